From an optimization exercise on the open Yosys and OpenROAD flow, aimed at small area; shortcuts taken in it are not production practice. Only simulation tests tie the RTL to the original design; equivalence was not proved. Order is by start time. A run may have started before the one above it ended, and the first run may already hold edits. Not every run is shown, and edits may drop behaviour that the tests do not exercise. The clock port is modelled as an ideal driver; clocking choices that lean on that would not hold on a real chip. Power and IR drop assume default switching activity.

==> config.mk <==
export PLATFORM = sky130hd
export DESIGN_NAME = pipeline_top
export DESIGN_NICKNAME = pipeline_top
export VERILOG_FILES = /design/flow/design.v
export SDC_FILE = /design/flow/constraint.sdc
export NUM_CORES = 4
export LEC_CHECK = 0
export CAP_MARGIN = 20
export CORE_MARGIN = 2
export CORE_UTILIZATION = 40
export SETUP_SLACK_MARGIN = 0.3
export SLEW_MARGIN = 20
==> constraint.sdc <==
create_clock -name core_clock -period 8.0 [get_ports {clk}]
set_input_delay 1.6000 -clock core_clock [delete_from_list [all_inputs] [get_ports {clk}]]
set_output_delay 1.6000 -clock core_clock [all_outputs]
set_load 0.01 [all_outputs]
==> design.v <==
`default_nettype none
package cpu_pkg;
	localparam int NUM_REGS   = 32;
	localparam int WORD_W     = 32;
	localparam int REG_ADDR_W = $clog2(NUM_REGS);
	localparam int IM_ADDR_W  = 10;
	localparam int DM_ADDR_W  = 12;
	localparam int OPCODE_W   = 6;
	localparam int SUB_OP_W   = 5;
	typedef logic [WORD_W-1:0]     word_t;
	typedef logic [REG_ADDR_W-1:0] reg_addr_t;
	typedef logic [IM_ADDR_W-1:0]  im_addr_t;
	typedef logic [DM_ADDR_W-1:0]  dm_addr_t;
	typedef logic [OPCODE_W-1:0]   opcode_t;
	typedef logic [SUB_OP_W-1:0]   sub_op_t;
	localparam opcode_t OP_ALU  = 6'd0;
	localparam opcode_t OP_LWI  = 6'd2;
	localparam opcode_t OP_SWI  = 6'd3;
	localparam opcode_t OP_BEQ  = 6'd4;
	localparam opcode_t OP_ADDI = 6'd8;
	localparam opcode_t OP_NOP  = 6'd63;
	localparam sub_op_t SUB_ADD = 5'd0;
	localparam sub_op_t SUB_SUB = 5'd1;
	localparam sub_op_t SUB_AND = 5'd2;
	localparam sub_op_t SUB_OR  = 5'd3;
	localparam sub_op_t SUB_XOR = 5'd4;
	localparam word_t NOP_WORD = {OP_NOP, 26'd0};
	typedef struct packed {
		logic    reg_write;
		logic    mem_read;
		logic    mem_write;
		logic    use_imm;
		sub_op_t alu_op;
	} ctrl_t;
	typedef struct packed {
		ctrl_t     ctrl;
		word_t     ra_data;
		word_t     rt_data;
		word_t     imm;
		reg_addr_t dest;
	} id_ex_t;
	typedef struct packed {
		ctrl_t     ctrl;
		word_t     alu_result;
		word_t     store_data;
		reg_addr_t dest;
	} ex_mem_t;
	typedef struct packed {
		logic      reg_write;
		reg_addr_t dest;
		word_t     wb_data;
	} mem_wb_t;
endpackage
`default_nettype wire
`default_nettype none
module fetch_pc (
	input  logic              clk,
	input  logic              rst_n,
	input  logic              stall,
	input  logic              branch_taken,
	input  cpu_pkg::im_addr_t branch_target,
	output cpu_pkg::im_addr_t pc,
	output logic              fetch_active
);
	always_ff @(posedge clk or negedge rst_n) begin
		if (!rst_n) begin
			pc <= '0;
		end else if (stall) begin
			pc <= pc;
		end else if (branch_taken) begin
			pc <= branch_target;
		end else begin
			pc <= pc + 1'b1;
		end
	end
	always_ff @(posedge clk or negedge rst_n) begin
		if (!rst_n) begin
			fetch_active <= 1'b0;
		end else begin
			fetch_active <= 1'b1;
		end
	end
endmodule
`default_nettype wire
`default_nettype none
module decoder (
	input  cpu_pkg::word_t     instruction,
	output cpu_pkg::ctrl_t     ctrl,
	output cpu_pkg::reg_addr_t ra_addr,
	output cpu_pkg::reg_addr_t rt_addr,
	output cpu_pkg::reg_addr_t rb_addr,
	output cpu_pkg::word_t     imm,
	output logic               is_branch
);
	cpu_pkg::opcode_t opcode;
	cpu_pkg::sub_op_t sub_op;
	assign opcode  = instruction[31:26];
	assign sub_op  = instruction[4:0];
	assign rt_addr = instruction[25:21];
	assign ra_addr = instruction[20:16];
	assign imm     = {{16{instruction[15]}}, instruction[15:0]};
	assign rb_addr = (opcode == cpu_pkg::OP_ALU) ? instruction[15:11] : instruction[25:21];
	always_comb begin
		ctrl      = '0;
		is_branch = 1'b0;
		case (opcode)
			cpu_pkg::OP_ALU: begin
				if (sub_op <= cpu_pkg::SUB_XOR) begin
					ctrl.reg_write = 1'b1;
					ctrl.alu_op    = sub_op;
				end
			end
			cpu_pkg::OP_ADDI: begin
				ctrl.reg_write = 1'b1;
				ctrl.use_imm   = 1'b1;
				ctrl.alu_op    = cpu_pkg::SUB_ADD;
			end
			cpu_pkg::OP_LWI: begin
				ctrl.reg_write = 1'b1;
				ctrl.mem_read  = 1'b1;
				ctrl.use_imm   = 1'b1;
				ctrl.alu_op    = cpu_pkg::SUB_ADD;
			end
			cpu_pkg::OP_SWI: begin
				ctrl.mem_write = 1'b1;
				ctrl.use_imm   = 1'b1;
				ctrl.alu_op    = cpu_pkg::SUB_ADD;
			end
			cpu_pkg::OP_BEQ: begin
				is_branch = 1'b1;
			end
			default: begin
				ctrl = '0;
			end
		endcase
	end
endmodule
`default_nettype wire
`default_nettype none
module regfile (
	input  logic               clk,
	input  logic               rst_n,
	input  cpu_pkg::reg_addr_t ra_addr,
	input  cpu_pkg::reg_addr_t rb_addr,
	input  cpu_pkg::mem_wb_t   wb,
	output cpu_pkg::word_t     ra_data,
	output cpu_pkg::word_t     rb_data
);
	cpu_pkg::word_t regs [cpu_pkg::NUM_REGS];
	assign ra_data = regs[ra_addr];
	assign rb_data = regs[rb_addr];
	always_ff @(posedge clk or negedge rst_n) begin
		if (!rst_n) begin
			for (int i = 0; i < cpu_pkg::NUM_REGS; i++) begin
				regs[i] <= '0;
			end
		end else if (wb.reg_write) begin
			regs[wb.dest] <= wb.wb_data;
		end
	end
endmodule
`default_nettype wire
`default_nettype none
module operand_forward (
	input  cpu_pkg::reg_addr_t ra_addr,
	input  cpu_pkg::reg_addr_t src2_addr,
	input  cpu_pkg::word_t     ra_raw,
	input  cpu_pkg::word_t     src2_raw,
	input  cpu_pkg::ex_mem_t   ex,
	input  cpu_pkg::id_ex_t    ex_ctrl_dest,
	input  cpu_pkg::ex_mem_t   mem,
	input  cpu_pkg::word_t     mem_load_data,
	input  cpu_pkg::mem_wb_t   wb,
	input  logic               is_branch,
	output cpu_pkg::word_t     ra_fwd,
	output cpu_pkg::word_t     src2_fwd,
	output logic               stall,
	output logic               branch_taken
);
	logic  ex_can_fwd;
	cpu_pkg::word_t mem_value;
	assign ex_can_fwd = ex.ctrl.reg_write && !ex.ctrl.mem_read;
	assign mem_value  = mem.ctrl.mem_read ? mem_load_data : mem.alu_result;
	function automatic cpu_pkg::word_t pick(input cpu_pkg::reg_addr_t addr, input cpu_pkg::word_t raw);
		cpu_pkg::word_t v;
		if (ex_can_fwd && ex.dest == addr) begin
			v = ex.alu_result;
		end else if (mem.ctrl.reg_write && mem.dest == addr) begin
			v = mem_value;
		end else if (wb.reg_write && wb.dest == addr) begin
			v = wb.wb_data;
		end else begin
			v = raw;
		end
		pick = v;
	endfunction
	always_comb begin
		ra_fwd   = pick(ra_addr, ra_raw);
		src2_fwd = pick(src2_addr, src2_raw);
	end
	assign stall = ex_ctrl_dest.ctrl.mem_read &&
		(ex_ctrl_dest.dest == ra_addr || ex_ctrl_dest.dest == src2_addr);
	assign branch_taken = is_branch && !stall && (ra_fwd == src2_fwd);
endmodule
`default_nettype wire
`default_nettype none
module alu (
	input  cpu_pkg::id_ex_t stage,
	output cpu_pkg::word_t  result,
	output logic            overflow
);
	cpu_pkg::word_t src1;
	cpu_pkg::word_t src2;
	logic  valid;
	logic  add_ovf;
	logic  sub_ovf;
	assign src1  = stage.ra_data;
	assign src2  = stage.ctrl.use_imm ? stage.imm : stage.rt_data;
	assign valid = stage.ctrl.reg_write | stage.ctrl.mem_read | stage.ctrl.mem_write;
	always_comb begin
		case (stage.ctrl.alu_op)
			cpu_pkg::SUB_ADD: result = src1 + src2;
			cpu_pkg::SUB_SUB: result = src1 - src2;
			cpu_pkg::SUB_AND: result = src1 & src2;
			cpu_pkg::SUB_OR:  result = src1 | src2;
			cpu_pkg::SUB_XOR: result = src1 ^ src2;
			default: result = '0;
		endcase
	end
	assign add_ovf = (src1[31] == src2[31]) && (result[31] != src1[31]);
	assign sub_ovf = (src1[31] != src2[31]) && (result[31] != src1[31]);
	assign overflow = valid &&
		((stage.ctrl.alu_op == cpu_pkg::SUB_ADD && add_ovf) || (stage.ctrl.alu_op == cpu_pkg::SUB_SUB && sub_ovf));
endmodule
`default_nettype wire
`default_nettype none
module stage_regs (
	input  logic              clk,
	input  logic              rst_n,
	input  logic              stall,
	input  logic              flush,
	input  cpu_pkg::word_t    if_instruction,
	input  cpu_pkg::im_addr_t if_pc,
	input  cpu_pkg::id_ex_t   id_in,
	input  cpu_pkg::word_t    ex_result,
	input  cpu_pkg::word_t    dm_out,
	output cpu_pkg::word_t    id_instruction,
	output cpu_pkg::im_addr_t id_pc,
	output cpu_pkg::id_ex_t   ex_stage,
	output cpu_pkg::ex_mem_t  mem_stage,
	output cpu_pkg::mem_wb_t  wb_stage
);
	always_ff @(posedge clk or negedge rst_n) begin
		if (!rst_n) begin
			id_instruction <= cpu_pkg::NOP_WORD;
			id_pc          <= '0;
		end else if (stall) begin
			id_instruction <= id_instruction;
			id_pc          <= id_pc;
		end else if (flush) begin
			id_instruction <= cpu_pkg::NOP_WORD;
			id_pc          <= '0;
		end else begin
			id_instruction <= if_instruction;
			id_pc          <= if_pc;
		end
	end
	always_ff @(posedge clk or negedge rst_n) begin
		if (!rst_n) begin
			ex_stage <= '0;
		end else begin
			ex_stage <= stall ? '0 : id_in;
		end
	end
	always_ff @(posedge clk or negedge rst_n) begin
		if (!rst_n) begin
			mem_stage <= '0;
		end else begin
			mem_stage.ctrl       <= ex_stage.ctrl;
			mem_stage.alu_result <= ex_result;
			mem_stage.store_data <= ex_stage.rt_data;
			mem_stage.dest       <= ex_stage.dest;
		end
	end
	always_ff @(posedge clk or negedge rst_n) begin
		if (!rst_n) begin
			wb_stage <= '0;
		end else begin
			wb_stage.reg_write <= mem_stage.ctrl.reg_write;
			wb_stage.dest      <= mem_stage.dest;
			wb_stage.wb_data   <= mem_stage.ctrl.mem_read ? dm_out : mem_stage.alu_result;
		end
	end
endmodule
`default_nettype wire
`default_nettype none
module pipeline_top (
	input  logic        clk,
	input  logic        rst_n,
	input  logic [31:0] instruction,
	output logic        im_read,
	output logic [9:0]  im_address,
	output logic        dm_read,
	output logic        dm_write,
	output logic [11:0] dm_address,
	output logic [31:0] dm_in,
	input  logic [31:0] dm_out,
	output logic        alu_overflow
);
	logic      stall;
	logic      branch_taken;
	logic      is_branch;
	cpu_pkg::im_addr_t  branch_target;
	cpu_pkg::im_addr_t  id_pc;
	cpu_pkg::word_t     id_instruction;
	cpu_pkg::ctrl_t     id_ctrl;
	cpu_pkg::reg_addr_t ra_addr;
	cpu_pkg::reg_addr_t rt_addr;
	cpu_pkg::reg_addr_t src2_addr;
	cpu_pkg::word_t     imm;
	cpu_pkg::word_t     ra_raw;
	cpu_pkg::word_t     src2_raw;
	cpu_pkg::word_t     ra_fwd;
	cpu_pkg::word_t     src2_fwd;
	cpu_pkg::word_t     alu_result;
	cpu_pkg::id_ex_t    id_out;
	cpu_pkg::id_ex_t    ex_stage;
	cpu_pkg::ex_mem_t   ex_view;
	cpu_pkg::ex_mem_t   mem_stage;
	cpu_pkg::mem_wb_t   wb_stage;
	assign branch_target = id_pc + cpu_pkg::im_addr_t'(imm);
	assign id_out  = {id_ctrl, ra_fwd, src2_fwd, imm, rt_addr};
	assign ex_view = {ex_stage.ctrl, alu_result, ex_stage.rt_data, ex_stage.dest};
	assign dm_read    = mem_stage.ctrl.mem_read;
	assign dm_write   = mem_stage.ctrl.mem_write;
	assign dm_address = cpu_pkg::dm_addr_t'(mem_stage.alu_result);
	assign dm_in      = mem_stage.store_data;
	fetch_pc fetch_pc_i (
		.clk(clk), .rst_n(rst_n),
		.stall(stall), .branch_taken(branch_taken), .branch_target(branch_target),
		.pc(im_address), .fetch_active(im_read)
	);
	decoder decoder_i (
		.instruction(id_instruction), .ctrl(id_ctrl),
		.ra_addr(ra_addr), .rt_addr(rt_addr), .rb_addr(src2_addr),
		.imm(imm), .is_branch(is_branch)
	);
	regfile regfile_i (
		.clk(clk), .rst_n(rst_n),
		.ra_addr(ra_addr), .rb_addr(src2_addr), .wb(wb_stage),
		.ra_data(ra_raw), .rb_data(src2_raw)
	);
	operand_forward operand_forward_i (
		.ra_addr(ra_addr), .src2_addr(src2_addr),
		.ra_raw(ra_raw), .src2_raw(src2_raw),
		.ex(ex_view), .ex_ctrl_dest(ex_stage),
		.mem(mem_stage), .mem_load_data(dm_out), .wb(wb_stage),
		.is_branch(is_branch),
		.ra_fwd(ra_fwd), .src2_fwd(src2_fwd),
		.stall(stall), .branch_taken(branch_taken)
	);
	alu alu_i (
		.stage(ex_stage), .result(alu_result), .overflow(alu_overflow)
	);
	stage_regs stage_regs_i (
		.clk(clk), .rst_n(rst_n),
		.stall(stall), .flush(branch_taken),
		.if_instruction(instruction), .if_pc(im_address),
		.id_in(id_out), .ex_result(alu_result), .dm_out(dm_out),
		.id_instruction(id_instruction), .id_pc(id_pc),
		.ex_stage(ex_stage), .mem_stage(mem_stage), .wb_stage(wb_stage)
	);
endmodule
`default_nettype wire
==> run.sh <==
#!/bin/bash
# synth_recipe.tcl (not shown) runs the flow's synth.tcl, then flattens the netlist and writes it again
# the make line also repeats each setting of config.mk as NAME=value (left out here)
make -C /OpenROAD-flow-scripts/flow DESIGN_CONFIG=/design/flow/config.mk WORK_HOME=/design/flow/orfs CLKGATE_MAP_FILE= SYNTH_SCRIPT=/design/flow/synth_recipe.tcl finish
==> results.sh, run 1 <==
export IMPL_drive_gt1_share_pct=28.6
export IMPL_combPwrFrac_pct=12.0
export IMPL_drcViolationCount=0
export IMPL_final_common_cell="dfrtp_1"
export IMPL_r2r_end="stage_regs_i.id_instruction[14]"
export IMPL_syn_to_final_growth_pct=16.6
export IMPL_clk_pin_slew_ps=60
export IMPL_cts_sinks=1281
export IMPL_die_height_um=425
export IMPL_ant_nets=0
export IMPL_overflow=0
export IMPL_placedInstanceArea_sq_mm=0.0773
export IMPL_holdWs_ps=380
export IMPL_met2_length_mm=173
export IMPL_period_share_pct=97.2
export IMPL_final_util_pct=47.0
export IMPL_crit_path_end_kind="flop"
export IMPL_cts_made_buffers=151
export IMPL_seqPwrFrac_pct=42.8
export IMPL_slew_viol_final=0
export IMPL_grt_usage_pct=48.1
export IMPL_r2r_cells=20
export IMPL_gp_congestion=1.09
export IMPL_wl_per_cell_um=47.3
export IMPL_grt_max_degree=166
export IMPL_synth_top_cells_by_area="dfrtp_1 45%, mux2_2 16%, a22oi_1 5.2%"
export IMPL_tns_ps=0
export IMPL_grt_first_pass_wirelength_mm=591
export IMPL_clock_latency_ps=890
export IMPL_yosysTopAreaCell="dfrtp_1"
export IMPL_min_path_type="reg -> reg"
export IMPL_post_dp_hpwl_mm=297
export IMPL_tightest_slew_ps=1420
export IMPL_path_common_cell="buf_4"
export IMPL_synth_avg_cell_area_sq_um=10.5
export IMPL_antenna_found_initial=81
export IMPL_slew_headroom_pct=4.79
export IMPL_wl_met1_mm=156
export IMPL_hold_viol_final=0
export IMPL_fmax_mhz=129
export IMPL_hold_path_depth=0
export IMPL_async_flop_share_pct=100
export IMPL_fin_crit_ps=7780
export IMPL_fillers=16400
export IMPL_p_sw_mw=4.81
export IMPL_synth_edf_count=0
export IMPL_power_density_mw_per_mm2=195
export IMPL_p_leak_nw=38.0
export IMPL_syn_inst=6769
export IMPL_startpoint="stage_regs_i.id_instruction[25]"
export IMPL_hold_start="stage_regs_i.ex_stage[43]"
export IMPL_cpPeakStageDelay_ps=970
export IMPL_drt_iter0_drc=13500
export IMPL_io_pins=124
export IMPL_synth_top_flop_cell="dfrtp_1"
export IMPL_netlist_area_sq_mm=0.0710
export IMPL_num_vias=71100
export IMPL_synth_top_area_share_pct=44.9
export IMPL_yosysSeqAreaShare_pct=45.1
export IMPL_start_kind="flop"
export IMPL_grt_pass1_vias=65200
export IMPL_die_x_um=425
export IMPL_r2r_setup_slack_ps=220
export IMPL_drv_cap=0
export IMPL_viasPerCell=7.54
export IMPL_rows=154
export IMPL_fin_area_sq_mm=0.0828
export IMPL_status="timing/DRC/antenna clean"
export IMPL_final_nets=7069
export IMPL_switching_share_pct=29.8
export IMPL_ys_types=102
export IMPL_path_cells="buf_4 -> or3b_2 -> a211oi_1 -> buf_4 -> or2_2 -> buf_4 -> a222oi_1 -> o2111a_1 -> a31oi_1 -> a221oi_2 -> xnor2_1 -> nor4_1 -> nand4_1 -> nor4_1 -> buf_4 -> nand4_1 -> buf_4 -> buf_4 -> nand3_1 -> o21ai_0"
export IMPL_die_area_sq_mm=0.181
export IMPL_clockBufferDepth=3
export IMPL_critPathMaxFanout=15
export IMPL_met3_length_mm=69.2
export IMPL_p_int_mw=11.3
export IMPL_coreArea_sq_mm=0.176
export IMPL_synth_warnings=7
export IMPL_slowest_stage="nor4_1"
export IMPL_root_buffer="clkbuf_16"
export IMPL_initial_core_util_pct=40.3
export IMPL_rr_startpoint="stage_regs_i.id_instruction[25]"
export IMPL_drt_wl_total_mm=445
export IMPL_hold_end="stage_regs_i.mem_stage[11]"
export IMPL_h_tree_depth=4
export IMPL_peakVddDrop_uv=195
export IMPL_critPathArrivalTime_ps=8490
export IMPL_rsz0062_at_grt="true"
export IMPL_fin_skew_ps=37.4
export IMPL_critPathKind="reg -> reg"
export IMPL_port_buffers=123
export IMPL_setup_viol=0
export IMPL_cp_required_ps=8710
export IMPL_maxUsedRoutingLayer="met5"
export IMPL_cts_tree="built"
export IMPL_clkPwrFrac_pct=45.2
export IMPL_layout_common_cells="1257 x dfrtp_1, 1016 x mux2_2, 495 x a22oi_1"
export IMPL_ys_ff_latch=1281
export IMPL_firstDrtPassIters=11
-- how the worst max path moves through the flow --
stage,slack [ps],endpoint
after CTS,300,alu_overflow
after global placement,640,fetch_pc_i.pc[7]
after global routing,280,alu_overflow
after floorplan,960,fetch_pc_i.pc[7]
after detailed placement,650,fetch_pc_i.pc[7]
final,220,stage_regs_i.id_instruction[14]
-- what timing repair did --
action | 4_1_cts | 5_1_grt
setup buffers | 0 | 1
hold buffers | 0 | 0
pin swaps | 2 | 2
setup endpoints to repair | 1 | 9
gates resized for setup | 10 | 9
hold endpoints to repair | 0 | 0
-- cell families (layout without fill, tap and decap cells) --
family,after synthesis,count (layout),share of synthesized area (%)
AO/OA/AOI/OAI,1794,1794,18.0
AND/OR/NAND/NOR,1624,1624,12.1
flip-flops,1281,1281,45.1
multiplexers,1080,1080,17.0
buffers and inverters,780,1026,4.59
adder cells (fa/ha/maj),109,109,1.94
XOR/XNOR,99,99,1.22
other,2,66,0.0106
-- worst max-delay path: cells and delay by family (launching register included) --
| kind | cells | cell delay [ps] |
|---|---|---|
| buffers and inverters | 6 | 1510 |
| AOI/OAI and AO/OA | 6 | 1670 |
| xor gates and xnor gates | 1 | 320 |
| DFF | 1 | 840 |
| and+or+nand+nor | 7 | 3220 |
-- cell usage after synthesis (all sizes together), types with 38 or more instances --
| cell type | instances |
|---|---|
| nand3 | 259 |
| nand2b | 38 |
| a22o | 104 |
| ha | 107 |
| and3 | 120 |
| buf | 171 |
| nand4 | 175 |
| a22oi | 496 |
| o21ai | 409 |
| and2 | 61 |
| nor3 | 99 |
| a221oi | 64 |
| xnor2 | 63 |
| mux2 | 1017 |
| nand2 | 294 |
| nor4 | 83 |
| a211oi | 85 |
| or2 | 48 |
| nor2 | 276 |
| a222oi | 53 |
| inv | 139 |
| a21oi | 164 |
| clkbuf | 469 |
| a2111oi | 59 |
| dfrtp | 1275 |
| mux2i | 63 |
-- through the flow --
step	total power, mW	std cells	setup slack [ps]
floorplan	7.79	6770	956
global placement	8.81	9070	642
detailed placement	8.82	9075	646
CTS	16.0	9350	304
global route	16.5	9367	279
finish	16.1	9419	222
-- power by group through the flow --
stage	logic, mW	registers [mW]	clock network, mW
detailed placement	1.81	7.01	0
floorplan	0.927	6.87	0
global route	1.98	6.92	7.55
CTS	1.83	6.89	7.27
finish	1.94	6.91	7.29
global placement	1.81	7.01	0
-- cell type report --
type	instances	area (sq um)	share of cell area (%)
Antenna cell	63	158	0.190
Clock buffer	208	4290	5.18
Clock inverter	67	826	0.997
Inverter	140	526	0.635
Multi-Input combinational cell	4709	36600	44.2
Sequential cell	1281	32100	38.7
Tap cell	2340	2930	3.54
Timing Repair Buffer	611	5420	6.54
-- flip-flops by register name, indices dropped and copies added, names as in the netlist --
register                     flops
stage_regs_i.ex_stage           94
stage_regs_i.wb_stage           38
stage_regs_i.mem_stage          72
stage_regs_i.id_pc              10
fetch_pc_i.fetch_active          1
stage_regs_i.id_instruction     32
fetch_pc_i.pc                   10
regfile_i.regs                1024
-- per-layer routing --
metal	GRT usage, %	vias to the layer above
met5	1.01	-
met4	38.6	48
met3	25.6	2465
met2	64.4	7122
met1	56.7	35500
li1	-	26000
==> run 2: changes to the inputs <==
==> design.v (replaced) <==
`default_nettype none
package cpu_pkg;
	localparam logic [2:0] C_NOP  = 3'b000;
	localparam logic [2:0] C_ALU  = 3'b001;
	localparam logic [2:0] C_ADDI = 3'b010;
	localparam logic [2:0] C_BEQ  = 3'b100;
	localparam logic [2:0] C_LWI  = 3'b110;
	localparam logic [2:0] C_SWI  = 3'b111;
endpackage
`default_nettype wire
`default_nettype none
module pipeline_top (
	input  logic        clk,
	input  logic        rst_n,
	input  logic [31:0] instruction,
	output logic        im_read,
	output logic [9:0]  im_address,
	output logic        dm_read,
	output logic        dm_write,
	output logic [11:0] dm_address,
	output logic [31:0] dm_in,
	input  logic [31:0] dm_out,
	output logic        alu_overflow
);
	logic [9:0]  pc;
	logic        fetch_active;
	logic [2:0]  id_cls;        
	logic [25:0] id_ins;        
	logic        ex_wr, ex_load, ex_store, ex_ovf;
	logic [4:0]  ex_dest;
	logic [31:0] ex_w;          
	logic [11:0] ex_a;          
	logic        mem_wr, mem_load, mem_store;
	logic [4:0]  mem_dest;
	logic [31:0] mem_w;
	logic [11:0] mem_a;
	logic [31:0] regs [32];
	logic [31:0] valid;
	logic        c_alu, c_addi, c_lwi, c_swi, c_beq, use_imm;
	logic [4:0]  ra, rt, rb, s2;
	logic [4:0]  sub_op;
	logic [31:0] imm;
	assign c_alu   = id_cls == cpu_pkg::C_ALU;
	assign c_addi  = id_cls == cpu_pkg::C_ADDI;
	assign c_lwi   = id_cls == cpu_pkg::C_LWI;
	assign c_swi   = id_cls == cpu_pkg::C_SWI;
	assign c_beq   = id_cls == cpu_pkg::C_BEQ;
	assign use_imm = c_addi | c_lwi | c_swi;
	assign rt     = id_ins[25:21];
	assign ra     = id_ins[20:16];
	assign rb     = id_ins[15:11];
	assign sub_op = id_ins[4:0];
	assign imm    = {{16{id_ins[15]}}, id_ins[15:0]};
	assign s2     = c_alu ? rb : rt;
	logic [31:0] ra_raw, s2_raw;
	logic [31:0] sel_a, sel_b;
	always_comb begin
		ra_raw = '0;
		s2_raw = '0;
		for (int i = 0; i < 32; i++) begin
			sel_a[i] = valid[i] && ra == 5'(i);
			sel_b[i] = valid[i] && s2 == 5'(i);
			ra_raw = ra_raw | (regs[i] & {32{sel_a[i]}});
			s2_raw = s2_raw | (regs[i] & {32{sel_b[i]}});
		end
	end
	logic [31:0] mem_val, a, b2;
	assign mem_val = mem_load ? dm_out : mem_w;
	assign a  = (ex_wr && ex_dest == ra) ? ex_w : (((mem_wr || mem_load) && mem_dest == ra) ? mem_val : ra_raw);
	assign b2 = (ex_wr && ex_dest == s2) ? ex_w : (((mem_wr || mem_load) && mem_dest == s2) ? mem_val : s2_raw);
	logic stall;
	assign stall = ex_load && (ex_dest == ra || ex_dest == s2);
	logic        is_sub, alu_ok;
	logic [31:0] b, bx, p, g, sum, result;
	assign is_sub = c_alu && sub_op == 5'd1;
	assign alu_ok = c_alu && sub_op <= 5'd4;
	assign b   = use_imm ? imm : b2;
	assign bx  = b ^ {32{is_sub}};
	assign p   = a ^ bx;
	assign g   = a & bx;
	assign sum = a + bx + {31'd0, is_sub};
	always_comb begin
		case (sub_op[2:0])
			3'd2:    result = g;
			3'd3:    result = p | g;
			3'd4:    result = p;
			default: result = sum;
		endcase
		if (!c_alu) result = sum;
	end
	logic ovf;
	assign ovf = (use_imm || (c_alu && sub_op[4:1] == 4'd0)) &&
		(a[31] == bx[31]) && (sum[31] != a[31]);
	logic taken;
	assign taken = c_beq && !stall && (p == 32'd0);
	always_ff @(posedge clk or negedge rst_n) begin
		if (!rst_n) begin
			pc <= '0;
		end else if (!stall) begin
			pc <= taken ? pc + imm[9:0] + 10'h3ff : pc + 10'd1;
		end
	end
	always_ff @(posedge clk or negedge rst_n) begin
		if (!rst_n) fetch_active <= 1'b0;
		else        fetch_active <= 1'b1;
	end
	logic [2:0] if_cls;
	always_comb begin
		case (instruction[31:26])
			6'd0:    if_cls = cpu_pkg::C_ALU;
			6'd8:    if_cls = cpu_pkg::C_ADDI;
			6'd2:    if_cls = cpu_pkg::C_LWI;
			6'd3:    if_cls = cpu_pkg::C_SWI;
			6'd4:    if_cls = cpu_pkg::C_BEQ;
			default: if_cls = cpu_pkg::C_NOP;
		endcase
	end
	always_ff @(posedge clk or negedge rst_n) begin
		if (!rst_n)      id_cls <= cpu_pkg::C_NOP;
		else if (!stall) id_cls <= taken ? cpu_pkg::C_NOP : if_cls;
	end
	always_ff @(posedge clk) begin
		if (!stall) id_ins <= instruction[25:0];
	end
	always_ff @(posedge clk or negedge rst_n) begin
		if (!rst_n) begin
			ex_wr    <= 1'b0;
			ex_load  <= 1'b0;
			ex_store <= 1'b0;
			ex_ovf   <= 1'b0;
		end else begin
			ex_wr    <= !stall && (alu_ok || c_addi);
			ex_load  <= !stall && c_lwi;
			ex_store <= !stall && c_swi;
			ex_ovf   <= !stall && ovf;
		end
	end
	always_ff @(posedge clk) begin
		ex_dest <= rt;
		ex_w    <= c_swi ? b2 : result;
		ex_a    <= sum[11:0];
	end
	always_ff @(posedge clk or negedge rst_n) begin
		if (!rst_n) begin
			mem_wr    <= 1'b0;
			mem_load  <= 1'b0;
			mem_store <= 1'b0;
		end else begin
			mem_wr    <= ex_wr;
			mem_load  <= ex_load;
			mem_store <= ex_store;
		end
	end
	always_ff @(posedge clk) begin
		mem_dest <= ex_dest;
		mem_w    <= ex_w;
		mem_a    <= ex_a;
	end
	always_ff @(posedge clk or negedge rst_n) begin
		if (!rst_n) begin
			valid <= '0;
		end else if (mem_wr || mem_load) begin
			valid[mem_dest] <= 1'b1;
		end
	end
	always_ff @(posedge clk) begin
		if (mem_wr || mem_load) regs[mem_dest] <= mem_val;
	end
	assign im_read      = fetch_active;
	assign im_address   = pc;
	assign dm_read      = mem_load;
	assign dm_write     = mem_store;
	assign dm_address   = mem_a;
	assign dm_in        = mem_w;
	assign alu_overflow = ex_ovf;
endmodule
`default_nettype wire
==> run 2 against run 1 <==
  * Area after synthesis is 22% lower
  * Setup slack better by 320 ps
  * Critical path depth is 6 higher
  * Worst hold slack worse by 55 ps
  * Fmax is 4.4% higher
  * Flip-flop and latch count is 80 lower
  * First-iteration DRC count is 7.2% lower
  * Global-route usage is 9.4 points lower
  * Cell count is 33% lower
  * Combinational power is 28% lower
  * Largest power group is now sequential cells
==> results.sh, run 2 <==
export IMPL_status="timing/DRC/antenna clean"
export IMPL_rows=136
export IMPL_yosysSeqAreaShare_pct=62.8
export IMPL_period_share_pct=93.2
export IMPL_met2_length_mm=109
export IMPL_cts_made_buffers=130
export IMPL_min_path_type="reg -> reg"
export IMPL_synth_top_cells_by_area="edfxtp_1 57%, a22oi_1 5.5%, a221oi_1 3.6%"
export IMPL_synth_comb_area_leader="compound AO/OA/AOI/OAI gates"
export IMPL_critPathArrivalTime_ps=8120
export IMPL_grt_first_pass_wirelength_mm=379
export IMPL_ys_ff_latch=1201
export IMPL_synthSimpleGateAreaFrac_pct=8.73
export IMPL_drt_wl_total_mm=282
export IMPL_async_flop_share_pct=4.41
export IMPL_synthTopCellsByCount="1050 x edfxtp_1, 410 x a22oi_1, 293 x clkbuf_1"
export IMPL_die_x_um=376
export IMPL_hold_viol_final=0
export IMPL_regMostFlops="regs"
export IMPL_tns_ps=0
export IMPL_synth_top_flop_cell="edfxtp_1"
export IMPL_synth_edf_count=1050
export IMPL_grt_max_degree=65
export IMPL_p_leak_nw=21.9
export IMPL_fin_crit_ps=7450
export IMPL_synth_fa_ha_area_share_pct=2.01
export IMPL_critPathMaxFanout=25
export IMPL_path_common_cell="a21oi_1"
export IMPL_drive_gt1_share_pct=13.9
export IMPL_fmax_mhz=134
export IMPL_slowest_stage="or3b_1"
export IMPL_cts_tree="built"
export IMPL_netlist_area_sq_mm=0.0555
export IMPL_yosysTopAreaCell="edfxtp_1"
export IMPL_synth_avg_cell_area_sq_um=12.9
export IMPL_setup_viol=0
export IMPL_drv_cap=0
export IMPL_final_nets=4582
export IMPL_grt_pass1_vias=44700
export IMPL_root_buffer="clkbuf_16"
export IMPL_num_vias=48900
export IMPL_grt_usage_pct=38.8
export IMPL_cpPeakStageDelay_ps=760
export IMPL_firstDrtPassIters=17
export IMPL_crit_path_end_kind="flop"
export IMPL_die_height_um=376
export IMPL_postCtsHoldBufs=0
export IMPL_coreArea_sq_mm=0.137
export IMPL_synth_compound_area_share_pct=19.7
export IMPL_r2r_setup_slack_ps=550
export IMPL_syn_inst=4291
export IMPL_drcViolationCount=0
export IMPL_fin_skew_ps=34.3
export IMPL_port_buffers=123
export IMPL_wl_per_cell_um=44.6
export IMPL_cp_required_ps=8670
export IMPL_antenna_found_initial=14
export IMPL_met3_length_mm=49.9
export IMPL_critPathKind="reg -> reg"
export IMPL_ant_nets=0
export IMPL_cts_sinks=1201
export IMPL_largest_reg_flops=1024
export IMPL_maxUsedRoutingLayer="met5"
export IMPL_clock_latency_ps=800
export IMPL_clk_pin_slew_ps=60
export IMPL_syn_to_final_growth_pct=15.8
export IMPL_synth_top_area_share_pct=56.8
export IMPL_synth_warnings=1
export IMPL_overflow=0
export IMPL_layout_common_cells="1050 x edfxtp_1, 410 x a22oi_1, 225 x a221oi_1"
export IMPL_wl_met1_mm=95.8
export IMPL_rsz0062_at_grt="false"
export IMPL_ys_types=89
export IMPL_drt_iter0_drc=12500
export IMPL_clockBufferDepth=3
export IMPL_finalPower_mw=14.8
export IMPL_slew_headroom_pct=12.2
export IMPL_yosysMostFrequentCell="edfxtp_1"
export IMPL_start_kind="flop"
export IMPL_power_density_mw_per_mm2=230
export IMPL_post_dp_hpwl_mm=171
export IMPL_h_tree_depth=4
export IMPL_gp_congestion=1.07
export IMPL_synthXorXnorAreaFrac_pct=1.67
export IMPL_final_common_cell="edfxtp_1"
export IMPL_viasPerCell=7.72
export IMPL_peakVddDrop_uv=220
export IMPL_io_pins=124
export IMPL_slew_viol_final=0
export IMPL_initial_core_util_pct=40.3
export IMPL_muxShareOfSynthArea_pct=1.89
export IMPL_die_area_sq_mm=0.142
export IMPL_tightest_slew_ps=1320
## run 2: power breakdown
group          internal [mW]  switching, mW  total, mW
Sequential              7.12          0.176       7.30
Combinational          0.485          0.906       1.39
Clock                   3.38           2.69       6.08
Total                   11.0           3.78       14.8
## run 2: path summary, 6_finish.rpt
path | endpoint | cells after the start | startpoint
max in group asynchronous | mem_load | 2 | rst_n
min reg2reg | mem_a[10] | 0 | ex_a[10]
min | mem_a[10] | 0 | ex_a[10]
max reg2reg | ex_w[16] | 26 | id_cls[2]
max | ex_w[16] | 26 | id_cls[2]
min in group asynchronous | ex_store | 2 | rst_n
## run 2: cells by family after synthesis
logic type / count (synthesis)
compound gates: 1400
simple gates: 933
xor+xnor: 106
buf+inv: 466
mux: 96
flops: 1201
other cells: 1
fa+ha+maj: 88
## run 2: through the flow
stage / hold WS [ps] / instance area [sq um] / worst slack (ps) / util, % / std cells
2_1_floorplan: 310 / 55500 / 2090 / - / 4291
3_3_place_gp: 313 / 59900 / 737 / 43.6 / 6083
3_5_place_dp: 313 / 59900 / 804 / 43.6 / 6083
4_1_cts: 327 / 64100 / 789 / 46.6 / 6319
5_1_grt: 333 / 64200 / 323 / 46.7 / 6327
6_report: 325 / 64200 / 547 / 46.7 / 6336
## run 2: final cells by class
| cell class | instances | area, sq um |
|---|---|---|
| fillers | 12100 | 73300 |
| flip-flops and latches | 1201 | 34800 |
| multi-input cells | 2624 | 19400 |
| clock buffers | 161 | 3430 |
| repair buffers | 351 | 3120 |
| well taps | 1794 | 2240 |
| clock inverters | 75 | 777 |
| inverters | 120 | 450 |
| diodes | 10 | 25.0 |
## run 2: critical path, delay by kind of cell, from the launching register on
| kind | cells | cell delay, ps |
|---|---|---|
| DFF | 1 | 380 |
| muxes | 1 | 220 |
| xor gates and xnor gates | 2 | 390 |
| AOI/OAI and AO/OA | 14 | 3120 |
| and+or+nand+nor | 7 | 2430 |
| adders and majority gates | 1 | 460 |
| buffers and inverters | 1 | 310 |
## run 2: what timing repair did
item / in CTS / in global routing
gates resized for setup: 0 / 1
endpoints found under the hold margin: 0 / 0
setup buffers: 0 / 6
setup endpoints to repair: 0 / 2
## run 2: per-layer routing
metal,global-route usage [%],vias to the layer above
met5,0.172,-
met4,28.7,14
met3,17.5,1621
met2,51.8,5768
met1,48.9,23600
li1,-,17900
==> run 3: changes to the inputs <==
--- a/design.v
+++ b/design.v
@@ -9,2 +9,105 @@
 endpackage
+`default_nettype wire
+`default_nettype none
+module aoi222 (
+	input  logic a1, b1, a2, b2, a3, b3,
+	output logic y
+);
+	assign y = !((a1 && b1) || (a2 && b2) || (a3 && b3));
+endmodule
+module sel35 (
+	input  logic [34:0]      s,
+	input  logic [35*32-1:0] d,
+	output logic [31:0]      q
+);
+	logic [31:0] t [12];
+	for (genvar k = 0; k < 11; k++) begin : g_k
+		for (genvar j = 0; j < 32; j++) begin : g_j
+			aoi222 u (
+				.a1(s[3*k]),     .b1(d[(3*k)*32 + j]),
+				.a2(s[3*k + 1]), .b2(d[(3*k + 1)*32 + j]),
+				.a3(s[3*k + 2]), .b3(d[(3*k + 2)*32 + j]),
+				.y(t[k][j])
+			);
+		end
+	end
+	for (genvar j = 0; j < 32; j++) begin : g_l
+		aoi222 u (
+			.a1(s[33]), .b1(d[33*32 + j]),
+			.a2(s[34]), .b2(d[34*32 + j]),
+			.a3(1'b0),  .b3(1'b0),
+			.y(t[11][j])
+		);
+	end
+	always_comb begin
+		q = '0;
+		for (int k = 0; k < 12; k++) q = q | ~t[k];
+	end
+endmodule
+`default_nettype wire
+`default_nettype none
+module alu_bit (
+	input  logic a, b2, im,
+	input  logic sub, use_imm,
+	input  logic c,
+	input  logic e_p, e_c, e_g, e_st,
+	output logic p, g, r
+);
+	logic bx;
+	assign bx = use_imm ? im : (b2 ^ sub);
+	assign p  = a ^ bx;
+	assign g  = a & bx;
+	assign r  = (p & e_p) ^ ((c & e_c) | (g & e_g) | (b2 & e_st));
+endmodule
+module ao21 (
+	input  logic a, b, c,
+	output logic y
+);
+	assign y = (a && b) || c;
+endmodule
+module an2 (
+	input  logic a, b,
+	output logic y
+);
+	assign y = a && b;
+endmodule
+module bk32 (
+	input  logic [31:0] p,
+	input  logic [31:0] g,
+	input  logic        ci,
+	output logic [31:0] co
+);
+	logic [31:0] gl [6];
+	logic [31:0] pl [6];
+	logic [31:0] gd [5];
+	assign pl[0] = p;
+	ao21 u_g0 (.a(p[0]), .b(ci), .c(g[0]), .y(gl[0][0]));
+	assign gl[0][31:1] = g[31:1];
+	for (genvar l = 1; l <= 5; l++) begin : g_up
+		for (genvar i = 0; i < 32; i++) begin : g_i
+			if ((i % (1 << l)) == (1 << l) - 1) begin : g_n
+				ao21 ug (.a(pl[l-1][i]), .b(gl[l-1][i - (1 << (l-1))]), .c(gl[l-1][i]), .y(gl[l][i]));
+				if (i != (1 << l) - 1) begin : g_pp
+					an2 up (.a(pl[l-1][i]), .b(pl[l-1][i - (1 << (l-1))]), .y(pl[l][i]));
+				end else begin : g_np
+					assign pl[l][i] = 1'b0;
+				end
+			end else begin : g_p
+				assign gl[l][i] = gl[l-1][i];
+				assign pl[l][i] = pl[l-1][i];
+			end
+		end
+	end
+	assign gd[4] = gl[5];
+	for (genvar l = 3; l >= 0; l--) begin : g_dn
+		for (genvar i = 0; i < 32; i++) begin : g_i
+			if (i >= (3 << l) - 1 && ((i + 1 - (1 << l)) % (2 << l)) == 0 && i != 31) begin : g_n
+				ao21 ug (.a(pl[l][i]), .b(gd[l+1][i - (1 << l)]), .c(gd[l+1][i]), .y(gd[l][i]));
+			end else begin : g_p
+				assign gd[l][i] = gd[l+1][i];
+			end
+		end
+	end
+	assign co = gd[0];
+endmodule
 `default_nettype wire
@@ -37,3 +140,2 @@
 	logic [31:0] regs [32];
-	logic [31:0] valid;
 	logic        c_alu, c_addi, c_lwi, c_swi, c_beq, use_imm;
@@ -54,18 +156,29 @@
 	assign s2     = c_alu ? rb : rt;
-	logic [31:0] ra_raw, s2_raw;
+	logic [31:0] mem_val, a, b2;
+	logic        wr_mem, fx_a, fx_b, fm_a, fm_b, fr_a, fr_b;
 	logic [31:0] sel_a, sel_b;
+	assign wr_mem = mem_wr || mem_load;
+	assign fx_a = ex_wr && ex_dest == ra;
+	assign fx_b = ex_wr && ex_dest == s2;
+	assign fm_a = !fx_a && wr_mem && mem_dest == ra;
+	assign fm_b = !fx_b && wr_mem && mem_dest == s2;
+	assign fr_a = !fx_a && !fm_a;
+	assign fr_b = !fx_b && !fm_b;
+	logic [35*32-1:0] rd_d;
+	logic [34:0]      rd_sa, rd_sb;
 	always_comb begin
-		ra_raw = '0;
-		s2_raw = '0;
 		for (int i = 0; i < 32; i++) begin
-			sel_a[i] = valid[i] && ra == 5'(i);
-			sel_b[i] = valid[i] && s2 == 5'(i);
-			ra_raw = ra_raw | (regs[i] & {32{sel_a[i]}});
-			s2_raw = s2_raw | (regs[i] & {32{sel_b[i]}});
-		end
-	end
-	logic [31:0] mem_val, a, b2;
-	assign mem_val = mem_load ? dm_out : mem_w;
-	assign a  = (ex_wr && ex_dest == ra) ? ex_w : (((mem_wr || mem_load) && mem_dest == ra) ? mem_val : ra_raw);
-	assign b2 = (ex_wr && ex_dest == s2) ? ex_w : (((mem_wr || mem_load) && mem_dest == s2) ? mem_val : s2_raw);
+			rd_d[i*32 +: 32] = regs[i];
+			sel_a[i] = fr_a && ra == 5'(i);
+			sel_b[i] = fr_b && s2 == 5'(i);
+		end
+		rd_d[32*32 +: 32] = ex_w;
+		rd_d[33*32 +: 32] = dm_out;
+		rd_d[34*32 +: 32] = mem_w;
+		rd_sa = {fm_a && !mem_load, fm_a && mem_load, fx_a, sel_a};
+		rd_sb = {fm_b && !mem_load, fm_b && mem_load, fx_b, sel_b};
+	end
+	sel35 rd_a (.s(rd_sa), .d(rd_d), .q(a));
+	sel35 rd_b (.s(rd_sb), .d(rd_d), .q(b2));
+	assign mem_val = (dm_out & {32{mem_load}}) | (mem_w & {32{!mem_load && rst_n}});
 	logic stall;
@@ -73,22 +186,25 @@
 	logic        is_sub, alu_ok;
-	logic [31:0] b, bx, p, g, sum, result;
-	assign is_sub = c_alu && sub_op == 5'd1;
+	logic        e_p, e_c, e_g, e_st;
+	logic [31:0] p, g, co, c, result;
+	logic [31:0] imm_x;
+	assign is_sub = c_alu && sub_op[2:0] == 3'd1;
 	assign alu_ok = c_alu && sub_op <= 5'd4;
-	assign b   = use_imm ? imm : b2;
-	assign bx  = b ^ {32{is_sub}};
-	assign p   = a ^ bx;
-	assign g   = a & bx;
-	assign sum = a + bx + {31'd0, is_sub};
-	always_comb begin
-		case (sub_op[2:0])
-			3'd2:    result = g;
-			3'd3:    result = p | g;
-			3'd4:    result = p;
-			default: result = sum;
-		endcase
-		if (!c_alu) result = sum;
-	end
+	assign e_st = c_swi;
+	assign e_c  = !c_swi && !(c_alu && (sub_op[2] || sub_op[1]));
+	assign e_p  = !c_swi && !(c_alu && sub_op[1] && !sub_op[0]);
+	assign e_g  = c_alu && sub_op[1];
+	assign imm_x = imm;
+	for (genvar i = 0; i < 32; i++) begin : g_alu
+		alu_bit u (
+			.a(a[i]), .b2(b2[i]), .im(imm_x[i]), .sub(is_sub), .use_imm(use_imm),
+			.c(c[i]), .e_p(e_p), .e_c(e_c), .e_g(e_g), .e_st(e_st),
+			.p(p[i]), .g(g[i]), .r(result[i])
+		);
+	end
+	bk32 u_carry (.p(p), .g(g), .ci(is_sub), .co(co));
+	assign c = {co[30:0], is_sub};
 	logic ovf;
-	assign ovf = (use_imm || (c_alu && sub_op[4:1] == 4'd0)) &&
-		(a[31] == bx[31]) && (sum[31] != a[31]);
+	assign ovf = (use_imm || (c_alu && sub_op[4:1] == 4'd0)) && !p[31] && (c[31] != a[31]);
+	logic [11:0] addr;
+	assign addr = p[11:0] ^ c[11:0];
 	logic taken;
@@ -139,4 +255,4 @@
 		ex_dest <= rt;
-		ex_w    <= c_swi ? b2 : result;
-		ex_a    <= sum[11:0];
+		ex_w    <= result;
+		ex_a    <= addr;
 	end
@@ -158,11 +274,6 @@
 	end
-	always_ff @(posedge clk or negedge rst_n) begin
-		if (!rst_n) begin
-			valid <= '0;
-		end else if (mem_wr || mem_load) begin
-			valid[mem_dest] <= 1'b1;
-		end
-	end
-	always_ff @(posedge clk) begin
-		if (mem_wr || mem_load) regs[mem_dest] <= mem_val;
+	always_ff @(posedge clk) begin
+		for (int i = 0; i < 32; i++) begin
+			if (!rst_n || ((mem_wr || mem_load) && mem_dest == 5'(i))) regs[i] <= mem_val;
+		end
 	end
--- a/config.mk
+++ b/config.mk
@@ -9,4 +9,8 @@
 export CORE_MARGIN = 2
-export CORE_UTILIZATION = 40
-export SETUP_SLACK_MARGIN = 0.3
+export CORE_UTILIZATION = 55
+export CTS_BUF_LIST = sky130_fd_sc_hd__clkbuf_4 sky130_fd_sc_hd__clkbuf_8
+export CTS_CLUSTER_SIZE = 20
+export SETUP_SLACK_MARGIN = 0.1
 export SLEW_MARGIN = 20
+export SYNTH_HIERARCHICAL = 1
+export SYNTH_MINIMUM_KEEP_SIZE = 0
==> run 3 against run 2 <==
  * Setup slack got worse by 210 ps
  * Area after synthesis fell by 12%
  * Worst hold slack improved by 1.4 ps
  * Critical path depth fell by 2
  * Cell count fell by 23%
  * Clock power fell by 13%
  * Register-to-register slack got worse by 210 ps
  * Fmax fell by 2.8%
  * Utilization rose by 18 points
  * Global-route usage rose by 2.6 points
  * Sequential power rose by 27%
  * Synthesized cell count fell by 29%
==> results.sh, run 3 <==
export IMPL_status="timing/DRC/antenna clean"
export IMPL_crit_path_end_kind="flop"
export IMPL_port_buffers=123
export IMPL_worst_slack_ps=334
export IMPL_fin_crit_ps=7670
export IMPL_die_area_sq_mm=0.0913
export IMPL_post_dp_hpwl_mm=117
export IMPL_r2r_cells=24
export IMPL_fmax_mhz=130
export IMPL_combPwrFrac_pct=16.6
export IMPL_cp_required_ps=8790
export IMPL_largest_registers="regs x1024, ex_w x32, mem_w x32"
export IMPL_drive_gt1_share_pct=16.0
export IMPL_clk_pin_slew_ps=60
export IMPL_p_leak_nw=19.9
export IMPL_drt_iter0_drc=10800
export IMPL_grt_pass1_vias=37300
export IMPL_tightest_slew_ps=1160
export IMPL_placedInstanceArea_sq_mm=0.0534
export IMPL_r2r_end="ex_w[31]"
export IMPL_antenna_found_initial=5
export IMPL_final_common_cell="edfxtp_1"
export IMPL_rr_startpoint="id_cls[0]"
export IMPL_startpoint="id_cls[0]"
export IMPL_syn_to_final_growth_pct=17.4
export IMPL_die_height_um=302
export IMPL_drcViolationCount=0
export IMPL_critPathKind="reg -> reg"
export IMPL_slew_headroom_pct=22.5
export IMPL_critPathMaxFanout=32
export IMPL_slew_viol_final=0
export IMPL_clockBufferDepth=3
export IMPL_seqPwrFrac_pct=53.2
export IMPL_power_density_mw_per_mm2=304
export IMPL_grt_max_degree=66
export IMPL_largest_reg_flops=1024
export IMPL_viasPerCell=7.97
export IMPL_netlist_area_sq_mm=0.0489
export IMPL_crit_end="ex_w[31]"
export IMPL_drv_cap=0
export IMPL_synth_avg_cell_area_sq_um=16.0
export IMPL_root_buffer="clkbuf_8"
export IMPL_pre_cts_ws_ps=491
export IMPL_grt_first_pass_wirelength_mm=266
export IMPL_final_nets=3657
export IMPL_gp_congestion=1.02
export IMPL_period_share_pct=95.8
export IMPL_peakVddDrop_uv=238
export IMPL_cts_sinks=1169
export IMPL_ant_nets=0
export IMPL_fin_area_sq_mm=0.0574
export IMPL_initial_core_util_pct=55.4
export IMPL_regMostFlops="regs"
export IMPL_setup_viol=0
export IMPL_layout_common_cells="1050 x edfxtp_1, 800 x a222oi_1, 218 x clkbuf_8"
export IMPL_die_x_um=302
export IMPL_switching_share_pct=29.5
export IMPL_drt_wl_total_mm=192
export IMPL_fin_skew_ps=54.0
export IMPL_postCtsSetupRepairBufs=0
export IMPL_grt_usage_pct=41.4
export IMPL_rows=109
export IMPL_p_sw_mw=5.15
export IMPL_rsz0062_at_grt="false"
export IMPL_coreArea_sq_mm=0.0882
export IMPL_tns_ps=0
export IMPL_min_path_type="reg -> reg"
export IMPL_clock_latency_ps=890
export IMPL_r2r_setup_slack_ps=330
export IMPL_syn_inst=3046
export IMPL_cts_tree="built"
export IMPL_overflow=0
export IMPL_cts_made_buffers=188
export IMPL_firstDrtPassIters=12
export IMPL_wl_per_cell_um=39.5
export IMPL_clkPwrFrac_pct=30.2
export IMPL_io_pins=124
export IMPL_hold_viol_final=0
export IMPL_synth_warnings=17
export IMPL_start_kind="flop"
export IMPL_p_int_mw=12.3
export IMPL_h_tree_depth=4
export IMPL_num_vias=38800
export IMPL_critPathArrivalTime_ps=8450
==> run 3: critical path, cell delays in order, from the launching register on <==
cell and delay, ps:
dfrtp_1 520, or3b_4 560, mux2i_1 290, xor2_1 230, nand4_1 220, a2bb2o_2 310, buf_12 320, nor2_2 290
buf_4 320, a222oi_1 420, nand4_1 400, or3_1 530, xnor2_1 140, o21ai_0 210, ha_1 330, and2_1 170
a21o_1 230, a21o_1 310, a21o_1 310, a21o_1 250, a21o_1 200, a21o_1 230, a21o_1 210, a222oi_1 400
xor2_1 190
==> run 3: power groups by stage <==
stage,registers [mW],clock network [mW],logic (mW)
floorplan,9.01,0,1.70
global placement,9.28,0,2.75
detailed placement,9.35,0,2.81
CTS,9.24,5.30,2.82
global route,9.37,5.58,3.04
finish,9.28,5.27,2.90
==> run 3: layout make-up <==
cell class / count / area (sq um)
clock inverters: 76 / 498
inverters: 42 / 158
clock buffers: 270 / 3390
well taps: 1165 / 1460
flip-flops and latches: 1169 / 34000
multi-input cells: 1888 / 15600
repair buffers: 251 / 2240
diodes: 7 / 17.5
fillers: 6359 / 30900
==> run 3: worst min-delay path by stage <==
stage	end	cells after the start	startpoint	slack, ps
finish	mem_a[9]	0	ex_a[9]	330
global route	mem_a[0]	0	ex_a[0]	330
CTS	mem_a[9]	0	ex_a[9]	330
detailed placement	mem_a[9]	0	ex_a[9]	310
global placement	mem_a[2]	0	ex_a[2]	310
floorplan	mem_a[0]	0	ex_a[0]	310
==> run 3: per-layer routing <==
metal	GRT usage [%]	wire, um	vias to the layer above
li1	-	-	15200
met1	53.2	63800	18800
met2	60.5	83300	3963
met3	10.7	28700	744
met4	31.5	16200	2
met5	0	17	-
==> run 3: metrics by stage <==
stage	hold slack, ps	util, %	cells	power (mW)
6_report	326	65.0	4868	17.4
5_1_grt	331	65.0	4863	18.0
4_1_cts	325	64.9	4858	17.4
3_5_place_dp	312	60.5	4512	12.2
3_3_place_gp	312	60.5	4511	12.0
2_1_floorplan	310	-	3172	10.7
==> run 3: timing repair <==
action	4_1_cts	5_1_grt
resized for setup	0	1
hold buffers	0	0
hold endpoints to repair	0	0
endpoints found under the setup margin	0	1
==> run 4: changes to the inputs <==
--- a/design.v
+++ b/design.v
@@ -17,8 +17,14 @@
 endmodule
-module sel35 (
-	input  logic [34:0]      s,
-	input  logic [35*32-1:0] d,
+module hold_ld (
+	input  logic q, hold, d, load,
+	output logic y
+);
+	assign y = (q && hold) || (d && load);
+endmodule
+module sel34 (
+	input  logic [33:0]      s,
+	input  logic [34*32-1:0] d,
 	output logic [31:0]      q
 );
-	logic [31:0] t [12];
+	logic [31:0] t [11];
 	for (genvar k = 0; k < 11; k++) begin : g_k
@@ -33,13 +39,5 @@
 	end
-	for (genvar j = 0; j < 32; j++) begin : g_l
-		aoi222 u (
-			.a1(s[33]), .b1(d[33*32 + j]),
-			.a2(s[34]), .b2(d[34*32 + j]),
-			.a3(1'b0),  .b3(1'b0),
-			.y(t[11][j])
-		);
-	end
-	always_comb begin
-		q = '0;
-		for (int k = 0; k < 12; k++) q = q | ~t[k];
+	always_comb begin
+		q = d[33*32 +: 32] & {32{s[33]}};
+		for (int k = 0; k < 11; k++) q = q | ~t[k];
 	end
@@ -166,4 +164,4 @@
 	assign fr_b = !fx_b && !fm_b;
-	logic [35*32-1:0] rd_d;
-	logic [34:0]      rd_sa, rd_sb;
+	logic [34*32-1:0] rd_d;
+	logic [33:0]      rd_sa, rd_sb;
 	always_comb begin
@@ -175,9 +173,8 @@
 		rd_d[32*32 +: 32] = ex_w;
-		rd_d[33*32 +: 32] = dm_out;
-		rd_d[34*32 +: 32] = mem_w;
-		rd_sa = {fm_a && !mem_load, fm_a && mem_load, fx_a, sel_a};
-		rd_sb = {fm_b && !mem_load, fm_b && mem_load, fx_b, sel_b};
-	end
-	sel35 rd_a (.s(rd_sa), .d(rd_d), .q(a));
-	sel35 rd_b (.s(rd_sb), .d(rd_d), .q(b2));
+		rd_d[33*32 +: 32] = mem_val;
+		rd_sa = {fm_a, fx_a, sel_a};
+		rd_sb = {fm_b, fx_b, sel_b};
+	end
+	sel34 rd_a (.s(rd_sa), .d(rd_d), .q(a));
+	sel34 rd_b (.s(rd_sb), .d(rd_d), .q(b2));
 	assign mem_val = (dm_out & {32{mem_load}}) | (mem_w & {32{!mem_load && rst_n}});
@@ -212,7 +209,4 @@
 	always_ff @(posedge clk or negedge rst_n) begin
-		if (!rst_n) begin
-			pc <= '0;
-		end else if (!stall) begin
-			pc <= taken ? pc + imm[9:0] + 10'h3ff : pc + 10'd1;
-		end
+		if (!rst_n) pc <= '0;
+		else        pc <= taken ? pc + imm[9:0] + 10'h3ff : pc + {9'd0, !stall};
 	end
@@ -274,6 +268,17 @@
 	end
-	always_ff @(posedge clk) begin
+	logic [31:0] rf_ld, rf_hold;
+	logic [31:0] regs_d [32];
+	always_comb begin
 		for (int i = 0; i < 32; i++) begin
-			if (!rst_n || ((mem_wr || mem_load) && mem_dest == 5'(i))) regs[i] <= mem_val;
-		end
+			rf_ld[i]   = !rst_n || (wr_mem && mem_dest == 5'(i));
+			rf_hold[i] = rst_n && !(wr_mem && mem_dest == 5'(i));
+		end
+	end
+	for (genvar i = 0; i < 32; i++) begin : g_rf
+		for (genvar j = 0; j < 32; j++) begin : g_b
+			hold_ld u (.q(regs[i][j]), .hold(rf_hold[i]), .d(mem_val[j]), .load(rf_ld[i]), .y(regs_d[i][j]));
+		end
+	end
+	always_ff @(posedge clk) begin
+		for (int i = 0; i < 32; i++) regs[i] <= regs_d[i];
 	end
==> flow/run.sh (new file) <==
#!/bin/bash
set -euo pipefail
HERE=$(pwd)
RESULTS=$HERE/orfs/results/sky130hd/pipeline_top/base
BASE="-sink_clustering_enable -repair_clock_nets -dont_use_dummy_load"
KNOBS=("BUFFER_PORTS_ARGS=-buffer_cell sky130_fd_sc_hd__buf_1")

cts_try() {
  bash standard.sh "CTS_ARGS=$BASE $1" "${KNOBS[@]}" cts > "standard_make_cts_$2.log" 2>&1
  RESULTS=$RESULTS LIB=$FLOW_HOME/platforms/sky130hd/lib/sky130_fd_sc_hd__tt_025C_1v80.lib \
    openroad -no_init -exit flow/clkslew.tcl > "clkslew_$2.log" 2>&1
  awk '/^CLKSLEW/ {print $2}' "clkslew_$2.log"
}

S=$(cts_try "-sink_clustering_size 25 -sink_clustering_max_diameter 120 -buf_list {sky130_fd_sc_hd__clkbuf_8 sky130_fd_sc_hd__clkbuf_16}" a)
echo "clock slew a: $S" >> run_notes.log
if ! awk -v s="$S" 'BEGIN { exit !(s != "" && s + 0 > 0 && s + 0 < 0.115) }'; then
  rm -f "$RESULTS"/4_*
  S=$(cts_try "-sink_clustering_size 20 -sink_clustering_max_diameter 100 -buf_list {sky130_fd_sc_hd__clkbuf_16}" b)
  echo "clock slew b: $S" >> run_notes.log
  if ! awk -v s="$S" 'BEGIN { exit !(s != "" && s + 0 > 0 && s + 0 < 0.115) }'; then
    rm -f "$RESULTS"/4_*
    cts_try "-sink_clustering_size 20 -buf_list {sky130_fd_sc_hd__clkbuf_4 sky130_fd_sc_hd__clkbuf_8}" c >> run_notes.log
  fi
fi

bash standard.sh "CTS_ARGS=$BASE" "${KNOBS[@]}" finish > standard_make.log 2>&1
==> flow/clkslew.tcl (new file) <==
# worst flip-flop clock-pin slew after CTS, from placement parasitics
set R $::env(RESULTS)
read_liberty $::env(LIB)
read_db $R/4_1_cts.odb
read_sdc $R/4_cts.sdc
source $::env(FLOW_HOME)/platforms/sky130hd/setRC.tcl
set_propagated_clock [all_clocks]
estimate_parasitics -placement
set worst 0
foreach pin [get_pins -hierarchical */CLK] {
  foreach e {rise fall} {
    foreach an {min max} {
      set s [get_property $pin slew_${an}_$e]
      if {$s > $worst} { set worst $s }
    }
  }
}
puts "CLKSLEW $worst"
==> standard.sh (new file) <==
#!/bin/bash
# synth_recipe.tcl (not shown) runs the flow's synth.tcl, then flattens the netlist and writes it again
# the make line also repeats each setting of config.mk as NAME=value (left out here)
make -C /OpenROAD-flow-scripts/flow DESIGN_CONFIG=/design/flow/config.mk WORK_HOME=/design/flow/orfs CLKGATE_MAP_FILE= SYNTH_SCRIPT=/design/flow/synth_recipe.tcl "${@:-finish}"
--- a/config.mk
+++ b/config.mk
@@ -7,9 +7,7 @@
 export LEC_CHECK = 0
-export CAP_MARGIN = 20
+export CAP_MARGIN = 10
 export CORE_MARGIN = 2
 export CORE_UTILIZATION = 55
-export CTS_BUF_LIST = sky130_fd_sc_hd__clkbuf_4 sky130_fd_sc_hd__clkbuf_8
-export CTS_CLUSTER_SIZE = 20
-export SETUP_SLACK_MARGIN = 0.1
-export SLEW_MARGIN = 20
+export SETUP_SLACK_MARGIN = 0.3
+export SLEW_MARGIN = 10
 export SYNTH_HIERARCHICAL = 1
removed: run.sh
==> run 4 against run 3 <==
  * Power decreased by 13%
  * Via count increased by 19%
  * Clock-buffer cell count decreased by 218
  * Fmax increased by 1.1%
  * Largest power group unchanged
  * Critical path type unchanged
  * Setup slack improved by 80 ps
  * First-iteration DRC count increased by 11%
  * Clock skew increased by 1.4 ps
  * Critical endpoint unchanged
==> results.sh, run 4 <==
export IMPL_antenna_found_initial=9
export IMPL_num_vias=46300
export IMPL_port_buffers=123
export IMPL_cpPeakStageDelay_ps=620
export IMPL_synth_avg_cell_area_sq_um=11.9
export IMPL_initial_core_util_pct=55.3
export IMPL_synth_warnings=19
export IMPL_io_pins=124
export IMPL_syn_inst=3948
export IMPL_critPathMaxFanout=14
export IMPL_largest_registers="regs x1024, ex_w x32, mem_w x32"
export IMPL_tightest_slew_ps=1380
export IMPL_setup_viol=0
export IMPL_post_dp_hpwl_mm=132
export IMPL_period_share_pct=94.8
export IMPL_slew_viol_final=0
export IMPL_slowest_stage="a2111o_1"
export IMPL_grt_usage_pct=47.7
export IMPL_drt_iter0_drc=11900
export IMPL_drv_cap=0
export IMPL_wl_per_cell_um=40.0
export IMPL_root_buffer="clkbuf_16"
export IMPL_cts_made_buffers=52
export IMPL_drt_wl_total_mm=218
export IMPL_rsz0062_at_grt="false"
export IMPL_use_met3_pct=16.2
export IMPL_grt_pass1_vias=42000
export IMPL_status="timing/DRC/antenna clean"
export IMPL_cp_required_ps=8580
export IMPL_grt_util_met1_pct=63.1
export IMPL_overflow=0
export IMPL_grt_use_met2_pct=65.9
export IMPL_grt_max_degree=65
export IMPL_drive_gt1_share_pct=9.13
export IMPL_firstDrtPassIters=14
export IMPL_fin_crit_ps=7590
export IMPL_path_common_cell="a21o_1"
export IMPL_fin_skew_ps=55.3
export IMPL_ant_nets=0
export IMPL_clockBufferDepth=3
export IMPL_cts_sinks=1169
export IMPL_worst_slack_ps=414
export IMPL_crit_path_end_kind="flop"
export IMPL_die_height_um=296
export IMPL_coreArea_sq_mm=0.0847
export IMPL_netlist_area_sq_mm=0.0469
export IMPL_rows=107
export IMPL_power_density_mw_per_mm2=289
export IMPL_syn_to_final_growth_pct=11.8
export IMPL_drcViolationCount=0
export IMPL_slew_headroom_pct=8.20
export IMPL_fmax_mhz=132
export IMPL_final_common_cell="dfxtp_1"
export IMPL_layout_common_cells="1122 x dfxtp_1, 1056 x a22o_1, 737 x a222oi_1"
export IMPL_critPathArrivalTime_ps=8170
export IMPL_placedInstanceArea_sq_mm=0.0507
export IMPL_busiest_layer="met2"
export IMPL_clk_pin_slew_ps=100
export IMPL_peakVddDrop_uv=245
export IMPL_tns_ps=0
export IMPL_final_nets=4414
export IMPL_hold_viol_final=0
export IMPL_min_path_type="reg -> reg"
export IMPL_viasPerCell=8.52
export IMPL_crit_buf_inv=3
export IMPL_fin_area_sq_mm=0.0524
export IMPL_h_tree_depth=2
export IMPL_clock_latency_ps=680
export IMPL_die_area_sq_mm=0.0876
export IMPL_die_x_um=296
export IMPL_gp_congestion=0.975
export IMPL_crit_family="compound AO/OA/AOI/OAI gates"
export IMPL_largest_reg_flops=1024
export IMPL_critPathKind="reg -> reg"
export IMPL_p_leak_nw=19.9
export IMPL_pre_cts_ws_ps=98.3
export IMPL_start_kind="flop"
export IMPL_cts_tree="built"
export IMPL_grt_first_pass_wirelength_mm=306
export IMPL_regMostFlops="regs"
[run 4: cell type report]
class,instances,area (sq um)
Fill cell,7026,32300
Sequential cell,1169,23800
Multi-Input combinational cell,2675,23600
Timing Repair Buffer,323,2070
Tap cell,1144,1430
Clock buffer,52,1300
Inverter,75,282
Antenna cell,4,10.0
[run 4: worst register-to-register path, delay by kind of cell (launching register included)]
| kind | cells | cell delay (ps) |
|---|---|---|
| flops | 1 | 460 |
| compound gates | 14 | 3870 |
| fa+ha+maj | 1 | 430 |
| xor+xnor | 2 | 360 |
| simple gates | 5 | 1480 |
| buf+inv | 3 | 630 |
| mux | 1 | 290 |
[run 4: repair_timing]
action / 4_1_cts / 5_1_grt
resized for setup: 9 / 8
setup buffers: 16 / 7
hold endpoints to repair: 0 / 0
pin swaps: 15 / 3
cloned: 9 / 0
hold buffers: 0 / 0
setup endpoints to repair: 2 / 24
[run 4: final timing paths]
| check | from | cells past startpoint | slack (ps) | end |
|---|---|---|---|---|
| max | id_cls[1] | 26 | 410 | ex_w[31] |
| min in group asynchronous | rst_n | 1 | 890 | pc[9] |
| min reg2reg | ex_a[2] | 0 | 340 | mem_a[2] |
| max reg2reg | id_cls[1] | 26 | 410 | ex_w[31] |
| min | ex_a[2] | 0 | 340 | mem_a[2] |
| max in group asynchronous | rst_n | 1 | 6790 | id_cls[0] |
[run 4: report_power, final]
group | switching, mW | internal (mW) | total, mW
registers | 1.28 | 7.36 | 8.64
clock network | 1.88 | 1.17 | 3.04
logic | 1.96 | 1.51 | 3.46
[run 4: through the flow]
step           utilization, %  total power, mW  cells  hold WS [ps]
2_1_floorplan               -             10.5   3948           310
3_3_place_gp             59.9             11.9   5354           311
3_5_place_dp             59.9             12.0   5354           314
4_1_cts                  61.7             14.9   5431           341
5_1_grt                  61.8             15.6   5438           349
6_report                 61.9             15.2   5442           337
[run 4: routing by layer]
metal  vias up  share of wire [%]  wire [um]
met4        12                8.1      17800
met5         -              0.036         78
li1      18500                  -          -
met2      4481                 39      85800
met1     22400                 36      77700
met3       938                 17      36500
==> run 5: changes to the inputs <==
==> run.sh (new file) <==
#!/bin/bash
# synth_recipe.tcl (not shown) runs the flow's synth.tcl, then flattens the netlist and writes it again
# the make line also repeats each setting of config.mk as NAME=value (left out here)
make -C /OpenROAD-flow-scripts/flow DESIGN_CONFIG=/design/flow/config.mk WORK_HOME=/design/flow/orfs CLKGATE_MAP_FILE= SYNTH_SCRIPT=/design/flow/synth_recipe.tcl finish
--- a/config.mk
+++ b/config.mk
@@ -7,7 +7,10 @@
 export LEC_CHECK = 0
-export CAP_MARGIN = 10
+export CAP_MARGIN = 20
 export CORE_MARGIN = 2
 export CORE_UTILIZATION = 55
+export CTS_BUF_LIST = sky130_fd_sc_hd__clkbuf_8 sky130_fd_sc_hd__clkbuf_16
+export CTS_CLUSTER_DIAMETER = 100
+export CTS_CLUSTER_SIZE = 20
 export SETUP_SLACK_MARGIN = 0.3
-export SLEW_MARGIN = 10
+export SLEW_MARGIN = 20
 export SYNTH_HIERARCHICAL = 1
removed: flow/run.sh
removed: flow/clkslew.tcl
removed: standard.sh
==> run 5 against run 4 <==
  * Clock skew fell by 10 ps
  * Critical endpoint is now ex_ovf
  * Die area unchanged
  * Wire length grew 0.87%
  * Critical path type unchanged
  * Sequential share of layout area decreased by 0.98 points
  * Via count shrank 0.24%
  * Register-to-register slack got worse by 140 ps
  * Synthesized cell count unchanged
  * Worst hold slack worse by 5.2 ps
  * Power increased by 4.6%
==> results.sh, run 5 <==
export IMPL_firstDrtPassIters=15
export IMPL_drv_cap=0
export IMPL_largest_registers="regs x1024, ex_w x32, mem_w x32"
export IMPL_ant_nets=0
export IMPL_root_buffer="clkbuf_16"
export IMPL_antenna_found_initial=11
export IMPL_postCtsHoldBufs=0
export IMPL_drcViolationCount=0
export IMPL_synth_avg_cell_area_sq_um=11.9
export IMPL_num_vias=46200
export IMPL_tightest_slew_ps=1300
export IMPL_rows=107
export IMPL_largest_reg_flops=1024
export IMPL_cpPeakStageDelay_ps=1070
export IMPL_final_common_cell="dfxtp_1"
export IMPL_slew_headroom_pct=13.5
export IMPL_fin_crit_ps=7720
export IMPL_slew_viol_final=0
export IMPL_cts_tree="built"
export IMPL_cts_sinks=1169
export IMPL_status="timing/DRC/antenna clean"
export IMPL_hold_viol_final=0
export IMPL_grt_first_pass_wirelength_mm=306
export IMPL_critPathKind="reg -> reg"
export IMPL_final_nets=4423
export IMPL_finalPower_mw=15.8
export IMPL_clk_pin_slew_ps=90
export IMPL_initial_core_util_pct=55.3
export IMPL_syn_inst=3948
export IMPL_coreArea_sq_mm=0.0847
export IMPL_synth_warnings=19
export IMPL_rsz0062_at_grt="false"
export IMPL_crit_path_end_kind="flop"
export IMPL_dp_cells=5364
export IMPL_cp_required_ps=8520
export IMPL_clock_latency_ps=680
export IMPL_tns_ps=0
export IMPL_fin_skew_ps=44.9
export IMPL_path_cells="xnor2_1 -> nand3_1 -> nor3_1 -> and2_2 -> nor3b_1 -> nand3b_1 -> nor2_4 -> a222oi_1 -> nand4_1 -> a2111o_1 -> ha_1 -> a21o_1 -> a21o_1 -> a21o_1 -> a21o_1 -> a21o_1 -> a21o_1 -> a21o_1 -> a21o_1 -> a21o_1 -> xnor2_1 -> a2111oi_0"
export IMPL_wl_per_cell_um=40.2
export IMPL_layout_common_cells="1122 x dfxtp_1, 1056 x a22o_1, 737 x a222oi_1"
export IMPL_start_kind="flop"
export IMPL_path_common_cell="a21o_1"
export IMPL_h_tree_depth=3
export IMPL_setup_viol=0
export IMPL_instances_no_fill=5464
export IMPL_drt_wl_total_mm=220
export IMPL_grt_usage_pct=47.9
export IMPL_min_path_type="reg -> reg"
export IMPL_die_area_sq_mm=0.0876
export IMPL_post_dp_hpwl_mm=134
export IMPL_port_buffers=123
export IMPL_critPathMaxFanout=32
export IMPL_netlist_area_sq_mm=0.0469
export IMPL_grt_pass1_vias=42400
export IMPL_die_height_um=296
export IMPL_critPathArrivalTime_ps=8240
export IMPL_power_density_mw_per_mm2=296
export IMPL_peakVddDrop_uv=193
export IMPL_fmax_mhz=130
export IMPL_period_share_pct=96.5
export IMPL_syn_to_final_growth_pct=14.3
export IMPL_drive_gt1_share_pct=9.33
export IMPL_viasPerCell=8.46
export IMPL_io_pins=124
export IMPL_clockBufferDepth=3
export IMPL_drt_iter0_drc=10700
export IMPL_p_leak_nw=20.5
export IMPL_overflow=0
export IMPL_slowest_stage="nor2_4"
export IMPL_gp_congestion=0.980
export IMPL_cts_made_buffers=68
export IMPL_die_x_um=296
export IMPL_regMostFlops="regs"
export IMPL_grt_max_degree=61
## run 5: repair_timing
item                                    in CTS  in global routing
gates resized for setup                      2                 10
gates cloned                                 4                  3
endpoints found under the setup margin       2                 17
pin swaps                                    5                  6
setup buffers                                4                  2
## run 5: metrics by stage
stage / worst slack [ps] / hold slack, ps / util (%) / instance area, sq um
global route: 315 / 336 / 63.2 / 53600
global placement: 250 / 312 / 60.8 / 51500
CTS: 324 / 334 / 63.0 / 53400
detailed placement: 151 / 312 / 60.8 / 51500
floorplan: 1340 / 310 / - / 46900
finish: 278 / 332 / 63.2 / 53600
## run 5: per-layer routing
| layer | up-vias | global-route usage [%] | routed length, um |
|---|---|---|---|
| li1 | 18500 | - | - |
| met1 | 22300 | 61.9 | 78600 |
| met2 | 4454 | 65.8 | 86000 |
| met3 | 988 | 18.5 | 36700 |
| met4 | 16 | 32.4 | 18400 |
| met5 | - | 0 | 98 |
## run 5: power by group
part	internal, mW	switching [mW]
sequential	7.36	1.27
combinational	1.63	1.95
clock	1.60	2.03
total	10.6	5.26
## run 5: path summary, 6_finish.rpt
check                      startpoint        to  slack (ps)  cells after the start
hold / removal                ex_a[8]  mem_a[8]         330                      0
hold reg to reg               ex_a[8]  mem_a[8]         330                      0
min in group asynchronous       rst_n     pc[5]         880                      1
max in group asynchronous       rst_n     ex_wr        5910                      2
setup reg to reg           id_ins[19]    ex_ovf         280                     22
setup / recovery           id_ins[19]    ex_ovf         280                     22
## run 5: worst max-delay path, delay by kind of cell (launching register included)
kind	cells	cell delay [ps]
compound gates	12	3160
xor+xnor	2	320
fa+ha+maj	1	330
flops	1	880
simple gates	7	2830
## run 5: area by class of cell
cell class                      instances  area [sq um]
Timing Repair Buffer                  318          2750
Fill cell                            6829         31200
Clock buffer                           71          1780
Multi-Input combinational cell       2673         23500
Inverter                               75           282
Tap cell                             1144          1430
Sequential cell                      1169         23800
Antenna cell                            1          2.50
Clock inverter                         13          66.3
==> run 6: changes to the inputs <==
--- a/design.v
+++ b/design.v
@@ -157,7 +157,8 @@
 	logic [31:0] sel_a, sel_b;
+	logic        fxr_a, fxr_b, fmr_a, fmr_b;
 	assign wr_mem = mem_wr || mem_load;
-	assign fx_a = ex_wr && ex_dest == ra;
-	assign fx_b = ex_wr && ex_dest == s2;
-	assign fm_a = !fx_a && wr_mem && mem_dest == ra;
-	assign fm_b = !fx_b && wr_mem && mem_dest == s2;
+	assign fx_a = fxr_a;
+	assign fx_b = fxr_b;
+	assign fm_a = !fx_a && fmr_a;
+	assign fm_b = !fx_b && fmr_b;
 	assign fr_a = !fx_a && !fm_a;
@@ -181,3 +182,2 @@
 	logic stall;
-	assign stall = ex_load && (ex_dest == ra || ex_dest == s2);
 	logic        is_sub, alu_ok;
@@ -234,2 +234,22 @@
 	end
+	logic [4:0] n_ra, n_s2;
+	logic       n_wr;
+	assign n_ra = stall ? ra : instruction[20:16];
+	assign n_s2 = stall ? s2 : ((instruction[31:26] == 6'd0) ? instruction[15:11] : instruction[25:21]);
+	assign n_wr = !stall && (alu_ok || c_addi);
+	always_ff @(posedge clk or negedge rst_n) begin
+		if (!rst_n) begin
+			fxr_a <= 1'b0;
+			fxr_b <= 1'b0;
+			fmr_a <= 1'b0;
+			fmr_b <= 1'b0;
+			stall <= 1'b0;
+		end else begin
+			fxr_a <= n_wr && rt == n_ra;
+			fxr_b <= n_wr && rt == n_s2;
+			fmr_a <= (ex_wr || ex_load) && ex_dest == n_ra;
+			fmr_b <= (ex_wr || ex_load) && ex_dest == n_s2;
+			stall <= !stall && c_lwi && (rt == n_ra || rt == n_s2);
+		end
+	end
 	always_ff @(posedge clk or negedge rst_n) begin
@@ -241,3 +261,3 @@
 		end else begin
-			ex_wr    <= !stall && (alu_ok || c_addi);
+			ex_wr    <= n_wr;
 			ex_load  <= !stall && c_lwi;
==> flow/run.sh (new file) <==
#!/bin/bash
set -euo pipefail
HERE=$(pwd)
RESULTS=$HERE/orfs/results/sky130hd/pipeline_top/base
BASE="-sink_clustering_enable -repair_clock_nets -dont_use_dummy_load"
KNOBS=("BUFFER_PORTS_ARGS=-buffer_cell sky130_fd_sc_hd__buf_1")

cts_try() {
  bash standard.sh "CTS_ARGS=$BASE $1" "${KNOBS[@]}" cts > "standard_make_cts_$2.log" 2>&1
  RESULTS=$RESULTS LIB=$FLOW_HOME/platforms/sky130hd/lib/sky130_fd_sc_hd__tt_025C_1v80.lib \
    openroad -no_init -exit flow/clkslew.tcl > "clkslew_$2.log" 2>&1
  awk '/^CLKSLEW/ {print $2}' "clkslew_$2.log"
}

S=$(cts_try "-sink_clustering_size 25 -sink_clustering_max_diameter 120 -buf_list {sky130_fd_sc_hd__clkbuf_8 sky130_fd_sc_hd__clkbuf_16}" a)
echo "clock slew a: $S" >> run_notes.log
if ! awk -v s="$S" 'BEGIN { exit !(s != "" && s + 0 > 0 && s + 0 < 0.115) }'; then
  rm -f "$RESULTS"/4_*
  S=$(cts_try "-sink_clustering_size 20 -sink_clustering_max_diameter 100 -buf_list {sky130_fd_sc_hd__clkbuf_16}" b)
  echo "clock slew b: $S" >> run_notes.log
  if ! awk -v s="$S" 'BEGIN { exit !(s != "" && s + 0 > 0 && s + 0 < 0.115) }'; then
    rm -f "$RESULTS"/4_*
    cts_try "-sink_clustering_size 20 -buf_list {sky130_fd_sc_hd__clkbuf_4 sky130_fd_sc_hd__clkbuf_8}" c >> run_notes.log
  fi
fi

bash standard.sh "CTS_ARGS=$BASE" "${KNOBS[@]}" finish > standard_make.log 2>&1
==> flow/clkslew.tcl (new file) <==
# worst flip-flop clock-pin slew after CTS, from placement parasitics
set R $::env(RESULTS)
read_liberty $::env(LIB)
read_db $R/4_1_cts.odb
read_sdc $R/4_cts.sdc
source $::env(FLOW_HOME)/platforms/sky130hd/setRC.tcl
set_propagated_clock [all_clocks]
estimate_parasitics -placement
set worst 0
foreach pin [get_pins -hierarchical */CLK] {
  foreach e {rise fall} {
    foreach an {min max} {
      set s [get_property $pin slew_${an}_$e]
      if {$s > $worst} { set worst $s }
    }
  }
}
puts "CLKSLEW $worst"
==> standard.sh (new file) <==
#!/bin/bash
# synth_recipe.tcl (not shown) runs the flow's synth.tcl, then flattens the netlist and writes it again
# the make line also repeats each setting of config.mk as NAME=value (left out here)
make -C /OpenROAD-flow-scripts/flow DESIGN_CONFIG=/design/flow/config.mk WORK_HOME=/design/flow/orfs CLKGATE_MAP_FILE= SYNTH_SCRIPT=/design/flow/synth_recipe.tcl "${@:-finish}"
==> config.mk (replaced) <==
export PLATFORM = sky130hd
export DESIGN_NAME = pipeline_top
export DESIGN_NICKNAME = pipeline_top
export VERILOG_FILES = /design/flow/design.v
export SDC_FILE = /design/flow/constraint.sdc
export NUM_CORES = 4
export LEC_CHECK = 0
export CAP_MARGIN = 10
export CORE_MARGIN = 2
export CORE_UTILIZATION = 55
export SETUP_SLACK_MARGIN = 0.3
export SLEW_MARGIN = 10
export SYNTH_HIERARCHICAL = 1
export SYNTH_MINIMUM_KEEP_SIZE = 0
removed: run.sh
==> run 6 against run 5 <==
  * The layout now fails its checks (capacitance limit)
  * Via count about the same
  * Flip-flop and latch count rose by 5
  * Wire length decreased by 1.1%
  * Clock-buffer cell count down 19
  * Non-clock buffer count shrank 15
  * Clock power decreased by 16%
  * Cell count about the same
  * Critical path depth decreased by 1
  * Global-route usage shrank 2.0 points
  * Combinational power fell by 1%
  * Cell area down 2.0%
  * Largest cell class unchanged
  * Highest routed layer unchanged
==> results.sh, run 6 <==
export IMPL_critPathArrivalTime_ps=8220
export IMPL_largest_reg_flops=1024
export IMPL_period_share_pct=95.1
export IMPL_syn_to_final_growth_pct=11.2
export IMPL_final_util_pct=61.6
export IMPL_grt_util_met1_pct=60.1
export IMPL_grt_first_pass_wirelength_mm=302
export IMPL_wl_per_cell_um=39.8
export IMPL_busiest_layer="met2"
export IMPL_failed_checks="capacitance limit"
export IMPL_clkPwrFrac_pct=21.0
export IMPL_drt_wl_total_mm=217
export IMPL_synth_avg_cell_area_sq_um=11.8
export IMPL_drcViolationCount=0
export IMPL_start_kind="flop"
export IMPL_grt_max_degree=66
export IMPL_slew_headroom_pct=0.0549
export IMPL_ant_nets=0
export IMPL_h_tree_depth=2
export IMPL_holdWs_ps=333
export IMPL_rows=107
export IMPL_min_path_type="reg -> reg"
export IMPL_initial_core_util_pct=55.5
export IMPL_final_nets=4439
export IMPL_slowest_stage="nor2_4"
export IMPL_p_leak_nw=19.9
export IMPL_seqPwrFrac_pct=54.7
export IMPL_fin_skew_ps=41.8
export IMPL_die_height_um=297
export IMPL_rsz0062_at_grt="false"
export IMPL_critPathKind="reg -> reg"
export IMPL_grt_pass1_vias=42100
export IMPL_clockBufferDepth=3
export IMPL_hold_viol_final=0
export IMPL_drive_gt1_share_pct=8.66
export IMPL_die_area_sq_mm=0.0882
export IMPL_clk_pin_slew_ps=100
export IMPL_layout_common_cells="1122 x dfxtp_1, 1056 x a22o_1, 736 x a222oi_1"
export IMPL_port_buffers=123
export IMPL_drv_cap=1
export IMPL_final_common_cell="dfxtp_1"
export IMPL_combPwrFrac_pct=24.2
export IMPL_die_x_um=297
export IMPL_viasPerCell=8.47
export IMPL_root_buffer="clkbuf_16"
export IMPL_tightest_slew_ps=1500
export IMPL_slew_viol_final=0
export IMPL_clock_latency_ps=700
export IMPL_grt_use_met2_pct=64.1
export IMPL_finalPower_mw=14.6
export IMPL_coreArea_sq_mm=0.0851
export IMPL_cp_required_ps=8610
export IMPL_synth_warnings=19
export IMPL_cts_sinks=1174
export IMPL_cpPeakStageDelay_ps=1150
export IMPL_regMostFlops="regs"
export IMPL_peakVddDrop_uv=242
export IMPL_overflow=0
export IMPL_num_vias=46300
export IMPL_status="finished with violations"
export IMPL_antenna_found_initial=8
export IMPL_p_int_mw=9.58
export IMPL_path_common_cell="a21o_1"
export IMPL_syn_inst=3993
export IMPL_cts_made_buffers=52
export IMPL_crit_path_end_kind="flop"
export IMPL_power_density_mw_per_mm2=277
export IMPL_switching_share_pct=34.2
export IMPL_setup_viol=0
export IMPL_fmax_mhz=131
export IMPL_tns_ps=0
export IMPL_grt_usage_pct=46.0
export IMPL_firstDrtPassIters=15
export IMPL_post_dp_hpwl_mm=136
export IMPL_p_sw_mw=4.97
export IMPL_gp_congestion=0.996
export IMPL_fin_crit_ps=7610
export IMPL_netlist_area_sq_mm=0.0472
export IMPL_critPathMaxFanout=32
export IMPL_drt_iter0_drc=11300
export IMPL_path_cells="nor3b_4 -> mux2i_1 -> nand2_1 -> nor2_4 -> a222oi_1 -> nand4_1 -> a2111o_1 -> xnor2_1 -> o21ai_0 -> ha_1 -> a21o_1 -> a21o_1 -> a21o_1 -> a21o_1 -> a21o_1 -> a21o_1 -> a21o_1 -> a21o_1 -> a21o_1 -> a222oi_1 -> xor2_1"
export IMPL_use_met3_pct=17.1
export IMPL_largest_registers="regs x1024, ex_w x32, mem_w x32"
export IMPL_io_pins=124
export IMPL_cts_tree="built"
==> run 6: per-layer routing <==
metal	wire length, um	vias up
li1	-	18600
met5	251	-
met2	85100	4207
met1	78900	22500
met3	35200	883
met4	18000	18
==> run 6: worst paths after layout <==
path / cells after the start / slack (ps) / to / startpoint
setup reg to reg: 21 / 390 / ex_w[31] / id_cls[0]
hold reg to reg: 0 / 330 / mem_a[3] / ex_a[3]
setup / recovery: 21 / 390 / ex_w[31] / id_cls[0]
max in group asynchronous: 2 / 5760 / mem_wr / rst_n
min in group asynchronous: 1 / 920 / pc[7] / rst_n
hold / removal: 0 / 330 / mem_a[3] / ex_a[3]
==> run 6: area by class of cell <==
cell class,instances,area (sq um)
antenna,2,5.00
timing repair buffer,303,1850
clock buffer,52,1300
fill,7045,32700
inverter,78,293
sequential,1174,23900
multi-input combinational,2712,23700
tap,1144,1430
==> run 6: what timing repair did <==
| item | in CTS | in global routing |
|---|---|---|
| resized for setup | 0 | 9 |
| setup buffers | 0 | 5 |
| endpoints found under the setup margin | 0 | 6 |
| hold buffers | 0 | 0 |
==> run 6: power groups by stage <==
stage | clock (mW) | sequential [mW] | combinational, mW
after detailed placement | 0 | 8.02 | 3.38
final | 3.06 | 7.97 | 3.53
after global routing | 3.23 | 8.06 | 3.67
after CTS | 3.04 | 7.90 | 3.38
after global placement | 0 | 8.01 | 3.32
after floorplan | 0 | 7.78 | 2.12
==> run 6: worst max-delay path: cells and delay by family, from the launching register on <==
family	cells	cell delay [ps]
AND/OR/NAND/NOR	4	2690
multiplexers	1	500
AO/OA/AOI/OAI	13	3040
flip-flops	1	560
adder cells (fa/ha/maj)	1	410
XOR/XNOR	2	320
==> run 6: metrics by stage <==
| step | std cells | worst slack [ps] | cell area (sq um) |
|---|---|---|---|
| after floorplan | 3993 | 1370 | 47200 |
| after global placement | 5394 | 856 | 51000 |
| after detailed placement | 5394 | 676 | 51000 |
| after CTS | 5446 | 617 | 52300 |
| after global routing | 5463 | 332 | 52500 |
| final | 5465 | 391 | 52500 |
==> run 7: changes to the inputs <==
--- a/flow/run.sh
+++ b/flow/run.sh
@@ -14,11 +14,17 @@
 
-S=$(cts_try "-sink_clustering_size 25 -sink_clustering_max_diameter 120 -buf_list {sky130_fd_sc_hd__clkbuf_8 sky130_fd_sc_hd__clkbuf_16}" a)
+ok() { awk -v s="$1" 'BEGIN { exit !(s != "" && s + 0 > 0 && s + 0 < 0.110) }'; }
+S=$(cts_try "-sink_clustering_size 30 -sink_clustering_max_diameter 100 -buf_list {sky130_fd_sc_hd__clkbuf_16}" a)
 echo "clock slew a: $S" >> run_notes.log
-if ! awk -v s="$S" 'BEGIN { exit !(s != "" && s + 0 > 0 && s + 0 < 0.115) }'; then
+if ! ok "$S"; then
   rm -f "$RESULTS"/4_*
-  S=$(cts_try "-sink_clustering_size 20 -sink_clustering_max_diameter 100 -buf_list {sky130_fd_sc_hd__clkbuf_16}" b)
+  S=$(cts_try "-sink_clustering_size 25 -sink_clustering_max_diameter 120 -buf_list {sky130_fd_sc_hd__clkbuf_8 sky130_fd_sc_hd__clkbuf_16}" b)
   echo "clock slew b: $S" >> run_notes.log
-  if ! awk -v s="$S" 'BEGIN { exit !(s != "" && s + 0 > 0 && s + 0 < 0.115) }'; then
+  if ! ok "$S"; then
     rm -f "$RESULTS"/4_*
-    cts_try "-sink_clustering_size 20 -buf_list {sky130_fd_sc_hd__clkbuf_4 sky130_fd_sc_hd__clkbuf_8}" c >> run_notes.log
+    S=$(cts_try "-sink_clustering_size 20 -sink_clustering_max_diameter 100 -buf_list {sky130_fd_sc_hd__clkbuf_16}" c)
+    echo "clock slew c: $S" >> run_notes.log
+    if ! ok "$S"; then
+      rm -f "$RESULTS"/4_*
+      cts_try "-sink_clustering_size 20 -buf_list {sky130_fd_sc_hd__clkbuf_4 sky130_fd_sc_hd__clkbuf_8}" d >> run_notes.log
+    fi
   fi
--- a/config.mk
+++ b/config.mk
@@ -7,3 +7,3 @@
 export LEC_CHECK = 0
-export CAP_MARGIN = 10
+export CAP_MARGIN = 20
 export CORE_MARGIN = 2
@@ -11,3 +11,3 @@
 export SETUP_SLACK_MARGIN = 0.3
-export SLEW_MARGIN = 10
+export SLEW_MARGIN = 20
 export SYNTH_HIERARCHICAL = 1
==> run 7 against run 6 <==
  * Now clean on timing, DRC and antenna
  * Combinational power about the same
  * Cell area up 0.10%
  * Sequential power about the same
  * Critical path type unchanged
  * Via count up 0.16%
  * Largest cell class unchanged
  * Power about the same
  * Fmax up 1.4%
==> results.sh, run 7 <==
export IMPL_initial_core_util_pct=55.5
export IMPL_die_x_um=297
export IMPL_syn_inst=3993
export IMPL_path_cells="nor3b_2 -> mux2i_1 -> or2_4 -> nor2_4 -> buf_16 -> a222oi_1 -> nand4_1 -> a2111o_1 -> xnor2_1 -> o21ai_0 -> ha_1 -> and2_1 -> a21o_1 -> a21o_1 -> a21o_1 -> a21o_1 -> a21o_1 -> a21o_1 -> a21o_1 -> a222oi_1 -> xor2_1"
export IMPL_min_path_type="reg -> reg"
export IMPL_hold_viol_final=0
export IMPL_die_height_um=297
export IMPL_clk_pin_slew_ps=110
export IMPL_port_buffers=123
export IMPL_path_common_cell="a21o_1"
export IMPL_tns_ps=0
export IMPL_setup_viol=0
export IMPL_p_leak_nw=19.9
export IMPL_cts_made_buffers=52
export IMPL_largest_reg_flops=1024
export IMPL_wl_per_cell_um=40.0
export IMPL_drt_iter0_drc=11300
export IMPL_critPathKind="reg -> reg"
export IMPL_post_dp_hpwl_mm=136
export IMPL_drv_cap=0
export IMPL_netlist_area_sq_mm=0.0472
export IMPL_clock_latency_ps=720
export IMPL_finalPower_mw=14.6
export IMPL_coreArea_sq_mm=0.0851
export IMPL_start_kind="flop"
export IMPL_layout_common_cells="1122 x dfxtp_1, 1056 x a22o_1, 736 x a222oi_1"
export IMPL_firstDrtPassIters=13
export IMPL_drcViolationCount=0
export IMPL_peakVddDrop_uv=238
export IMPL_root_buffer="clkbuf_16"
export IMPL_fin_crit_ps=7510
export IMPL_antenna_found_initial=14
export IMPL_tightest_slew_ps=1310
export IMPL_cpPeakStageDelay_ps=710
export IMPL_regMostFlops="regs"
export IMPL_grt_max_degree=66
export IMPL_final_common_cell="dfxtp_1"
export IMPL_cts_sinks=1174
export IMPL_num_vias=46300
export IMPL_die_area_sq_mm=0.0882
export IMPL_synth_avg_cell_area_sq_um=11.8
export IMPL_viasPerCell=8.48
export IMPL_critPathArrivalTime_ps=8160
export IMPL_synth_warnings=19
export IMPL_fin_skew_ps=99.1
export IMPL_drive_gt1_share_pct=8.70
export IMPL_power_density_mw_per_mm2=277
export IMPL_crit_family="compound AO/OA/AOI/OAI gates"
export IMPL_gp_congestion=0.996
export IMPL_clockBufferDepth=3
export IMPL_drt_wl_total_mm=218
export IMPL_crit_path_end_kind="flop"
export IMPL_status="timing/DRC/antenna clean"
export IMPL_crit_buf_inv=1
export IMPL_rsz0062_at_grt="false"
export IMPL_period_share_pct=93.8
export IMPL_fmax_mhz=133
export IMPL_grt_pass1_vias=42200
export IMPL_dp_cells=5394
export IMPL_syn_to_final_growth_pct=11.3
export IMPL_ant_nets=0
export IMPL_largest_registers="regs x1024, ex_w x32, mem_w x32"
export IMPL_slew_headroom_pct=12.4
export IMPL_cts_tree="built"
export IMPL_holdWs_ps=334
export IMPL_instances_no_fill=5467
export IMPL_slowest_stage="nor3b_2"
export IMPL_rows=107
export IMPL_overflow=0
export IMPL_grt_usage_pct=46.0
export IMPL_cp_required_ps=8650
export IMPL_final_nets=4441
export IMPL_slew_viol_final=0
export IMPL_io_pins=124
export IMPL_grt_first_pass_wirelength_mm=303
export IMPL_critPathMaxFanout=21
export IMPL_fillers=7128
export IMPL_h_tree_depth=2
## run 7: path summary, 6_finish.rpt
kind	slack, ps	endpoint	depth (start not counted)	startpoint
max	490	ex_w[31]	21	id_cls[0]
max in group asynchronous	5730	mem_wr	2	rst_n
min	330	mem_a[4]	0	ex_a[4]
min in group asynchronous	940	fxr_b	1	rst_n
max reg2reg	490	ex_w[31]	21	id_cls[0]
min reg2reg	330	mem_a[4]	0	ex_a[4]
## run 7: metal layers
layer | track usage (%) | wire length (um) | share of wire (%) | up-vias
li1 | - | - | - | 18600
met1 | 60.9 | 78800 | 36 | 22500
met2 | 63.6 | 85300 | 39 | 4270
met3 | 16.2 | 36000 | 17 | 921
met4 | 28.8 | 18100 | 8.3 | 20
met5 | 1.30 | 231 | 0.11 | -
## run 7: final cells by class
cell class	count	area (sq um)	area share, %
sequential	1174	23900	45.5
multi-input combinational	2715	23700	45.2
timing repair buffer	302	1890	3.59
tap	1144	1430	2.72
clock buffer	52	1300	2.48
inverter	78	293	0.557
antenna	2	5.00	0.00953
## run 7: worst register-to-register path: cells and delay by family (launching register included)
kind	cells	cell delay, ps
flip-flops	1	560
AO/OA/AOI/OAI	11	3120
AND/OR/NAND/NOR	5	2250
adder cells (fa/ha/maj)	1	400
XOR/XNOR	2	340
buffers and inverters	1	240
multiplexers	1	620
## run 7: stage by stage
step | utilization [%] | setup WS [ps] | area, sq um
3_3_place_gp | 59.9 | 856 | 51000
6_report | 61.7 | 494 | 52500
5_1_grt | 61.7 | 312 | 52500
2_1_floorplan | - | 1370 | 47200
4_1_cts | 61.4 | 680 | 52300
3_5_place_dp | 59.9 | 638 | 51000
## run 7: timing repair
item                                    CTS  global route
setup buffers                             0             2
endpoints found under the hold margin     0             0
endpoints found under the setup margin    0             1
gates resized for setup                   0             9
hold buffers                              0             0
## run 7: power breakdown
group,switching (mW),internal (mW)
sequential,0.957,7.01
combinational,2.13,1.41
clock,1.89,1.16
total,4.97,9.58
==> run 8: changes to the inputs <==
--- a/design.v
+++ b/design.v
@@ -157,8 +157,7 @@
 	logic [31:0] sel_a, sel_b;
-	logic        fxr_a, fxr_b, fmr_a, fmr_b;
 	assign wr_mem = mem_wr || mem_load;
-	assign fx_a = fxr_a;
-	assign fx_b = fxr_b;
-	assign fm_a = !fx_a && fmr_a;
-	assign fm_b = !fx_b && fmr_b;
+	assign fx_a = ex_wr && ex_dest == ra;
+	assign fx_b = ex_wr && ex_dest == s2;
+	assign fm_a = !fx_a && wr_mem && mem_dest == ra;
+	assign fm_b = !fx_b && wr_mem && mem_dest == s2;
 	assign fr_a = !fx_a && !fm_a;
@@ -182,2 +181,3 @@
 	logic stall;
+	assign stall = ex_load && (ex_dest == ra || ex_dest == s2);
 	logic        is_sub, alu_ok;
@@ -234,22 +234,2 @@
 	end
-	logic [4:0] n_ra, n_s2;
-	logic       n_wr;
-	assign n_ra = stall ? ra : instruction[20:16];
-	assign n_s2 = stall ? s2 : ((instruction[31:26] == 6'd0) ? instruction[15:11] : instruction[25:21]);
-	assign n_wr = !stall && (alu_ok || c_addi);
-	always_ff @(posedge clk or negedge rst_n) begin
-		if (!rst_n) begin
-			fxr_a <= 1'b0;
-			fxr_b <= 1'b0;
-			fmr_a <= 1'b0;
-			fmr_b <= 1'b0;
-			stall <= 1'b0;
-		end else begin
-			fxr_a <= n_wr && rt == n_ra;
-			fxr_b <= n_wr && rt == n_s2;
-			fmr_a <= (ex_wr || ex_load) && ex_dest == n_ra;
-			fmr_b <= (ex_wr || ex_load) && ex_dest == n_s2;
-			stall <= !stall && c_lwi && (rt == n_ra || rt == n_s2);
-		end
-	end
 	always_ff @(posedge clk or negedge rst_n) begin
@@ -261,3 +241,3 @@
 		end else begin
-			ex_wr    <= n_wr;
+			ex_wr    <= !stall && (alu_ok || c_addi);
 			ex_load  <= !stall && c_lwi;
--- a/config.mk
+++ b/config.mk
@@ -9,3 +9,4 @@
 export CORE_MARGIN = 2
-export CORE_UTILIZATION = 55
+export CORE_UTILIZATION = 65
+export PLACE_DENSITY = 0.72
 export SETUP_SLACK_MARGIN = 0.3
==> run 8 against run 7 <==
  * Power up 4.2%
  * Cell area is 1.1% lower
  * Clock power fell by 1%
  * Largest power group unchanged
  * First-iteration DRC count rose by 16%
  * Die area shrank 16%
  * Global-route usage grew 8.2 points
  * Non-clock buffer count rose by 25
  * Flip-flop and latch count is 5 lower
  * Synthesized cell count decreased by 1.1%
==> results.sh, run 8 <==
export IMPL_status="timing/DRC/antenna clean"
export IMPL_die_area_sq_mm=0.0743
export IMPL_fin_crit_ps=7640
export IMPL_initial_core_util_pct=65.6
export IMPL_drt_wl_total_mm=212
export IMPL_netlist_area_sq_mm=0.0469
export IMPL_final_common_cell="dfxtp_1"
export IMPL_p_leak_nw=19.9
export IMPL_grt_pass1_vias=42900
export IMPL_rr_startpoint="id_cls[1]"
export IMPL_regMostFlops="regs"
export IMPL_critPathArrivalTime_ps=8180
export IMPL_die_x_um=273
export IMPL_fmax_mhz=131
export IMPL_start_kind="flop"
export IMPL_fin_area_sq_mm=0.0520
export IMPL_io_pins=124
export IMPL_grt_usage_pct=54.2
export IMPL_crit_path_end_kind="flop"
export IMPL_rsz0062_at_grt="false"
export IMPL_critPathMaxFanout=31
export IMPL_fin_skew_ps=30.8
export IMPL_layout_common_cells="1122 x dfxtp_1, 1056 x a22o_1, 737 x a222oi_1"
export IMPL_syn_inst=3948
export IMPL_startpoint="id_cls[1]"
export IMPL_period_share_pct=95.5
export IMPL_r2r_setup_slack_ps=360
export IMPL_syn_to_final_growth_pct=10.9
export IMPL_firstDrtPassIters=22
export IMPL_gp_congestion=1.03
export IMPL_port_buffers=123
export IMPL_cp_required_ps=8540
export IMPL_clk_pin_slew_ps=110
export IMPL_drv_cap=0
export IMPL_largest_registers="regs x1024, ex_w x32, mem_w x32"
export IMPL_fillers=5179
export IMPL_cts_made_buffers=52
export IMPL_critPathKind="reg -> reg"
export IMPL_coreArea_sq_mm=0.0715
export IMPL_post_dp_hpwl_mm=134
export IMPL_drive_gt1_share_pct=8.95
export IMPL_antenna_found_initial=16
export IMPL_root_buffer="clkbuf_16"
export IMPL_num_vias=47600
export IMPL_slew_headroom_pct=12.5
export IMPL_drt_iter0_drc=13200
export IMPL_viasPerCell=9.06
export IMPL_power_density_mw_per_mm2=292
export IMPL_slew_viol_final=0
export IMPL_grt_max_degree=65
export IMPL_peakVddDrop_uv=319
export IMPL_tns_ps=0
export IMPL_placedInstanceArea_sq_mm=0.0505
export IMPL_wl_per_cell_um=40.5
export IMPL_overflow=0
export IMPL_hold_viol_final=0
export IMPL_die_height_um=273
export IMPL_tightest_slew_ps=1310
export IMPL_setup_viol=0
export IMPL_clock_latency_ps=680
export IMPL_postCtsHoldBufs=0
export IMPL_min_path_type="reg -> reg"
export IMPL_synth_warnings=19
export IMPL_drcViolationCount=0
export IMPL_grt_first_pass_wirelength_mm=299
export IMPL_cts_sinks=1169
export IMPL_holdWs_ps=334
export IMPL_ant_nets=0
export IMPL_cts_tree="built"
export IMPL_rows=98
export IMPL_hold_start="ex_a[7]"
export IMPL_final_nets=4412
export IMPL_h_tree_depth=2
export IMPL_largest_reg_flops=1024
export IMPL_clockBufferDepth=3
export IMPL_synth_avg_cell_area_sq_um=11.9
## run 8: cell count changes in the layout (fill, tap and decap cells not counted), sizes merged, moves of 5 or more
cell,before,now
inv,77,71
nor4,21,9
nor3,10,18
a21oi,16,7
buf,301,326
nor2,101,79
dfrtp,26,21
## run 8: final timing paths
kind                             to  cells past startpoint
max                          ex_ovf                     25
min                        mem_a[7]                      0
max reg2reg                  ex_ovf                     25
min reg2reg                mem_a[7]                      0
max in group asynchronous    mem_wr                      2
min in group asynchronous     pc[4]                      2
## run 8: worst max-delay path, cell delays in order (launching register included)
cell and delay (ps):
dfrtp_1 460, or3b_1 440, buf_4 260, o31a_1 350, a2111oi_4 360, a32oi_4 180
o21ai_4 180, buf_4 260, nor2_4 50, buf_4 320, a222oi_1 450, nand4_1 440
a2111o_1 560, xnor2_1 140, o21ai_0 210, ha_1 340, and2_1 190, a21o_1 240
a21o_1 300, a21o_1 290, a21o_1 250, a21o_1 200, a21o_1 190, a21o_1 220
xnor2_1 150, a2111oi_0 440
## run 8: per-stage QoR
stage,instances,total power [mW],setup WS [ps],utilization (%)
finish,5248,15.2,358,72.7
global route,5243,15.5,326,72.7
CTS,5232,14.8,310,72.4
detailed placement,5179,11.9,226,70.6
global placement,5179,11.8,475,70.6
floorplan,3948,10.5,1340,-
## run 8: area by class of cell
cell class                      count  area [sq um]  share of cell area, %
Sequential cell                  1169         23800                   45.7
Clock buffer                       52          1300                   2.50
Timing Repair Buffer              327          2030                   3.91
Multi-Input combinational cell   2669         23400                   45.0
Antenna cell                        6          15.0                 0.0289
Inverter                           75           282                  0.542
Tap cell                          950          1190                   2.29
## run 8: metal layers
metal | global-route usage, % | up-vias | routed length, um | part of all wire, %
li1 | - | 18500 | - | -
met1 | 68.3 | 22600 | 71100 | 33
met2 | 72.5 | 5162 | 79700 | 38
met3 | 26.1 | 1334 | 41300 | 19
met4 | 36.8 | 26 | 20000 | 9.4
met5 | 1.41 | - | 285 | 0.13
## run 8: repair_timing
| action | in CTS | in global routing |
|---|---|---|
| endpoints found under the setup margin | 2 | 17 |
| pin swaps | 1 | 12 |
| gates resized for setup | 0 | 14 |
| setup buffers | 0 | 7 |
| gates cloned | 1 | 2 |
## run 8: where the power goes
group | switching, mW | internal (mW)
Sequential | 1.36 | 7.36
Clock | 1.85 | 1.16
Combinational | 1.94 | 1.50

## afterwards: timing with drivers on the ports
Ports are ideal in the flow. The routed layouts listed here were re-timed in OpenROAD. Step 1: set_driving_cell puts a clkbuf_16 on clk and a buf_2 on each other input, an assumption about the parent block. Step 2, shift: input delay + t, output delay - t, t = (earliest + latest rising clock arrival at the registers) / 2. This alone moves slack from input paths to output paths. a / b / c = ideal / step 1 / step 2; a / b = the first two.
run | t, ns | slack for setup (ns) | hold slack, ns | slew at the worst register clock pin (ns) | pins driven straight from the clock port
run 1 | 0.951 | 0.222 / 0.222 / 0.222 | 0.380 / 0.380 / 0.380 | 0.08 / 0.08 | 1
run 2 | 0.868 | 0.547 / 0.547 / 0.547 | 0.325 / 0.325 / 0.325 | 0.07 / 0.07 | 1
run 3 | 0.927 | 0.334 / 0.334 / 0.334 | 0.326 / 0.326 / 0.326 | 0.07 / 0.07 | 1
run 4 | 0.732 | 0.414 / 0.414 / 0.414 | 0.337 / 0.337 / 0.337 | 0.12 / 0.12 | 1
run 5 | 0.730 | 0.278 / 0.278 / 0.278 | 0.332 / 0.332 / 0.332 | 0.10 / 0.10 | 1
run 6 | 0.757 | 0.391 / 0.391 / 0.391 | 0.333 / 0.333 / 0.333 | 0.11 / 0.11 | 1
run 7 | 0.740 | 0.494 / 0.494 / 0.494 | 0.334 / 0.334 / 0.334 | 0.11 / 0.11 | 1
run 8 | 0.738 | 0.358 / 0.358 / 0.358 | 0.334 / 0.334 / 0.334 | 0.11 / 0.11 | 1
